Source: an optimization exercise on an open RTL-to-GDS flow (aim: a short achievable clock period and few clock cycles). Production flows keep margins and buffers that such runs may drop. Where RTL was checked, it was by simulation tests only, not by an equivalence proof against the original. The runs stand in the order in which they began. Some may have run side by side, so a run need not build on the results above it, and the first need not be the original design. The series may have gaps, and a smaller design here may also do less where the tests do not look. For run 5, only the layout was checked, not whether the RTL still works.

==> design.v <==
package mips_pkg;
    typedef enum logic [3:0] {
        stFetch         = 4'd0,
        stDecode        = 4'd1,
        stMemAdr        = 4'd2,      
        stMemRead       = 4'd3,
        stMemWriteback  = 4'd4,
        stMemWrite      = 4'd5,
        stExecute       = 4'd6,      
        stAluWriteback  = 4'd7,
        stBranch        = 4'd8,
        stAddiExecute   = 4'd9,
        stAddiWriteback = 4'd10
    } stateT;
    typedef enum logic [5:0] {
        opRtype = 6'b000000,
        opLw    = 6'b100011,
        opSw    = 6'b101011,
        opBeq   = 6'b000100,
        opAddi  = 6'b001000
    } opcodeT;
    typedef enum logic [5:0] {
        fnAdd = 6'b100000,
        fnSub = 6'b100010,
        fnAnd = 6'b100100,
        fnOr  = 6'b100101,
        fnSlt = 6'b101010
    } functT;
    typedef enum logic [1:0] {
        aluOpAdd   = 2'b00,
        aluOpSub   = 2'b01,
        aluOpFunct = 2'b10       
    } aluOpT;
    typedef enum logic [2:0] {
        aluAnd = 3'b000,
        aluOr  = 3'b001,
        aluAdd = 3'b010,
        aluSub = 3'b110,
        aluSlt = 3'b111
    } aluCtrlT;
    typedef enum logic [1:0] {
        srcBReg      = 2'b00,
        srcBFour     = 2'b01,
        srcBImm      = 2'b10,
        srcBImmShift = 2'b11     
    } srcBSelT;
endpackage
`timescale 1ns/1ps
module controlFsm (
    input  logic    Clk,
    input  logic    Reset,
    input  mips_pkg::opcodeT  Opcode,
    output logic    IorD,
    output logic    IRWrite,
    output logic    PCWrite,
    output logic    Branch,
    output logic    PCSrc,
    output logic    RegDst,
    output logic    MemtoReg,
    output logic    RegWrite,
    output logic    MemWrite,
    output logic    ALUSrcA,
    output mips_pkg::srcBSelT ALUSrcB,
    output mips_pkg::aluOpT   AluOp
);
    mips_pkg::stateT state, nextState;
    always_ff @(posedge Clk or posedge Reset) begin
        if (Reset) begin
            state <= mips_pkg::stFetch;
        end else begin
            state <= nextState;
        end
    end
    always_comb begin
        case (state)
            mips_pkg::stFetch:  nextState = mips_pkg::stDecode;
            mips_pkg::stDecode: begin
                case (Opcode)
                    mips_pkg::opLw, mips_pkg::opSw: nextState = mips_pkg::stMemAdr;
                    mips_pkg::opRtype:    nextState = mips_pkg::stExecute;
                    mips_pkg::opBeq:      nextState = mips_pkg::stBranch;
                    mips_pkg::opAddi:     nextState = mips_pkg::stAddiExecute;
                    default:    nextState = mips_pkg::stFetch;     
                endcase
            end
            mips_pkg::stMemAdr: begin
                if (Opcode == mips_pkg::opLw) begin
                    nextState = mips_pkg::stMemRead;
                end else if (Opcode == mips_pkg::opSw) begin
                    nextState = mips_pkg::stMemWrite;
                end else begin
                    nextState = mips_pkg::stFetch;
                end
            end
            mips_pkg::stMemRead:     nextState = mips_pkg::stMemWriteback;
            mips_pkg::stExecute:     nextState = mips_pkg::stAluWriteback;
            mips_pkg::stAddiExecute: nextState = mips_pkg::stAddiWriteback;
            default:       nextState = mips_pkg::stFetch;    
        endcase
    end
    always_comb begin
        IorD     = 1'b0;
        IRWrite  = 1'b0;
        PCWrite  = 1'b0;
        Branch   = 1'b0;
        PCSrc    = 1'b0;
        RegDst   = 1'b0;
        MemtoReg = 1'b0;
        RegWrite = 1'b0;
        MemWrite = 1'b0;
        ALUSrcA  = 1'b0;
        ALUSrcB  = mips_pkg::srcBReg;
        AluOp    = mips_pkg::aluOpAdd;
        case (state)
            mips_pkg::stFetch: begin
                IRWrite = 1'b1;
                PCWrite = 1'b1;          
                ALUSrcB = mips_pkg::srcBFour;
            end
            mips_pkg::stDecode: begin
                ALUSrcB = mips_pkg::srcBImmShift;  
            end
            mips_pkg::stMemAdr, mips_pkg::stAddiExecute: begin
                ALUSrcA = 1'b1;
                ALUSrcB = mips_pkg::srcBImm;
            end
            mips_pkg::stMemRead: IorD = 1'b1;
            mips_pkg::stMemWriteback: begin
                MemtoReg = 1'b1;
                RegWrite = 1'b1;         
            end
            mips_pkg::stMemWrite: begin
                IorD     = 1'b1;
                MemWrite = 1'b1;
            end
            mips_pkg::stExecute: begin
                ALUSrcA = 1'b1;
                AluOp   = mips_pkg::aluOpFunct;
            end
            mips_pkg::stAluWriteback: begin
                RegDst   = 1'b1;         
                RegWrite = 1'b1;
            end
            mips_pkg::stBranch: begin
                ALUSrcA = 1'b1;
                AluOp   = mips_pkg::aluOpSub;
                Branch  = 1'b1;
                PCSrc   = 1'b1;
            end
            mips_pkg::stAddiWriteback: RegWrite = 1'b1;
            default: ;
        endcase
    end
endmodule
`timescale 1ns/1ps
module programCounter (
    input  logic                   Clk,
    input  logic                   Reset,
    input  logic                   PCWrite,
    input  logic                   Branch,
    input  logic                   PCSrc,
    input  logic                   Zero,
    input  logic [32-1:0] AluResult,
    input  logic [32-1:0] AluOut,
    output logic [32-1:0] Pc
);
    logic [32-1:0] pcNext;
    logic                   pcEn;
    assign pcNext = PCSrc ? AluOut : AluResult;
    assign pcEn = PCWrite | (Branch & Zero);
    always_ff @(posedge Clk or posedge Reset) begin
        if (Reset) begin
            Pc <= '0;                
        end else if (pcEn) begin
            Pc <= pcNext;
        end
    end
endmodule
`timescale 1ns/1ps
module registerFile (
    input  logic                       Clk,
    input  logic                       RegWrite,
    input  logic [5-1:0] ReadAdr1,
    input  logic [5-1:0] ReadAdr2,
    input  logic [5-1:0] WriteAdr,
    input  logic [32-1:0]     WriteData,
    output logic [32-1:0]     ReadData1,
    output logic [32-1:0]     ReadData2
);
    logic [32-1:0] regs [32];
    always_ff @(posedge Clk) begin
        if (RegWrite) begin
            regs[WriteAdr] <= WriteData;     
        end
    end
    assign ReadData1 = (ReadAdr1 != '0) ? regs[ReadAdr1] : '0;
    assign ReadData2 = (ReadAdr2 != '0) ? regs[ReadAdr2] : '0;
endmodule
`timescale 1ns/1ps
module aluUnit (
    input  mips_pkg::aluOpT                  AluOp,
    input  mips_pkg::functT                  Funct,
    input  logic [32-1:0] SrcA,
    input  logic [32-1:0] SrcB,
    output logic [32-1:0] AluResult,
    output logic                   Zero
);
    mips_pkg::aluCtrlT                aluCtrl;
    logic                   subtract;
    logic [32-1:0] srcBMod;
    logic [32-1:0] sum;
    always_comb begin
        case (AluOp)
            mips_pkg::aluOpAdd: aluCtrl = mips_pkg::aluAdd;
            mips_pkg::aluOpSub: aluCtrl = mips_pkg::aluSub;
            default: begin
                case (Funct)
                    mips_pkg::fnSub:   aluCtrl = mips_pkg::aluSub;
                    mips_pkg::fnAnd:   aluCtrl = mips_pkg::aluAnd;
                    mips_pkg::fnOr:    aluCtrl = mips_pkg::aluOr;
                    mips_pkg::fnSlt:   aluCtrl = mips_pkg::aluSlt;
                    default: aluCtrl = mips_pkg::aluAdd;   
                endcase
            end
        endcase
    end
    assign subtract = (aluCtrl == mips_pkg::aluSub) || (aluCtrl == mips_pkg::aluSlt);
    assign srcBMod  = subtract ? ~SrcB : SrcB;
    assign sum      = SrcA + srcBMod + 32'(subtract);
    always_comb begin
        case (aluCtrl)
            mips_pkg::aluAnd:  AluResult = SrcA & SrcB;
            mips_pkg::aluOr:   AluResult = SrcA | SrcB;
            mips_pkg::aluSlt:  AluResult = {{(32-1){1'b0}}, sum[32-1]};   
            default: AluResult = sum;
        endcase
    end
    assign Zero = (AluResult == '0);
endmodule
`timescale 1ns/1ps
module datapath (
    input  logic                   Clk,
    input  logic                   Reset,
    input  logic                   IorD,
    input  logic                   IRWrite,
    input  logic                   PCWrite,
    input  logic                   Branch,
    input  logic                   PCSrc,
    input  logic                   RegDst,
    input  logic                   MemtoReg,
    input  logic                   RegWrite,
    input  logic                   ALUSrcA,
    input  mips_pkg::srcBSelT                ALUSrcB,
    input  mips_pkg::aluOpT                  AluOp,
    input  logic [32-1:0] ReadData,
    output logic [32-1:0] Adr,
    output logic [32-1:0] WriteData,
    output mips_pkg::opcodeT                 Opcode
);
    logic [32-1:0]     instr;
    logic [32-1:0]     dataReg;
    logic [32-1:0]     aReg;
    logic [32-1:0]     bReg;
    logic [32-1:0]     aluOut;
    logic [32-1:0]     pc;
    logic [32-1:0]     rd1;
    logic [32-1:0]     rd2;
    logic [5-1:0] writeReg;
    logic [32-1:0]     regWriteData;
    logic [32-1:0]     signImm;
    logic [32-1:0]     srcA;
    logic [32-1:0]     srcB;
    logic [32-1:0]     aluResult;
    logic                       zero;
    always_ff @(posedge Clk) begin
        if (IRWrite) begin
            instr <= ReadData;
        end
    end
    always_ff @(posedge Clk) begin
        dataReg <= ReadData;
        aReg    <= rd1;
        bReg    <= rd2;
        aluOut  <= aluResult;
    end
    assign Opcode = mips_pkg::opcodeT'(instr[31:26]);
    assign writeReg     = RegDst ? instr[15:11] : instr[20:16];
    assign regWriteData = MemtoReg ? dataReg : aluOut;
    registerFile regFile (
        .Clk       (Clk),
        .RegWrite  (RegWrite),
        .ReadAdr1  (instr[25:21]),
        .ReadAdr2  (instr[20:16]),
        .WriteAdr  (writeReg),
        .WriteData (regWriteData),
        .ReadData1 (rd1),
        .ReadData2 (rd2)
    );
    assign signImm = {{(32-16){instr[15]}}, instr[15:0]};
    assign srcA = ALUSrcA ? aReg : pc;
    always_comb begin
        case (ALUSrcB)
            mips_pkg::srcBReg:      srcB = bReg;
            mips_pkg::srcBFour:     srcB = 32'(4);
            mips_pkg::srcBImm:      srcB = signImm;
            mips_pkg::srcBImmShift: srcB = {signImm[32-3:0], 2'b00};
        endcase
    end
    aluUnit alu (
        .AluOp     (AluOp),
        .Funct     (mips_pkg::functT'(instr[5:0])),
        .SrcA      (srcA),
        .SrcB      (srcB),
        .AluResult (aluResult),
        .Zero      (zero)
    );
    programCounter pcReg (
        .Clk       (Clk),
        .Reset     (Reset),
        .PCWrite   (PCWrite),
        .Branch    (Branch),
        .PCSrc     (PCSrc),
        .Zero      (zero),
        .AluResult (aluResult),
        .AluOut    (aluOut),
        .Pc        (pc)
    );
    assign Adr       = IorD ? aluOut : pc;
    assign WriteData = bReg;
endmodule
`timescale 1ns/1ps
module mipsMulti (
    input  logic                   Clk,
    input  logic                   Reset,
    input  logic [32-1:0] ReadData,
    output logic [32-1:0] Adr,
    output logic [32-1:0] WriteData,
    output logic                   MemWrite
);
    logic    iorD, irWrite, pcWrite, branch, pcSrc;
    logic    regDst, memtoReg, regWrite, aluSrcA;
    mips_pkg::srcBSelT aluSrcB;
    mips_pkg::aluOpT   aluOp;
    mips_pkg::opcodeT  opcode;
    controlFsm ctrl (
        .Clk      (Clk),
        .Reset    (Reset),
        .Opcode   (opcode),
        .IorD     (iorD),
        .IRWrite  (irWrite),
        .PCWrite  (pcWrite),
        .Branch   (branch),
        .PCSrc    (pcSrc),
        .RegDst   (regDst),
        .MemtoReg (memtoReg),
        .RegWrite (regWrite),
        .MemWrite (MemWrite),        
        .ALUSrcA  (aluSrcA),
        .ALUSrcB  (aluSrcB),
        .AluOp    (aluOp)
    );
    datapath dp (
        .Clk       (Clk),
        .Reset     (Reset),
        .IorD      (iorD),
        .IRWrite   (irWrite),
        .PCWrite   (pcWrite),
        .Branch    (branch),
        .PCSrc     (pcSrc),
        .RegDst    (regDst),
        .MemtoReg  (memtoReg),
        .RegWrite  (regWrite),
        .ALUSrcA   (aluSrcA),
        .ALUSrcB   (aluSrcB),
        .AluOp     (aluOp),
        .ReadData  (ReadData),
        .Adr       (Adr),
        .WriteData (WriteData),
        .Opcode    (opcode)
    );
endmodule
==> run.sh <==
#!/bin/bash
# synth_recipe.tcl (not shown) runs the flow's synth.tcl, then flattens the netlist and writes it again
# the make line also repeats each setting of config.mk as NAME=value (left out here)
make -C /OpenROAD-flow-scripts/flow DESIGN_CONFIG=/design/flow/config.mk WORK_HOME=/design/flow/orfs CLKGATE_MAP_FILE= SYNTH_SCRIPT=/design/flow/synth_recipe.tcl finish
==> config.mk <==
export PLATFORM = sky130hd
export DESIGN_NAME = mipsMulti
export DESIGN_NICKNAME = mipsMulti
export VERILOG_FILES = /design/flow/design.v
export SDC_FILE = /design/flow/constraint.sdc
export NUM_CORES = 4
export LEC_CHECK = 0
export CAP_MARGIN = 20
export CORE_MARGIN = 2
export CORE_UTILIZATION = 40
export SLEW_MARGIN = 20
==> constraint.sdc <==
create_clock -name core_clock -period 7.5 [get_ports {Clk}]
set_input_delay 1.5000 -clock core_clock [delete_from_list [all_inputs] [get_ports {Clk}]]
set_output_delay 1.5000 -clock core_clock [all_outputs]
set_load 0.01 [all_outputs]
==> impl_results.md, run 1 <==
- Share of the synthesized netlist area taken by xor and xnor gates: 0.8525%
- CTS tree: done
- Post-route clock period utilization: 86.26%
- Post-synthesis share of cell area spent on full adders, half adders and majority gates: around 1.0%
- Synthesis Warnings: 5
- Die Span Y: between 300 and 400 um
- Core region area: ~140000 um^2
- Final count of hold timing violations: 0
- Sequential element share of the synthesized area: a little over 60%
- Effective utilization at floorplan: 40.20%
- Number of buffers inserted to repair setup after CTS: 0
- Clock edge transition at the registers on the reported setup and hold paths: approximately 60 ps
- Count of pins over their slew limit: 0
- RSZ-0062 raised after global routing: false
- Share of the synthesized area in the top cell type: between 50 and 60%
- Combinational family with the most area after synthesis: multiplexers
- Largest cells by area after synthesis: edfxtp_1 (55%), mux4_2 (21%), dfxtp_1 (4.5%)
- Aggregate global routing overflow: 0
- Cell taking the most area after synthesis: edfxtp_1
- Via count of the first global-routing pass: ~34000
- Mean instance size in the synthesized netlist: ~18 um^2
- Max-cap viol count: 0
- Area growth, synth to finish: 13.35%
- Min cycle time layout: 6470 ps
- FF+latch count, synth: 1220
- Worst hold slack after final layout: between 500 and 600 ps
- Residual antenna-violating net count after detailed routing: 0
- Kind of start point of the critical path: flip-flop
- Total global routing track utilization: between 20 and 30%
- Port Buffer Count: 98
- Most used flip-flop cell after synthesis: edfxtp_1
- Simple-gate portion of the synthesized area: 2.877%
- Placement row count: ~140
- Max H-tree Level: 3
- RR Endpoint: dp.pcReg.Pc[11]$_DFFE_PP0P_
- Total half-perimeter wirelength after legalization and detailed placement: about 110000 um
- Number of design rule violations left after detail routing: 0
- Depth of the most critical reg-to-reg path: 20
- Initial antenna violation count: 5
- Data required time of the worst path: 8140 ps
- First-pass GRT wire length: 261100 um
- Setup violation total in the final timing report: 0
- Via-to-Cell Ratio: between 6 and 7
- TritonCTS sink count: approximately 1200
- Largest net degree at the start of global routing: 120
- Number of DRC markers in iteration 0: 4612
- Largest fanout on the critical path: 27
- Area of the mapped netlist: approximately 58000 um^2
- Total of cells resized after clock tree synthesis: 0
- Max-slew headroom: 22.41%
- Summed negative setup slack over all endpoints: 0 ps
- Worst Tran Pin Value: between 1000 and 1500 ps
- Cells after Synth: between 3000 and 4000
- # nets final: 3379
- Worst setup path end: dp.pcReg.Pc[11]$_DFFE_PP0P_
- Share of final-layout standard cells stronger than drive strength 1: 31.00%
- Die Outline Area: approximately 150000 um^2
- Start-to-end type of the worst setup path: flip-flop to flip-flop
- Source of the critical timing path: ctrl.state[1]$_DFF_PP0_
- Crit end category: flip-flop
- Number of enable-type register cells in the synthesized netlist: between 1000 and 1500
- Detailed-route via count: between 30000 and 40000
- Class of the tightest hold or removal check: flip-flop to flip-flop
- Worst hold path stage count: 1
- Max Clock Freq: between 0.15 and 0.2 GHz
- Post-layout util: between 40% and 50%
- Clock tree root driver cell: clkbuf_16
- Reg-to-reg critical path startpoint: ctrl.state[1]$_DFF_PP0_
- Async SR Flop Fraction: a little under 3%
- Critical path arrival: about 7100 ps
- R2r setup slk: between 1000 and 1500 ps
- Number of nets in the synthesized netlist: 3300
- Final Wtd Congestion: between 1 and 1.5
- Final worst clock skew: 39.43 ps
- Maximum buffer depth of the clock tree: 3
- WL final: around 190000 um
- Compound-Gate Fraction of Synth Area: ~4.8%
- Die Width: between 300 and 400 um
- Final routed wire length divided by cell count: between 30 and 40 um
- Count of boundary I/O pins: ~100
- Netlist cell types: 79
- Post-CTS Hold Fix Bufs: 0
- Number of search-and-repair iterations in the first detailed-routing pass: 5
- Result of the run: complete, no violations
- TritonCTS Buffers: about 120
- Later-pin clock latency in the skew report: 770 ps
- Multiplexer fraction of the synthesized cell area: between 20% and 30%
through the flow:
| stage | worst slack [ps] | instances | area [um^2] |
|---|---|---|---|
| final | 1030 | 5317 | 65220 |
| after global placement | 1192 | 5086 | 61090 |
| after global routing | 483.5 | 5316 | 65210 |
| after floorplan | 1748 | 3231 | 57530 |
| after detailed placement | 1135 | 5088 | 61150 |
| after CTS | 1096 | 5314 | 65160 |
cells in the mapped netlist, types with 19 or more instances:
master       n
mux4_2     524
dfrtp_1     36
a221oi_1    29
ha_1        34
mux2i_1    172
a21oi_1     95
mux2_2     164
a21o_1      19
o221ai_1    34
buf_1       68
o21ai_0     45
nor2_1     157
inv_1       24
mux2_4      29
xor2_1      33
a211o_1     24
edfxtp_1  1056
o22ai_1     42
nor3_1      33
xnor2_1     23
clkbuf_1   161
dfxtp_1    128
nand2_1     67
sequential cells by signal, indices dropped and copies added (netlist names):
name and count:
dp.dataReg 32, dp.aReg 32, dp.aluOut 32, dp.instr 32, dp.bReg 32, dp.regFile.regs 1024
ctrl.state 4, dp.pcReg.Pc 32
cell type report:
type | instances | area, um^2
Fill cell | 12050 | 77920
Tap cell | 1903 | 2381
Clock buffer | 151 | 3283
Timing Repair Buffer | 194 | 1894
Clock inverter | 75 | 726.9
Sequential cell | 1220 | 35170
Antenna cell | 1 | 2.502
Multi-Input combinational cell | 1749 | 21660
Inverter | 24 | 90.09
metal layers:
layer	track usage (%)	up-vias	part of all wire [%]
li1	-	13680	-
met1	36.82	18250	42
met2	39.13	1821	46
met3	4.518	288	9.8
met4	6.861	0	2.5
met5	0	-	0
cell families (layout without fill, tap and decap cells):
| logic type | after synthesis | count (layout) |
|---|---|---|
| adder cells (fa/ha/maj) | 49 | 49 |
| AND/OR/NAND/NOR | 353 | 353 |
| AO/OA/AOI/OAI | 399 | 399 |
| flip-flops | 1220 | 1220 |
| buffers and inverters | 262 | 444 |
| multiplexers | 892 | 892 |
| XOR/XNOR | 56 | 56 |
| other | 0 | 1 |
worst min path at each step:
stage,startpoint,to,slack [ps]
6_report,dp.pcReg.Pc[29]$_DFFE_PP0P_,dp.pcReg.Pc[29]$_DFFE_PP0P_,540
5_1_grt,dp.pcReg.Pc[5]$_DFFE_PP0P_,dp.pcReg.Pc[5]$_DFFE_PP0P_,560
4_1_cts,dp.pcReg.Pc[29]$_DFFE_PP0P_,dp.pcReg.Pc[29]$_DFFE_PP0P_,540
3_5_place_dp,dp.pcReg.Pc[26]$_DFFE_PP0P_,dp.pcReg.Pc[26]$_DFFE_PP0P_,510
3_3_place_gp,dp.pcReg.Pc[29]$_DFFE_PP0P_,dp.pcReg.Pc[29]$_DFFE_PP0P_,520
2_1_floorplan,dp.pcReg.Pc[12]$_DFFE_PP0P_,dp.pcReg.Pc[12]$_DFFE_PP0P_,480
cells in the final DEF, fill, tap and decap left out, drive strengths merged, types with 30 or more instances in the layout:
cell type	netlist	layout
mux4	524	524
o21ai	52	52
edfxtp	1056	1056
o22ai	42	42
clkbuf	161	151
dfrtp	36	36
clkinv	0	51
nand2	67	67
nor2	157	157
clkdlybuf4s50	0	98
ha	34	34
mux2i	172	172
nor3	34	34
a21oi	96	96
a221oi	30	30
mux2	196	196
o221ai	34	34
dfxtp	128	128
xor2	33	33
buf	77	96
worst max-delay path, cell delays in order (launching register included):
cell and delay, ps:
dfrtp_1 510, inv_1 110, ha_1 340, nor3b_1 250, or3_1 560, buf_4 340
a21oi_1 130, xor2_1 170, ha_1 520, nand4_1 210, or3_1 460, a2111oi_0 400
o31ai_1 250, a31o_1 350, xor2_1 140, o22ai_1 130, a2111o_1 410, nor4_2 260
a21oi_4 190, buf_12 240, mux2_1 340
Testbench counts, summed over its fixed seeds: cycles 98,512.
Power of run 1 is not shown: the default activity estimate is doubtful for this run.
==> run 2: changes to the inputs <==
==> design.v (replaced) <==
package mips_pkg;
    typedef enum logic [3:0] {
        stFetch         = 4'd0,
        stDecode        = 4'd1,
        stMemAdr        = 4'd2,      
        stMemRead       = 4'd3,
        stMemWriteback  = 4'd4,
        stMemWrite      = 4'd5,
        stExecute       = 4'd6,      
        stAluWriteback  = 4'd7,
        stBranch        = 4'd8,
        stAddiExecute   = 4'd9,
        stAddiWriteback = 4'd10
    } stateT;
    typedef enum logic [5:0] {
        opRtype = 6'b000000,
        opLw    = 6'b100011,
        opSw    = 6'b101011,
        opBeq   = 6'b000100,
        opAddi  = 6'b001000
    } opcodeT;
    typedef enum logic [5:0] {
        fnAdd = 6'b100000,
        fnSub = 6'b100010,
        fnAnd = 6'b100100,
        fnOr  = 6'b100101,
        fnSlt = 6'b101010
    } functT;
    typedef enum logic [1:0] {
        aluOpAdd   = 2'b00,
        aluOpSub   = 2'b01,
        aluOpFunct = 2'b10       
    } aluOpT;
    typedef enum logic [2:0] {
        aluAnd = 3'b000,
        aluOr  = 3'b001,
        aluAdd = 3'b010,
        aluSub = 3'b110,
        aluSlt = 3'b111
    } aluCtrlT;
    typedef enum logic [1:0] {
        srcBReg      = 2'b00,
        srcBFour     = 2'b01,
        srcBImm      = 2'b10,
        srcBImmShift = 2'b11     
    } srcBSelT;
endpackage
`timescale 1ns/1ps
module controlFsm (
    input  logic [32-1:0] Instr,
    input  logic                   Valid,
    output logic                   IsAlu,        
    output logic                   IsLw,         
    output logic                   IsSw,
    output logic                   IsBeq,
    output logic                   UseRs,
    output logic                   UseRt,
    output logic                   ImmB,         
    output logic [5-1:0] Dst,
    output logic                   SelAnd,
    output logic                   SelOr,
    output logic                   SelSub,
    output logic                   SelSlt
);
    logic [5:0] op;
    logic [5:0] fn;
    logic [4:0] rt;
    logic [4:0] rd;
    logic       rType;
    logic       addi;
    assign op = Instr[31:26];
    assign fn = Instr[5:0];
    assign rt = Instr[20:16];
    assign rd = Instr[15:11];
    assign rType = Valid && op == 6'b000000;
    assign addi  = Valid && op == 6'b001000;
    assign IsLw  = Valid && op == 6'b100011 && rt != 5'd0;    
    assign IsSw  = Valid && op == 6'b101011;
    assign IsBeq = Valid && op == 6'b000100;
    assign Dst   = rType ? rd : rt;
    assign IsAlu = (rType && rd != 5'd0) || (addi && rt != 5'd0);
    assign UseRs = rType || addi || IsLw || IsSw || IsBeq;
    assign UseRt = rType || IsSw || IsBeq;
    assign ImmB  = !rType;
    assign SelSub = rType && fn == 6'b100010;
    assign SelAnd = rType && fn == 6'b100100;
    assign SelOr  = rType && fn == 6'b100101;
    assign SelSlt = rType && fn == 6'b101010;
endmodule
`timescale 1ns/1ps
module programCounter (
    input  logic        Redirect,       
    input  logic [11:0] RedirectPc,
    input  logic        Accept,         
    input  logic [11:0] Fpc,            
    input  logic [32-1:0] FetchWord,
    output logic        FetchUncond,    
    output logic [11:0] FpcNext
);
    logic [11:0] target;
    assign FetchUncond = FetchWord[31:26] == 6'b000100 && FetchWord[25:21] == FetchWord[20:16];
    assign target      = Fpc + FetchWord[11:0] + 12'd1;
    always_comb begin
        if (Redirect)    FpcNext = RedirectPc;
        else if (Accept) FpcNext = FetchUncond ? target : Fpc + 12'd1;
        else             FpcNext = Fpc;
    end
endmodule
`timescale 1ns/1ps
module registerFile (
    input  logic                       Clk,
    input  logic                       WrEn1,        
    input  logic [5-1:0] WrAdr1,
    input  logic [32-1:0]     WrData1,
    input  logic                       WrEn2,
    input  logic [5-1:0] WrAdr2,
    input  logic [32-1:0]     WrData2,
    input  logic [5-1:0] ReadAdr1,
    input  logic [5-1:0] ReadAdr2,
    output logic [32-1:0]     ReadData1,
    output logic [32-1:0]     ReadData2
);
    logic [32-1:0][32-1:0] regs;
    assign regs[0] = '0;
    genvar i;
    generate
        for (i = 1; i < 32; i++) begin : g_reg
            always_ff @(posedge Clk) begin
                if (WrEn1 && WrAdr1 == i) begin
                    regs[i] <= WrData1;
                end else if (WrEn2 && WrAdr2 == i) begin
                    regs[i] <= WrData2;
                end
            end
        end
    endgenerate
    assign ReadData1 = regs[ReadAdr1];
    assign ReadData2 = regs[ReadAdr2];
endmodule
`timescale 1ns/1ps
module aluUnit (
    input  logic [32-1:0] SrcA,
    input  logic [32-1:0] SrcB,
    input  logic                   SelAnd,
    input  logic                   SelOr,
    input  logic                   SelSub,
    input  logic                   SelSlt,
    output logic [32-1:0] AluResult
);
    logic [32-1:0] sum;
    logic [32-1:0] diff;
    assign sum  = SrcA + SrcB;
    assign diff = SrcA - SrcB;
    always_comb begin
        if (SelAnd)      AluResult = SrcA & SrcB;
        else if (SelOr)  AluResult = SrcA | SrcB;
        else if (SelSlt) AluResult = {{(32-1){1'b0}}, diff[32-1]};   
        else if (SelSub) AluResult = diff;
        else             AluResult = sum;     
    end
endmodule
`timescale 1ns/1ps
module datapath (
    input  logic                   Clk,
    input  logic                   Reset,
    input  logic [32-1:0] ReadData,
    output logic [32-1:0] Adr,
    output logic [32-1:0] WriteData,
    output logic                   MemWrite
);
    logic [32-1:0] adrQ;
    logic                   memCyc;      
    logic                   memWrQ;
    logic [32-1:0] wdQ;
    logic [11:0]            fpc;         
    logic                   dValid;
    logic [32-1:0] ir;
    logic [11:0]            dPc;
    logic                   xAlu, xLw, xSw, xBeq;
    logic [32-1:0] xA, xB, xT;
    logic [4:0]             xDst;
    logic                   xAnd, xOr, xSub, xSlt;
    logic [11:0]            xTgt;
    logic                   mLw;
    logic [4:0]             mDst;
    logic                   wxEn, wmEn;
    logic [4:0]             wxDst, wmDst;
    logic [32-1:0] wxData, wmData;
    logic       dAlu, dLw, dSw, dBeq, dUseRs, dUseRt, dImmB;
    logic [4:0] dDst, rs, rt;
    logic       dAnd, dOr, dSub, dSlt;
    assign rs = ir[25:21];
    assign rt = ir[20:16];
    controlFsm dec (
        .Instr  (ir),
        .Valid  (dValid),
        .IsAlu  (dAlu),
        .IsLw   (dLw),
        .IsSw   (dSw),
        .IsBeq  (dBeq),
        .UseRs  (dUseRs),
        .UseRt  (dUseRt),
        .ImmB   (dImmB),
        .Dst    (dDst),
        .SelAnd (dAnd),
        .SelOr  (dOr),
        .SelSub (dSub),
        .SelSlt (dSlt)
    );
    logic [32-1:0] rf1, rf2;
    registerFile regFile (
        .Clk       (Clk),
        .WrEn1     (wxEn),
        .WrAdr1    (wxDst),
        .WrData1   (wxData),
        .WrEn2     (wmEn),
        .WrAdr2    (wmDst),
        .WrData2   (wmData),
        .ReadAdr1  (rs),
        .ReadAdr2  (rt),
        .ReadData1 (rf1),
        .ReadData2 (rf2)
    );
    logic [32-1:0] alu;
    logic                   redirect;
    aluUnit aluX (
        .SrcA      (xA),
        .SrcB      (xB),
        .SelAnd    (xAnd),
        .SelOr     (xOr),
        .SelSub    (xSub),
        .SelSlt    (xSlt),
        .AluResult (alu)
    );
    assign redirect = xBeq && (xA == xT);
    logic xHitA, xHitB, mHitA, mHitB;
    logic [32-1:0] fwdA, fwdB;
    assign xHitA = xAlu && xDst == rs;
    assign xHitB = xAlu && xDst == rt;
    assign mHitA = mLw && mDst == rs;
    assign mHitB = mLw && mDst == rt;
    logic [32-1:0] wbA, wbB;
    always_comb begin
        if (wxEn && wxDst == rs)      wbA = wxData;
        else if (wmEn && wmDst == rs) wbA = wmData;
        else                          wbA = rf1;
        if (wxEn && wxDst == rt)      wbB = wxData;
        else if (wmEn && wmDst == rt) wbB = wmData;
        else                          wbB = rf2;
        fwdA = xHitA ? alu : mHitA ? ReadData : wbA;
        fwdB = xHitB ? alu : mHitB ? ReadData : wbB;
    end
    logic stall;
    assign stall = xLw && ((dUseRs && rs == xDst) || (dUseRt && rt == xDst));
    logic dGo;
    assign dGo = !stall && !redirect;
    always_ff @(posedge Clk or posedge Reset) begin
        if (Reset) begin
            xAlu <= 1'b0;
            xLw  <= 1'b0;
            xSw  <= 1'b0;
            xBeq <= 1'b0;
        end else begin
            xAlu <= dAlu && dGo;
            xLw  <= dLw && dGo;
            xSw  <= dSw && dGo;
            xBeq <= dBeq && dGo;
        end
    end
    always_ff @(posedge Clk) begin
        xA   <= fwdA;
        xB   <= dImmB ? {{(32-16){ir[15]}}, ir[15:0]} : fwdB;
        xT   <= fwdB;
        xDst <= dDst;
        xAnd <= dAnd;
        xOr  <= dOr;
        xSub <= dSub;
        xSlt <= dSlt;
        xTgt <= dPc + ir[11:0] + 12'd1;
    end
    always_ff @(posedge Clk or posedge Reset) begin
        if (Reset) begin
            memCyc <= 1'b0;
            memWrQ <= 1'b0;
            mLw    <= 1'b0;
            wxEn   <= 1'b0;
            wmEn   <= 1'b0;
        end else begin
            memCyc <= xLw || xSw;
            memWrQ <= xSw;
            mLw    <= xLw;
            wxEn   <= xAlu;
            wmEn   <= mLw;
        end
    end
    always_ff @(posedge Clk) begin
        wdQ    <= xT;
        mDst   <= xDst;
        wxDst  <= xDst;
        wxData <= alu;
        wmDst  <= mDst;
        wmData <= ReadData;
    end
    logic        accept, fUncond;
    logic [11:0] fpcNext;
    assign accept = !memCyc && !stall && !redirect;
    programCounter pcUnit (
        .Redirect    (redirect),
        .RedirectPc  (xTgt),
        .Accept      (accept),
        .Fpc         (fpc),
        .FetchWord   (ReadData),
        .FetchUncond (fUncond),
        .FpcNext     (fpcNext)
    );
    always_ff @(posedge Clk or posedge Reset) begin
        if (Reset) begin
            adrQ   <= '0;
            fpc    <= '0;
            dValid <= 1'b0;
        end else begin
            adrQ   <= (xLw || xSw) ? alu : {{(32-14){1'b0}}, fpcNext, 2'b00};
            fpc    <= fpcNext;
            if (!stall) dValid <= accept && !fUncond;
        end
    end
    always_ff @(posedge Clk) begin
        if (accept) begin
            ir  <= ReadData;
            dPc <= fpc;
        end
    end
    assign Adr       = adrQ;
    assign WriteData = wdQ;
    assign MemWrite  = memWrQ;
endmodule
`timescale 1ns/1ps
module mipsMulti (
    input  logic                   Clk,
    input  logic                   Reset,
    input  logic [32-1:0] ReadData,
    output logic [32-1:0] Adr,
    output logic [32-1:0] WriteData,
    output logic                   MemWrite
);
    datapath core (
        .Clk       (Clk),
        .Reset     (Reset),
        .ReadData  (ReadData),
        .Adr       (Adr),
        .WriteData (WriteData),
        .MemWrite  (MemWrite)
    );
endmodule
==> impl_results.md, run 2 <==
- Final Wtd Congestion: 0.9439 (-6.3%)
- Pre-CTS WS: 2417 ps (+1282 ps)
- Largest cells by area after synthesis: edfxtp_1 (41%), mux4_2 (17%), mux2_2 (16%)
- Final routed wire length divided by cell count: 35.29 um (+0.93%)
- Largest register FFs: 992 (-3.1%)
- Synthesis Warnings: 4 (-1)
- Area growth, synth to finish: 10.95%
- Combinational family with the most area after synthesis: multiplexers
- Crit end category: flip-flop
- Count of pins over their slew limit: 0 (unchanged)
- First-pass GRT wire length: 388700 um (+49%)
- Max Clock Freq: 0.2260 GHz (+46%)
- Top register by number of flip-flops: core.regFile.regs
- Final count of hold timing violations: 0 (unchanged)
- Maximum buffer depth of the clock tree: 3 (unchanged)
- RSZ-0062 raised after global routing: false
- Critical path arrival: 5140 ps (-1970 ps)
- Max H-tree Level: 4 (+1)
- Count of boundary I/O pins: 99 (unchanged)
- Delay of the slowest cell on the worst path: 780 ps (+220 ps)
- Post-route clock period utilization: 59.00% (-27 points)
- Worst Slack Setup Final: 3075 ps (+2045 ps)
- Die Span Y: 439.8 um (+15%)
- TritonCTS Buffers: 146 (+21%)
- Clock edge transition at the registers on the reported setup and hold paths: 70 ps (about the same)
- Via count of the first global-routing pass: 50580 (+49%)
- Largest fanout on the critical path: 80 (+200%)
- Die Outline Area: 193400 um^2 (+32%)
- Number of buffers inserted to repair setup after CTS: 0 (unchanged)
- Compound-Gate Fraction of Synth Area: 6.535% (+1.7 points)
- Class of the tightest hold or removal check: flip-flop to flip-flop
- Summed negative setup slack over all endpoints: 0 ps (unchanged)
- Simple-gate portion of the synthesized area: 3.879% (+1.0 points)
- Later-pin clock latency in the skew report: 830 ps (+60 ps)
- Effective utilization at floorplan: 40.36% (+0.16 points)
- Number of search-and-repair iterations in the first detailed-routing pass: 6 (+1)
- Total of cells resized after clock tree synthesis: 0 (unchanged)
- Post-CTS Hold Fix Bufs: 0 (unchanged)
- Number of enable-type register cells in the synthesized netlist: 1036 (-1.9%)
- Top library cells by usage in the layout, fill and taps aside: mux2_2 (1078), edfxtp_1 (1036), mux4_2 (563), dfxtp_1 (206), nand2_1 (186)
- Share of the synthesized netlist area taken by xor and xnor gates: 1.245% (+0.39 points)
- Post-synthesis share of cell area spent on full adders, half adders and majority gates: 2.049% (+1.0 points)
- Detailed-route via count: 50990 (+50%)
- Netlist cell types: 94 (+19%)
- Cell taking the most area after synthesis: edfxtp_1
- Most common cell after layout, fill and taps aside: mux2_2
- Worst-path cell with the longest stage delay: mux2i_1
- Max-slew headroom: 19.30% (-3.1 points)
- Data required time of the worst path: 8220 ps (+80 ps)
- Setup violation total in the final timing report: 0 (unchanged)
- Area of the mapped netlist: 75960 um^2 (+32%)
- Residual antenna-violating net count after detailed routing: 0 (unchanged)
- Final worst clock skew: 40.50 ps (+1.066 ps)
- TritonCTS sink count: 1313 (+7.6%)
- Max-cap viol count: 0 (unchanged)
- Clock tree root driver cell: clkbuf_16
- Number of nets in the synthesized netlist: 5529 (+68%)
- Mean instance size in the synthesized netlist: 14.14 um^2 (-21%)
- Most used flip-flop cell after synthesis: edfxtp_1
- Chain of cells forming the critical path: buf_12 > mux4_2 > mux4_2 > mux2i_1 > nand2_1 > o21ai_0 > a21oi_1 > a211oi_1 > a21oi_1 > mux2_2
- Placement row count: 159 (+14%)
- Result of the run: complete, no violations
- Aggregate global routing overflow: 0 (unchanged)
- Number of design rule violations left after detail routing: 0 (unchanged)
- Largest net degree at the start of global routing: 108 (-10%)
- Kind of start point of the critical path: flip-flop
- Sequential element share of the synthesized area: 48.61% (-13 points)
- Core region area: 188200 um^2 (+31%)
- Start-to-end type of the worst setup path: flip-flop to flip-flop
- Multiplexer fraction of the synthesized cell area: 33.90% (+6.4 points)
- Port Buffer Count: 98 (unchanged)
- Most instantiated library cell after synthesis: mux2_2
- Share of final-layout standard cells stronger than drive strength 1: 40.12% (+9.1 points)
- Total half-perimeter wirelength after legalization and detailed placement: 164400 um (+49%)
- Via-to-Cell Ratio: 6.528 (+2.0%)
- CTS tree: done
- Cells after Synth: 5373 (+66%)
- Top cell types by occurrence after synthesis: mux2_2 (1078), edfxtp_1 (1036), mux4_2 (563)
- Share of the synthesized area in the top cell type: 40.96% (-14 points)
- Total global routing track utilization: 28.24% (+3.0 points)
- # nets final: 5354 (+58%)
- FF+latch count, synth: 1313 (+7.6%)
- Initial antenna violation count: 15 (+10)
- Die Width: 439.8 um (+15%)
- Number of DRC markers in iteration 0: 7112 (+54%)
- Worst Tran Pin Value: 1206 ps (+44.84 ps)
- Async SR Flop Fraction: 4.113% (+1.2 points)
- Min cycle time layout: 4425 ps (-2045 ps)
- WL final: 275700 um (+48%)
run 2: cells by family after synthesis:
kind of cell	count (synthesis)
compound gates	734
buf+inv	729
fa+ha+maj	122
mux	1734
flops	1313
xor+xnor	108
simple gates	633
run 2: cell type report:
class                   count  area [um^2]
flip-flops and latches   1313        36950
diodes                      5        12.51
repair buffers            259         2327
clock buffers             199         3999
well taps                2495         3122
multi-input cells        3331        36780
clock inverters            63        528.0
inverters                 147        554.3
fillers                 16780       103900
run 2: worst paths after layout:
path,from,endpoint,slack (ps),cells past startpoint
worst max register to register,core.ir[16]$_DFFE_PN_,core.xB[14]$_DFF_P_,3080,10
min in group asynchronous,Reset,core.adrQ[5]$_DFF_PP0_,1250,3
worst min-delay path,core.xT[24]$_DFF_P_,core.wdQ[24]$_DFF_P_,360,0
worst min register to register,core.xT[24]$_DFF_P_,core.wdQ[24]$_DFF_P_,360,0
max in group asynchronous,Reset,core.adrQ[28]$_DFF_PP0_,5580,3
worst max-delay path,core.ir[16]$_DFFE_PN_,core.xB[14]$_DFF_P_,3080,10
run 2: stage by stage:
stage                     hold WS [ps]  cells  instance area, um^2  util (%)
final                            363.8   7812                84270     44.78
after detailed placement         359.2   7545                79720     42.36
after global placement           356.7   7545                79710     42.35
after global routing             374.4   7810                84270     44.78
after floorplan                  329.0   5373                75960         -
after CTS                        364.8   7807                84240     44.76
run 2: metal layers:
layer  wire, um  vias up  track usage [%]
met2     126500     3009            43.98
met1     107300    26540            37.64
met3      27430      687            6.007
met4      14430        4            13.34
met5         33        -                0
li1           -    20760                -
run 2: critical path: cells and delay by family, from the launching register on:
kind                   cells  cell delay, ps
multiplexers               4            2200
flip-flops                 1             660
AO/OA/AOI/OAI              4             630
buffers and inverters      1             570
AND/OR/NAND/NOR            1             100
Testbench counts for the RTL of run 2, summed over its fixed seeds: cycles 33,187.
Power of run 2 is not shown: the default activity estimate is doubtful for this run.
==> run 3: changes to the inputs <==
--- a/config.mk
+++ b/config.mk
@@ -5,7 +5,10 @@
 export SDC_FILE = /design/flow/constraint.sdc
 export NUM_CORES = 4
 export LEC_CHECK = 0
+export ABC_CLOCK_PERIOD_IN_PS = 2500
 export CAP_MARGIN = 20
 export CORE_MARGIN = 2
 export CORE_UTILIZATION = 40
+export SETUP_SLACK_MARGIN = 5
 export SLEW_MARGIN = 20
+export TNS_END_PERCENT = 100
==> impl_results.md, run 3 <==
- Largest net degree at the start of global routing: 65 (-40%)
- Cells after Synth: 5373 (unchanged)
- Die Width: 439.8 um (unchanged)
- Number of design rule violations left after detail routing: 0 (unchanged)
- Most common cell after layout, fill and taps aside: mux2_2
- Final routed wire length divided by cell count: 38.49 um (+9.1%)
- Synthesis Warnings: 4 (unchanged)
- # nets final: 5800 (+8.3%)
- Count of boundary I/O pins: 99 (unchanged)
- Clock edge transition at the registers on the reported setup and hold paths: 60 ps (about the same)
- Initial antenna violation count: 13 (-2)
- Result of the run: complete, no violations
- Number of DRC markers in iteration 0: 7765 (+9.2%)
- Met2 Wirelength: 142400 um (+13%)
- Kind of start point of the critical path: flip-flop
- Cell taking the most area after synthesis: edfxtp_1
- Number of search-and-repair iterations in the first detailed-routing pass: 6 (unchanged)
- Share of the synthesized area in the top cell type: 40.96% (unchanged)
- TritonCTS sink count: 1313 (unchanged)
- Aggregate global routing overflow: 0 (unchanged)
- Family of cells with the greatest summed delay on the critical path: multiplexers
- Sequential element share of the synthesized area: 48.61% (unchanged)
- Later-pin clock latency in the skew report: 860 ps (+30 ps)
- Worst Path Buf+Inv: 4 (+3)
- Via-to-Cell Ratio: 6.736 (+3.2%)
- Summed negative setup slack over all endpoints: 0 ps (unchanged)
- Chain of cells forming the critical path: buf_12 > buf_12 > buf_12 > buf_16 > mux4_2 > mux4_2 > mux2i_4 > nand2_1 > o21ai_1 > a21oi_1 > a211oi_1 > a21oi_1 > mux2_2
- Clock tree root driver cell: clkbuf_16
- Die Outline Area: 193400 um^2 (unchanged)
- Simple-gate portion of the synthesized area: 3.879% (unchanged)
- Most used flip-flop cell after synthesis: edfxtp_1
- First-pass GRT wire length: 436900 um (+12%)
- Largest cells by area after synthesis: edfxtp_1 (41%), mux4_2 (17%), mux2_2 (16%)
- Residual antenna-violating net count after detailed routing: 0 (unchanged)
- Share of the synthesized netlist area taken by xor and xnor gates: 1.245% (unchanged)
- Min cycle time layout: 3547 ps (-878.2 ps)
- Data required time of the worst path: 8240 ps (+20 ps)
- Final worst clock skew: 39.30 ps (-1.199 ps)
- Most frequent CP cell: buf_12
- Port Buffer Count: 98 (unchanged)
- Final Wtd Congestion: 0.9210 (-2.4%)
- Netlist cell types: 94 (unchanged)
- Final count of hold timing violations: 0 (unchanged)
- Area growth, synth to finish: 24.99%
- Via count of the first global-routing pass: 54140 (+7.0%)
- Combinational family with the most area after synthesis: multiplexers
- Number of nets in the synthesized netlist: 5529 (unchanged)
- Max-slew headroom: 33.41% (+14 points)
- Routed length on met1: 112500 um (+4.8%)
- TritonCTS Buffers: 150 (+2.7%)
- Multiplexer fraction of the synthesized cell area: 33.90% (unchanged)
- Post-route clock period utilization: 47.29% (-12 points)
- Post-CTS Hold Fix Bufs: 0 (unchanged)
- Largest fanout on the critical path: 5 (-94%)
- Share of final-layout standard cells stronger than drive strength 1: 54.67% (+15 points)
- Worst-path cell with the longest stage delay: mux4_2
- Largest register FFs: 992 (unchanged)
- Filler cells: 15620 (-7.0%)
- Wire length on met3: 40250 um (+47%)
- Total global routing track utilization: 32.35% (+4.1 points)
- Mean instance size in the synthesized netlist: 14.14 um^2 (unchanged)
- Delay of the slowest cell on the worst path: 510 ps (-270 ps)
- Maximum buffer depth of the clock tree: 3 (unchanged)
- Worst Tran Pin Value: 991.7 ps (-214.2 ps)
- Compound-Gate Fraction of Synth Area: 6.535% (unchanged)
- CTS tree: done
- Number of enable-type register cells in the synthesized netlist: 1036 (unchanged)
- FF+latch count, synth: 1313 (unchanged)
- Class of the tightest hold or removal check: flip-flop to flip-flop
- Setup violation total in the final timing report: 0 (unchanged)
- Total half-perimeter wirelength after legalization and detailed placement: 159900 um (-2.7%)
- Crit end category: flip-flop
- Critical path arrival: 4290 ps (-850 ps)
- Top library cells by usage in the layout, fill and taps aside: mux2_2 (1061), edfxtp_1 (1036), mux4_2 (563), buf_4 (262), nand2_1 (167)
- Count of pins over their slew limit: 0 (unchanged)
- Start-to-end type of the worst setup path: flip-flop to flip-flop
- Placement row count: 159 (unchanged)
- Top register by number of flip-flops: core.regFile.regs
- Die Span Y: 439.8 um (unchanged)
- Top cell types by occurrence after synthesis: mux2_2 (1078), edfxtp_1 (1036), mux4_2 (563)
- Max Clock Freq: 0.2820 GHz (+25%)
- Post-synthesis share of cell area spent on full adders, half adders and majority gates: 2.049% (unchanged)
- Area of the mapped netlist: 75960 um^2 (unchanged)
- Highest layer used for signal routing: met5
- Most instantiated library cell after synthesis: mux2_2
- RSZ-0062 raised after global routing: true
- WL final: 318200 um (+15%)
- Max-cap viol count: 0 (unchanged)
- Detailed-route via count: 55690 (+9.2%)
- Async SR Flop Fraction: 4.113% (unchanged)
- Max H-tree Level: 4 (unchanged)
- Core region area: 188200 um^2 (unchanged)
- Effective utilization at floorplan: 40.36% (unchanged)
[run 3: cell counts after synthesis]
No cell type changed its count.
[run 3: final timing paths]
| path | startpoint | to | slack [ps] | cells after the start |
|---|---|---|---|---|
| worst max-delay path | core.ir[16]$_DFFE_PN_ | core.xB[14]$_DFF_P_ | 3950 | 13 |
| worst min-delay path | core.xT[29]$_DFF_P_ | core.wdQ[29]$_DFF_P_ | 340 | 0 |
| worst max register to register | core.ir[16]$_DFFE_PN_ | core.xB[14]$_DFF_P_ | 3950 | 13 |
| worst min register to register | core.xT[29]$_DFF_P_ | core.wdQ[29]$_DFF_P_ | 340 | 0 |
| max in group asynchronous | Reset | core.wxEn$_DFF_PP0_ | 5530 | 3 |
| min in group asynchronous | Reset | core.fpc[6]$_DFF_PP0_ | 1300 | 3 |
[run 3: final cells by class]
type | count | area [um^2] | share of cell area, %
diodes | 8 | 20.02 | 0.02109
clock buffers | 189 | 4108 | 4.327
clock inverters | 84 | 812.0 | 0.8553
inverters | 147 | 589.3 | 0.6207
multi-input cells | 3342 | 40050 | 42.18
flip-flops and latches | 1313 | 37090 | 39.06
well taps | 2495 | 3122 | 3.288
repair buffers | 690 | 9154 | 9.642
[run 3: cells by family (layout without fill, tap and decap cells)]
| kind of cell | count (synthesis) | after routing |
|---|---|---|
| compound gates | 734 | 734 |
| xor+xnor | 108 | 108 |
| fa+ha+maj | 122 | 122 |
| buf+inv | 729 | 1110 |
| flops | 1313 | 1313 |
| mux | 1734 | 1734 |
| other cells | 0 | 8 |
| simple gates | 633 | 644 |
[run 3: per-layer routing]
layer / global-route usage (%) / vias up
li1: - / 21770
met1: 40.92 / 28680
met2: 49.25 / 4107
met3: 9.276 / 1126
met4: 19.23 / 12
met5: 0.7196 / -
[run 3: repair_timing]
item                        CTS  global route
setup buffers               279            65
pin swaps                   171           103
gates resized for setup    1244           217
cloned                       84             9
hold endpoints to repair      0             0
setup endpoints to repair  2236          1203
[run 3: per-stage QoR]
stage          setup WS, ps  cells  cell area, um^2  hold WS [ps]  util [%]
3_3_place_gp           2357   7549            80110         356.0     42.57
4_1_cts                3949   8186            93300         341.2     49.57
2_1_floorplan          3790   5373            77110         330.0         -
3_5_place_dp           2442   7550            80140         357.5     42.58
6_report               3953   8268            94940         342.0     50.44
5_1_grt                3902   8263            94920         342.9     50.44
Power of run 3 is not shown: the default activity estimate is doubtful for this run.
==> run 4: changes to the inputs <==
--- a/config.mk
+++ b/config.mk
@@ -5,10 +5,10 @@
 export SDC_FILE = /design/flow/constraint.sdc
 export NUM_CORES = 4
 export LEC_CHECK = 0
-export ABC_CLOCK_PERIOD_IN_PS = 2500
+export ABC_CLOCK_PERIOD_IN_PS = 3000
 export CAP_MARGIN = 20
 export CORE_MARGIN = 2
 export CORE_UTILIZATION = 40
-export SETUP_SLACK_MARGIN = 5
+export SETUP_SLACK_MARGIN = 4.5
 export SLEW_MARGIN = 20
 export TNS_END_PERCENT = 100
==> impl_results.md, run 4 <==
- Result of the run: complete, no violations
- WL final: 306800 um (-3.6%)
- Die Span Y: 439.8 um (unchanged)
- Initial antenna violation count: 16 (+3)
- Effective utilization at floorplan: 40.36% (unchanged)
- Top register by number of flip-flops: core.regFile.regs
- Post-route clock period utilization: 48.37% (+1.1 points)
- Start-to-end type of the worst setup path: flip-flop to flip-flop
- Kind of start point of the critical path: flip-flop
- CTS tree: done
- Min cycle time layout: 3627 ps (+80.92 ps)
- Number of design rule violations left after detail routing: 0 (unchanged)
- Final Wtd Congestion: 0.9198 (-0.13%)
- Placement row count: 159 (unchanged)
- Largest register FFs: 992 (unchanged)
- Async SR Flop Fraction: 4.113% (unchanged)
- Sequential cell area: 37020 um^2 (-0.19%)
- Number of DRC markers in iteration 0: 7305 (-5.9%)
- Area growth, synth to finish: 21.75%
- Top library cells by usage in the layout, fill and taps aside: mux2_2 (1064), edfxtp_1 (1036), mux4_2 (563), buf_4 (312), nand2_1 (174)
- Number of search-and-repair iterations in the first detailed-routing pass: 6 (unchanged)
- Data required time of the worst path: 8230 ps (about the same)
- TritonCTS sink count: 1313 (unchanged)
- Max-cap viol count: 0 (unchanged)
- Clock edge transition at the registers on the reported setup and hold paths: 60 ps (about the same)
- Total half-perimeter wirelength after legalization and detailed placement: 162900 um (+1.9%)
- Depth of the most critical reg-to-reg path: 11 (-2)
- DP Cell Count: 7553 (+0.040%)
- Crit end category: flip-flop
- Total global routing track utilization: 31.15% (-1.2 points)
- Final worst clock skew: 31.01 ps (-8.290 ps)
- Area of the multi-input gates: 39540 um^2 (-1.3%)
- Fin cells: 8195 (-0.88%)
- Maximum buffer depth of the clock tree: 3 (unchanged)
- Aggregate global routing overflow: 0 (unchanged)
- Count of boundary I/O pins: 99 (unchanged)
- Final routed wire length divided by cell count: 37.44 um (-2.7%)
- End point of the most critical hold path: core.wdQ[20]$_DFF_P_
- # nets final: 5724 (-1.3%)
- Critical path arrival: 4360 ps (+70 ps)
- TritonCTS Buffers: 148 (-1.3%)
- Number of nets in the synthesized netlist: 5529 (unchanged)
- Most used flip-flop cell after synthesis: edfxtp_1
- Count of pins over their slew limit: 0 (unchanged)
- Max Clock Freq: 0.2757 GHz (-2.2%)
- Number of enable-type register cells in the synthesized netlist: 1036 (unchanged)
- Die Width: 439.8 um (unchanged)
- Detailed-route via count: 54260 (-2.6%)
- Netlist cell types: 94 (unchanged)
- Mean instance size in the synthesized netlist: 14.14 um^2 (unchanged)
- First-pass GRT wire length: 422100 um (-3.4%)
- Top cell types by occurrence after synthesis: mux2_2 (1078), edfxtp_1 (1036), mux4_2 (563)
- Largest fanout on the critical path: 15 (+10)
- Synthesis Warnings: 4 (unchanged)
- Clock tree root driver cell: clkbuf_16
- Share of final-layout standard cells stronger than drive strength 1: 51.49% (-3.2 points)
- Worst Tran Pin Value: 1132 ps (+140.7 ps)
- Max H-tree Level: 4 (unchanged)
- FF+latch count, synth: 1313 (unchanged)
- RSZ-0062 raised after global routing: true
- Via-to-Cell Ratio: 6.621 (-1.7%)
- Most instantiated library cell after synthesis: mux2_2
- Die Outline Area: 193400 um^2 (unchanged)
- Class of the tightest hold or removal check: flip-flop to flip-flop
- Cells after Synth: 5373 (unchanged)
- Worst hold path stage count: 0 (unchanged)
- Cell taking the most area after synthesis: edfxtp_1
- Via count of the first global-routing pass: 52820 (-2.4%)
- RR Endpoint: core.xB[20]$_DFF_P_
- Final count of hold timing violations: 0 (unchanged)
- Reg-to-reg critical path startpoint: core.ir[17]$_DFFE_PN_
- R2r setup slk: 3870 ps (-80 ps)
- Hold path start: core.xT[20]$_DFF_P_
- Largest net degree at the start of global routing: 65 (unchanged)
- Residual antenna-violating net count after detailed routing: 0 (unchanged)
- Port Buffer Count: 98 (unchanged)
- Share of the synthesized area in the top cell type: 40.96% (unchanged)
- Filler cells: 16060 (+2.9%)
- Core region area: 188200 um^2 (unchanged)
- Summed negative setup slack over all endpoints: 0 ps (unchanged)
- Setup violation total in the final timing report: 0 (unchanged)
- Worst Slack Setup Final: 3873 ps (-80.92 ps)
- Most common cell after layout, fill and taps aside: mux2_2
- Pre-CTS WS: 2478 ps (+35.99 ps)
- Max-slew headroom: 24.41% (-9.0 points)
- Sequential element share of the synthesized area: 48.61% (unchanged)
- Largest cells by area after synthesis: edfxtp_1 (41%), mux4_2 (17%), mux2_2 (16%)
- Area of the mapped netlist: 75960 um^2 (unchanged)
- Later-pin clock latency in the skew report: 850 ps (about the same)
[run 4: cell count changes in the layout (fill, tap and decap cells not counted), moves of 12 or more]
cell,delta
buf_12,-32
buf_16,-16
buf_2,-15
buf_4,+50
buf_6,-93
clkbuf_1,+20
clkdlybuf4s15_1,+25
clkdlybuf4s15_2,+12
dfxtp_1,+29
dfxtp_2,-17
dfxtp_4,-12
dlygate4sd2_1,+18
[run 4: worst max-delay path, cell delays in order, from the launching register on]
cell	delay, ps
edfxtp_1	370
buf_12	230
buf_6	220
buf_16	220
mux2_2	350
a22o_1	200
mux4_2	440
mux2i_1	780
o211ai_1	180
o211ai_1	190
a2bb2oi_2	120
o21a_1	170
[run 4: kinds of logic after synthesis]
| family | count (synthesis) | synth area share [%] |
|---|---|---|
| muxes | 1734 | 33.90 |
| DFF | 1313 | 48.61 |
| AOI/OAI and AO/OA | 734 | 6.535 |
| buffers and inverters | 729 | 3.777 |
| and+or+nand+nor | 633 | 3.879 |
| adders and majority gates | 122 | 2.049 |
| xor gates and xnor gates | 108 | 1.245 |
[run 4: worst max-delay path by stage]
stage | start | to | slack, ps
2_1_floorplan | ReadData[0] | core.adrQ[10]$_DFF_PP0_ | 3790
3_3_place_gp | ReadData[31] | core.adrQ[13]$_DFF_PP0_ | 2350
3_5_place_dp | ReadData[31] | core.adrQ[13]$_DFF_PP0_ | 2480
4_1_cts | core.xA[0]$_DFF_P_ | core.xB[24]$_DFF_P_ | 3850
5_1_grt | core.xA[0]$_DFF_P_ | core.xA[28]$_DFF_P_ | 3810
6_report | core.ir[17]$_DFFE_PN_ | core.xB[20]$_DFF_P_ | 3870
[run 4: area by class of cell]
| class | count | share of cell area [%] |
|---|---|---|
| inverter | 147 | 0.6359 |
| antenna | 8 | 0.02165 |
| clock inverter | 76 | 0.7793 |
| timing repair buffer | 623 | 8.125 |
| sequential | 1313 | 40.03 |
| clock buffer | 198 | 4.274 |
| multi-input combinational | 3335 | 42.76 |
| tap | 2495 | 3.376 |
[run 4: per-layer routing]
layer  part of all wire (%)  vias to the layer above  track usage [%]
met4                    6.6                       10            16.73
met2                     46                     3579            49.04
met1                     36                    28170            39.35
li1                       -                    21550                -
met5                  0.021                        -                0
met3                     12                      947            8.065
[run 4: repair_timing]
| action | in CTS | in global routing |
|---|---|---|
| pin swaps | 151 | 161 |
| hold buffers | 0 | 0 |
| setup endpoints to repair | 972 | 609 |
| gates cloned | 57 | 7 |
| gates resized for setup | 843 | 233 |
| setup buffers | 179 | 116 |
[run 4: per-stage QoR]
stage | hold slack [ps] | instance area [um^2] | util (%)
finish | 355.3 | 92470 | 49.14
global route | 372.5 | 92460 | 49.13
CTS | 360.0 | 90440 | 48.06
detailed placement | 357.4 | 80000 | 42.51
global placement | 355.1 | 79860 | 42.43
floorplan | 329.0 | 76200 | -
Power of run 4 is not shown: the default activity estimate is doubtful for this run.
==> run 5: changes to the inputs <==
--- a/design.v
+++ b/design.v
@@ -57,6 +57,7 @@
     output logic                   UseRt,
     output logic                   ImmB,         
     output logic [5-1:0] Dst,
+    output logic                   SelAdd,
     output logic                   SelAnd,
     output logic                   SelOr,
     output logic                   SelSub,
@@ -86,6 +87,7 @@
     assign SelAnd = rType && fn == 6'b100100;
     assign SelOr  = rType && fn == 6'b100101;
     assign SelSlt = rType && fn == 6'b101010;
+    assign SelAdd = !(SelSub || SelAnd || SelOr || SelSlt);
 endmodule
 `timescale 1ns/1ps
 module programCounter (
@@ -120,8 +122,7 @@
     output logic [32-1:0]     ReadData1,
     output logic [32-1:0]     ReadData2
 );
-    logic [32-1:0][32-1:0] regs;
-    assign regs[0] = '0;
+    logic [32-1:1][32-1:0] regs;
     genvar i;
     generate
         for (i = 1; i < 32; i++) begin : g_reg
@@ -134,30 +135,62 @@
             end
         end
     endgenerate
-    assign ReadData1 = regs[ReadAdr1];
-    assign ReadData2 = regs[ReadAdr2];
+    logic [32-1:0][32-1:0] all;
+    assign all = {regs, {32{1'b0}}};
+    assign ReadData1 = all[ReadAdr1];
+    assign ReadData2 = all[ReadAdr2];
 endmodule
 `timescale 1ns/1ps
+module prefixAdder #(
+    parameter int W = 32
+) (
+    input  logic [W-1:0] A,
+    input  logic [W-1:0] B,
+    input  logic         Cin,
+    output logic [W-1:0] Sum
+);
+    localparam int L = $clog2(W);
+    logic [W-1:0] g [L+1];
+    logic [W-1:0] p [L+1];
+    logic [W-1:0] h;
+    assign h    = A ^ B;
+    assign g[0] = (A & B) | {{(W-1){1'b0}}, h[0] & Cin};
+    assign p[0] = h;
+    genvar l, i;
+    generate
+        for (l = 0; l < L; l++) begin : g_lvl
+            for (i = 0; i < W; i++) begin : g_bit
+                if (i >= (1 << l)) begin : g_comb
+                    assign g[l+1][i] = g[l][i] | (p[l][i] & g[l][i-(1<<l)]);
+                    assign p[l+1][i] = p[l][i] & p[l][i-(1<<l)];
+                end else begin : g_pass
+                    assign g[l+1][i] = g[l][i];
+                    assign p[l+1][i] = p[l][i];
+                end
+            end
+        end
+    endgenerate
+    assign Sum = h ^ {g[L][W-2:0], Cin};
+endmodule
 module aluUnit (
     input  logic [32-1:0] SrcA,
     input  logic [32-1:0] SrcB,
+    input  logic                   SelAdd,
     input  logic                   SelAnd,
     input  logic                   SelOr,
     input  logic                   SelSub,
     input  logic                   SelSlt,
+    output logic [32-1:0] Sum,
     output logic [32-1:0] AluResult
 );
-    logic [32-1:0] sum;
     logic [32-1:0] diff;
-    assign sum  = SrcA + SrcB;
-    assign diff = SrcA - SrcB;
-    always_comb begin
-        if (SelAnd)      AluResult = SrcA & SrcB;
-        else if (SelOr)  AluResult = SrcA | SrcB;
-        else if (SelSlt) AluResult = {{(32-1){1'b0}}, diff[32-1]};   
-        else if (SelSub) AluResult = diff;
-        else             AluResult = sum;     
-    end
+    prefixAdder #(.W(32)) addU (.A(SrcA), .B(SrcB),  .Cin(1'b0), .Sum(Sum));
+    prefixAdder #(.W(32)) subU (.A(SrcA), .B(~SrcB), .Cin(1'b1), .Sum(diff));
+    assign AluResult = ({32{SelAdd}} & Sum)
+                     | ({32{SelSub}} & diff)
+                     | ({32{SelAnd}} & (SrcA & SrcB))
+                     | ({32{SelOr}}  & (SrcA | SrcB))
+                     | {{(32-1){1'b0}}, SelSlt & diff[32-1]};   
 endmodule
 `timescale 1ns/1ps
 module datapath (
@@ -176,11 +209,14 @@
     logic                   dValid;
     logic [32-1:0] ir;
     logic [11:0]            dPc;
+    logic [32-1:0] dA, dB;          
     logic                   xAlu, xLw, xSw, xBeq;
     logic [32-1:0] xA, xB, xT;
     logic [4:0]             xDst;
-    logic                   xAnd, xOr, xSub, xSlt;
+    logic                   xAdd, xAnd, xOr, xSub, xSlt;
     logic [11:0]            xTgt;
+    logic [4:0]             xRs;         
+    logic [15:0]            xImm;        
     logic                   mLw;
     logic [4:0]             mDst;
     logic                   wxEn, wmEn;
@@ -188,7 +224,7 @@
     logic [32-1:0] wxData, wmData;
     logic       dAlu, dLw, dSw, dBeq, dUseRs, dUseRt, dImmB;
     logic [4:0] dDst, rs, rt;
-    logic       dAnd, dOr, dSub, dSlt;
+    logic       dAdd, dAnd, dOr, dSub, dSlt;
     assign rs = ir[25:21];
     assign rt = ir[20:16];
     controlFsm dec (
@@ -202,6 +238,7 @@
         .UseRt  (dUseRt),
         .ImmB   (dImmB),
         .Dst    (dDst),
+        .SelAdd (dAdd),
         .SelAnd (dAnd),
         .SelOr  (dOr),
         .SelSub (dSub),
@@ -216,40 +253,69 @@
         .WrEn2     (wmEn),
         .WrAdr2    (wmDst),
         .WrData2   (wmData),
-        .ReadAdr1  (rs),
-        .ReadAdr2  (rt),
+        .ReadAdr1  (ReadData[25:21]),
+        .ReadAdr2  (ReadData[20:16]),
         .ReadData1 (rf1),
         .ReadData2 (rf2)
     );
-    logic [32-1:0] alu;
+    logic [32-1:0] alu, sum;
     logic                   redirect;
     aluUnit aluX (
         .SrcA      (xA),
         .SrcB      (xB),
+        .SelAdd    (xAdd),
         .SelAnd    (xAnd),
         .SelOr     (xOr),
         .SelSub    (xSub),
         .SelSlt    (xSlt),
+        .Sum       (sum),
         .AluResult (alu)
     );
     assign redirect = xBeq && (xA == xT);
     logic xHitA, xHitB, mHitA, mHitB;
     logic [32-1:0] fwdA, fwdB;
-    assign xHitA = xAlu && xDst == rs;
+    logic ldFromSt;
+    assign ldFromSt = dLw && xSw && xRs == rs && xImm == ir[15:0];
+    assign xHitA = xAlu && xDst == rs && !ldFromSt;
     assign xHitB = xAlu && xDst == rt;
     assign mHitA = mLw && mDst == rs;
     assign mHitB = mLw && mDst == rt;
-    logic [32-1:0] wbA, wbB;
-    always_comb begin
-        if (wxEn && wxDst == rs)      wbA = wxData;
-        else if (wmEn && wmDst == rs) wbA = wmData;
-        else                          wbA = rf1;
-        if (wxEn && wxDst == rt)      wbB = wxData;
-        else if (wmEn && wmDst == rt) wbB = wmData;
-        else                          wbB = rf2;
-        fwdA = xHitA ? alu : mHitA ? ReadData : wbA;
-        fwdB = xHitB ? alu : mHitB ? ReadData : wbB;
-    end
+    logic [32-1:0] immX;
+    logic wxHitA, wxHitB, wmHitA, wmHitB;
+    logic pmA, pwxA, pwmA, prfA, pxB, pmB, pwxB, pwmB, prfB, pImm;
+    assign immX   = {{(32-16){ir[15]}}, ir[15:0]};
+    assign wxHitA = wxEn && wxDst == rs;
+    assign wxHitB = wxEn && wxDst == rt;
+    assign wmHitA = wmEn && wmDst == rs;
+    assign wmHitB = wmEn && wmDst == rt;
+    assign pmA  = !xHitA && mHitA && !ldFromSt;
+    assign pwxA = !xHitA && !mHitA && wxHitA && !ldFromSt;
+    assign pwmA = !xHitA && !mHitA && !wxHitA && wmHitA && !ldFromSt;
+    assign prfA = !xHitA && !mHitA && !wxHitA && !wmHitA && !ldFromSt;
+    assign pmB  = !xHitB && mHitB;
+    assign pwxB = !xHitB && !mHitB && wxHitB;
+    assign pwmB = !xHitB && !mHitB && !wxHitB && wmHitB;
+    assign prfB = !xHitB && !mHitB && !wxHitB && !wmHitB;
+    assign pxB  = xHitB && !dImmB;
+    assign pImm = dImmB && !ldFromSt;
+    assign fwdA = ({32{xHitA}} & alu)
+                | ({32{pmA}}   & ReadData)
+                | ({32{pwxA}}  & wxData)
+                | ({32{pwmA}}  & wmData)
+                | ({32{prfA}}  & dA)
+                | ({32{ldFromSt}} & xT);
+    assign fwdB = ({32{xHitB}} & alu)
+                | ({32{pmB}}   & ReadData)
+                | ({32{pwxB}}  & wxData)
+                | ({32{pwmB}}  & wmData)
+                | ({32{prfB}}  & dB);
+    logic [32-1:0] opB;
+    assign opB  = ({32{pxB}}          & alu)
+                | ({32{pmB && !dImmB}}  & ReadData)
+                | ({32{pwxB && !dImmB}} & wxData)
+                | ({32{pwmB && !dImmB}} & wmData)
+                | ({32{prfB && !dImmB}} & dB)
+                | ({32{pImm}}          & immX);
     logic stall;
     assign stall = xLw && ((dUseRs && rs == xDst) || (dUseRt && rt == xDst));
     logic dGo;
@@ -261,22 +327,25 @@
             xSw  <= 1'b0;
             xBeq <= 1'b0;
         end else begin
-            xAlu <= dAlu && dGo;
-            xLw  <= dLw && dGo;
+            xAlu <= (dAlu || ldFromSt) && dGo;
+            xLw  <= dLw && !ldFromSt && dGo;
             xSw  <= dSw && dGo;
             xBeq <= dBeq && dGo;
         end
     end
     always_ff @(posedge Clk) begin
         xA   <= fwdA;
-        xB   <= dImmB ? {{(32-16){ir[15]}}, ir[15:0]} : fwdB;
+        xB   <= opB;
         xT   <= fwdB;
         xDst <= dDst;
+        xAdd <= dAdd;
         xAnd <= dAnd;
         xOr  <= dOr;
         xSub <= dSub;
         xSlt <= dSlt;
         xTgt <= dPc + ir[11:0] + 12'd1;
+        xRs  <= rs;
+        xImm <= ir[15:0];
     end
     always_ff @(posedge Clk or posedge Reset) begin
         if (Reset) begin
@@ -319,17 +388,35 @@
             fpc    <= '0;
             dValid <= 1'b0;
         end else begin
-            adrQ   <= (xLw || xSw) ? alu : {{(32-14){1'b0}}, fpcNext, 2'b00};
+            adrQ   <= (xLw || xSw) ? sum : {{(32-14){1'b0}}, fpcNext, 2'b00};
             fpc    <= fpcNext;
             if (!stall) dValid <= accept && !fUncond;
         end
     end
+    logic irLoad;
+    assign irLoad = !memCyc && !stall;
     always_ff @(posedge Clk) begin
-        if (accept) begin
+        if (irLoad) begin
             ir  <= ReadData;
             dPc <= fpc;
         end
     end
+    logic [4:0]             fRs, fRt;
+    logic [32-1:0] preA, preB;
+    assign fRs = ReadData[25:21];
+    assign fRt = ReadData[20:16];
+    always_comb begin
+        if (wxEn && wxDst == fRs)      preA = wxData;
+        else if (wmEn && wmDst == fRs) preA = wmData;
+        else                           preA = rf1;
+        if (wxEn && wxDst == fRt)      preB = wxData;
+        else if (wmEn && wmDst == fRt) preB = wmData;
+        else                           preB = rf2;
+    end
+    always_ff @(posedge Clk) begin
+        dA <= irLoad ? preA : fwdA;
+        dB <= irLoad ? preB : fwdB;
+    end
     assign Adr       = adrQ;
     assign WriteData = wdQ;
     assign MemWrite  = memWrQ;
--- a/config.mk
+++ b/config.mk
@@ -5,10 +5,10 @@
 export SDC_FILE = /design/flow/constraint.sdc
 export NUM_CORES = 4
 export LEC_CHECK = 0
-export ABC_CLOCK_PERIOD_IN_PS = 3000
+export ABC_CLOCK_PERIOD_IN_PS = 2500
 export CAP_MARGIN = 20
 export CORE_MARGIN = 2
 export CORE_UTILIZATION = 40
-export SETUP_SLACK_MARGIN = 4.5
+export SETUP_SLACK_MARGIN = 5
 export SLEW_MARGIN = 20
 export TNS_END_PERCENT = 100
==> impl_results.md, run 5 <==
- Result of the run: complete, no violations
- Cells after Synth: 5824 (+8.4%)
- First-pass GRT wire length: 471700 um (+12%)
- Most utilized layer in the global route result: met2
- GRT met3 Usage: 8.516% (+0.45 points)
- Die Span Y: 451.2 um (+2.6%)
- Final worst clock skew: 64.75 ps (+33.73 ps)
- Number of DRC markers in iteration 0: 9458 (+29%)
- Crit end category: flip-flop
- Number of design rule violations left after detail routing: 0 (unchanged)
- Residual antenna-violating net count after detailed routing: 0 (unchanged)
- Kind of start point of the critical path: flip-flop
- Number of search-and-repair iterations in the first detailed-routing pass: 7 (+1)
- CTS tree: done
- Async SR Flop Fraction: 3.860% (-0.25 points)
- Via count of the first global-routing pass: 58460 (+11%)
- TritonCTS Buffers: 154 (+4.1%)
- WL final: 348400 um (+14%)
- Later-pin clock latency in the skew report: 850 ps (about the same)
- Max-slew headroom: 29.98% (+5.6 points)
- Area growth, synth to finish: 26.63%
- Number of nets in the synthesized netlist: 5980 (+8.2%)
- Port Buffer Count: 98 (unchanged)
- FF+latch count, synth: 1399 (+6.5%)
- Final Wtd Congestion: 0.9703 (+5.5%)
- Synthesis Warnings: 6 (+2)
- Count of boundary I/O pins: 99 (unchanged)
- Most used flip-flop cell after synthesis: edfxtp_1
- Post-CTS Hold Fix Bufs: 0 (unchanged)
- Effective utilization at floorplan: 40.14% (-0.22 points)
- Detailed-route via count: 60450 (+11%)
- Die Width: 451.2 um (+2.6%)
- Max H-tree Level: 4 (unchanged)
- Die Outline Area: 203500 um^2 (+5.2%)
- Core region area: 199200 um^2 (+5.9%)
- Critical path arrival: 4240 ps (-120 ps)
- Initial antenna violation count: 8 (-8)
- Share of the synthesized area in the top cell type: 38.90% (-2.1 points)
- Max-cap viol count: 0 (unchanged)
- Top register by number of flip-flops: core.regFile.regs
- Worst hold slack after final layout: 392.4 ps (+37.12 ps)
- Max Clock Freq: 0.2824 GHz (+2.5%)
- Worst Tran Pin Value: 1050 ps (-82.03 ps)
- Number of enable-type register cells in the synthesized netlist: 1036 (unchanged)
- Netlist cell types: 89 (-5.3%)
- Start-to-end type of the worst setup path: flip-flop to flip-flop
- Via-to-Cell Ratio: 6.726 (+1.6%)
- Clock edge transition at the registers on the reported setup and hold paths: 60 ps (about the same)
- Placement row count: 164 (+3.1%)
- Min cycle time layout: 3541 ps (-86.81 ps)
- Largest net degree at the start of global routing: 64 (-1.5%)
- # nets final: 6355 (+11%)
- Mean instance size in the synthesized netlist: 13.73 um^2 (-2.9%)
- Most common cell after layout, fill and taps aside: edfxtp_1
- Aggregate global routing overflow: 0 (unchanged)
- Most instantiated library cell after synthesis: edfxtp_1
- Global routing met2 resource utilization: 49.14% (+0.11 points)
- Total half-perimeter wirelength after legalization and detailed placement: 170200 um (+4.4%)
- Class of the tightest hold or removal check: flip-flop to flip-flop
- Total global routing track utilization: 33.13% (+2.0 points)
- Post-route clock period utilization: 47.21% (-1.2 points)
- Cell taking the most area after synthesis: edfxtp_1
- Count of pins over their slew limit: 0 (unchanged)
- Met1 global-route usage: 42.53% (+3.2 points)
- Summed negative setup slack over all endpoints: 0 ps (unchanged)
- Share of final-layout standard cells stronger than drive strength 1: 52.99% (+1.5 points)
- Final routed wire length divided by cell count: 38.77 um (+3.6%)
- Clock tree root driver cell: clkbuf_16
- Largest cells by area after synthesis: edfxtp_1 (39%), mux4_2 (16%), mux2_2 (14%)
- Setup violation total in the final timing report: 0 (unchanged)
- Data required time of the worst path: 8200 ps (-30 ps)
- Maximum buffer depth of the clock tree: 3 (unchanged)
- Sequential element share of the synthesized area: 48.32% (-0.29 points)
- TritonCTS sink count: 1399 (+6.5%)
- Top library cells by usage in the layout, fill and taps aside: edfxtp_1 (1036), mux2_2 (1013), mux4_2 (576), buf_4 (366), dfxtp_1 (227)
- Area of the mapped netlist: 79980 um^2 (+5.3%)
- RSZ-0062 raised after global routing: true
- Final count of hold timing violations: 0 (unchanged)
- Largest register FFs: 992 (unchanged)
- Top cell types by occurrence after synthesis: edfxtp_1 (1036), mux2_2 (1026), mux4_2 (576)
- Largest fanout on the critical path: 3 (-12)
[run 5: changes by cell type in the layout (fill, tap and decap cells not counted), moves of 51 or more]
cell,delta
mux2_2,-51
buf_6,+121
buf_4,+54
o21ai_1,+62
mux2i_1,+143
nand2_1,+51
a21oi_1,+88
dfxtp_1,+58
o211ai_1,-54
[run 5: final timing paths]
kind	startpoint	to	slack [ps]	depth (start not counted)
max	core.xA[0]$_DFF_P_	core.xB[16]$_DFF_P_	3960	16
max in group asynchronous	Reset	core.wmEn$_DFF_PP0_	5640	3
min in group asynchronous	Reset	core.fpc[0]$_DFF_PP0_	1280	3
min reg2reg	core.xDst[3]$_DFF_P_	core.mDst[3]$_DFF_P_	390	0
min	core.xDst[3]$_DFF_P_	core.mDst[3]$_DFF_P_	390	0
max reg2reg	core.xA[0]$_DFF_P_	core.xB[16]$_DFF_P_	3960	16
[run 5: through the flow]
| stage | cell area (um^2) | setup slack, ps | util [%] | instances |
|---|---|---|---|---|
| floorplan | 82070 | 3378 | - | 5824 |
| global placement | 84480 | 2298 | 42.40 | 8111 |
| detailed placement | 84550 | 2369 | 42.44 | 8114 |
| CTS | 98320 | 3987 | 49.34 | 8828 |
| finish | 101300 | 3959 | 50.83 | 8987 |
| global route | 101300 | 3893 | 50.83 | 8984 |
[run 5: cell type report]
type | instances | area [um^2]
fillers | 16330 | 97960
repair inverters | 5 | 96.34
flip-flops and latches | 1399 | 38810
well taps | 2656 | 3323
multi-input cells | 3645 | 42720
diodes | 3 | 7.507
clock inverters | 68 | 686.9
inverters | 151 | 648.1
clock buffers | 217 | 4380
repair buffers | 843 | 10610
[run 5: cells by family (layout without fill, tap and decap cells)]
family | Yosys count | after routing | synth area share, %
XOR/XNOR | 164 | 164 | 1.796
AO/OA/AOI/OAI | 842 | 842 | 6.793
multiplexers | 1812 | 1812 | 33.29
buffers and inverters | 785 | 1284 | 3.787
adder cells (fa/ha/maj) | 122 | 122 | 1.946
other | 0 | 3 | 0
flip-flops | 1399 | 1399 | 48.32
AND/OR/NAND/NOR | 700 | 705 | 4.064
[run 5: worst max-delay path, stage by stage, from the launching register on]
cell      delay [ps]
dfxtp_4          380
inv_4             40
ha_4             150
inv_2             60
fa_2             200
nor2b_4          170
o211ai_1          90
buf_4            160
a211oi_4         270
o21ai_4          130
buf_4            160
buf_6            130
o31ai_4          230
nor3_2            70
or4_4            570
a221oi_4         470
o21ai_1          100
[run 5: metal layers]
layer  part of all wire, %  vias to the layer above
met2                    43                     4769
met3                    13                     1268
met1                    35                    30960
li1                      -                    23440
met5                 0.010                        -
met4                   8.4                        6
[run 5: timing repair]
action | 4_1_cts | 5_1_grt
cloned | 80 | 12
setup buffers | 349 | 144
setup endpoints to repair | 2268 | 1245
pin swaps | 229 | 177
resized for setup | 1174 | 376
endpoints found under the hold margin | 0 | 0
Power of run 5 is not shown: the default activity estimate is doubtful for this run.
==> run 6: changes to the inputs <==
--- a/design.v
+++ b/design.v
@@ -99,14 +99,20 @@
     output logic        FetchUncond,    
     output logic [11:0] FpcNext
 );
+    logic [12:0] targetX;
     logic [11:0] target;
+    logic        selRed, selU, selInc, selHold;
     assign FetchUncond = FetchWord[31:26] == 6'b000100 && FetchWord[25:21] == FetchWord[20:16];
-    assign target      = Fpc + FetchWord[11:0] + 12'd1;
-    always_comb begin
-        if (Redirect)    FpcNext = RedirectPc;
-        else if (Accept) FpcNext = FetchUncond ? target : Fpc + 12'd1;
-        else             FpcNext = Fpc;
-    end
+    assign targetX = {Fpc, 1'b1} + {FetchWord[11:0], 1'b1};
+    assign target  = targetX[12:1];
+    assign selRed  = Redirect;
+    assign selU    = Accept && FetchUncond;
+    assign selInc  = Accept && !FetchUncond;
+    assign selHold = !Accept && !Redirect;
+    assign FpcNext = ({12{selRed}}  & RedirectPc)
+                   | ({12{selU}}    & target)
+                   | ({12{selInc}}  & (Fpc + 12'd1))
+                   | ({12{selHold}} & Fpc);
 endmodule
 `timescale 1ns/1ps
 module registerFile (
@@ -149,7 +155,7 @@
     input  logic         Cin,
     output logic [W-1:0] Sum
 );
-    localparam int L = $clog2(W);
+    localparam int L = (W > 16) ? 5 : (W > 8) ? 4 : (W > 4) ? 3 : 2;
     logic [W-1:0] g [L+1];
     logic [W-1:0] p [L+1];
     logic [W-1:0] h;
@@ -181,9 +187,11 @@
     input  logic                   SelSub,
     input  logic                   SelSlt,
     output logic [32-1:0] Sum,
+    output logic [32-1:0] Diff,
     output logic [32-1:0] AluResult
 );
     logic [32-1:0] diff;
+    assign Diff = diff;
     prefixAdder #(.W(32)) addU (.A(SrcA), .B(SrcB),  .Cin(1'b0), .Sum(Sum));
     prefixAdder #(.W(32)) subU (.A(SrcA), .B(~SrcB), .Cin(1'b1), .Sum(diff));
     assign AluResult = ({32{SelAdd}} & Sum)
@@ -258,7 +266,7 @@
         .ReadData1 (rf1),
         .ReadData2 (rf2)
     );
-    logic [32-1:0] alu, sum;
+    logic [32-1:0] alu, sum, diff;
     logic                   redirect;
     aluUnit aluX (
         .SrcA      (xA),
@@ -269,6 +277,7 @@
         .SelSub    (xSub),
         .SelSlt    (xSlt),
         .Sum       (sum),
+        .Diff      (diff),
         .AluResult (alu)
     );
     assign redirect = xBeq && (xA == xT);
@@ -298,19 +307,52 @@
     assign prfB = !xHitB && !mHitB && !wxHitB && !wmHitB;
     assign pxB  = xHitB && !dImmB;
     assign pImm = dImmB && !ldFromSt;
-    assign fwdA = ({32{xHitA}} & alu)
+    logic [32-1:0] aAnd, aOr, aSlt;
+    logic hAddA, hSubA, hAndA, hOrA, hSltA, hAddB, hSubB, hAndB, hOrB, hSltB;
+    logic hAddO, hSubO, hAndO, hOrO, hSltO;
+    assign aAnd  = xA & xB;
+    assign aOr   = xA | xB;
+    assign aSlt  = {{(32-1){1'b0}}, diff[32-1]};
+    assign hAddA = xHitA && xAdd;
+    assign hSubA = xHitA && xSub;
+    assign hAndA = xHitA && xAnd;
+    assign hOrA  = xHitA && xOr;
+    assign hSltA = xHitA && xSlt;
+    assign hAddB = xHitB && xAdd;
+    assign hSubB = xHitB && xSub;
+    assign hAndB = xHitB && xAnd;
+    assign hOrB  = xHitB && xOr;
+    assign hSltB = xHitB && xSlt;
+    assign hAddO = pxB && xAdd;
+    assign hSubO = pxB && xSub;
+    assign hAndO = pxB && xAnd;
+    assign hOrO  = pxB && xOr;
+    assign hSltO = pxB && xSlt;
+    assign fwdA = ({32{hAddA}} & sum)
+                | ({32{hSubA}} & diff)
+                | ({32{hAndA}} & aAnd)
+                | ({32{hOrA}}  & aOr)
+                | ({32{hSltA}} & aSlt)
                 | ({32{pmA}}   & ReadData)
                 | ({32{pwxA}}  & wxData)
                 | ({32{pwmA}}  & wmData)
                 | ({32{prfA}}  & dA)
                 | ({32{ldFromSt}} & xT);
-    assign fwdB = ({32{xHitB}} & alu)
+    assign fwdB = ({32{hAddB}} & sum)
+                | ({32{hSubB}} & diff)
+                | ({32{hAndB}} & aAnd)
+                | ({32{hOrB}}  & aOr)
+                | ({32{hSltB}} & aSlt)
                 | ({32{pmB}}   & ReadData)
                 | ({32{pwxB}}  & wxData)
                 | ({32{pwmB}}  & wmData)
                 | ({32{prfB}}  & dB);
     logic [32-1:0] opB;
-    assign opB  = ({32{pxB}}          & alu)
+    assign opB  = ({32{hAddO}} & sum)
+                | ({32{hSubO}} & diff)
+                | ({32{hAndO}} & aAnd)
+                | ({32{hOrO}}  & aOr)
+                | ({32{hSltO}} & aSlt)
                 | ({32{pmB && !dImmB}}  & ReadData)
                 | ({32{pwxB && !dImmB}} & wxData)
                 | ({32{pwmB && !dImmB}} & wmData)
@@ -413,9 +455,18 @@
         else if (wmEn && wmDst == fRt) preB = wmData;
         else                           preB = rf2;
     end
+    logic [32-1:0] holdA, holdB;
+    assign holdA = ({32{mHitA}} & ReadData)
+                 | ({32{!mHitA && wxHitA}} & wxData)
+                 | ({32{!mHitA && !wxHitA && wmHitA}} & wmData)
+                 | ({32{!mHitA && !wxHitA && !wmHitA}} & dA);
+    assign holdB = ({32{mHitB}} & ReadData)
+                 | ({32{!mHitB && wxHitB}} & wxData)
+                 | ({32{!mHitB && !wxHitB && wmHitB}} & wmData)
+                 | ({32{!mHitB && !wxHitB && !wmHitB}} & dB);
     always_ff @(posedge Clk) begin
-        dA <= irLoad ? preA : fwdA;
-        dB <= irLoad ? preB : fwdB;
+        dA <= irLoad ? preA : holdA;
+        dB <= irLoad ? preB : holdB;
     end
     assign Adr       = adrQ;
     assign WriteData = wdQ;
==> impl_results.md, run 6 <==
- Max Clock Freq: 0.3038 GHz (+7.6%)
- Share of the synthesized area in the top cell type: 38.71% (-0.19 points)
- Crit end category: flip-flop
- RSZ-0062 raised after global routing: true
- Final Wtd Congestion: 0.9104 (-6.2%)
- Die Span Y: 452.2 um (+0.24%)
- Die Outline Area: 204500 um^2 (+0.48%)
- Setup violation total in the final timing report: 0 (unchanged)
- Most common cell after layout, fill and taps aside: edfxtp_1
- Placement row count: 164 (unchanged)
- Filler cells: 16140 (-1.2%)
- Data required time of the worst path: 8220 ps (+20 ps)
- RR Endpoint: core.xB[23]$_DFF_P_
- Total global routing track utilization: 35.23% (+2.1 points)
- Final worst clock skew: 27.23 ps (-37.52 ps)
- Largest register FFs: 992 (unchanged)
- Critical path arrival: 4010 ps (-230 ps)
- Max H-tree Level: 4 (unchanged)
- Area of the mapped netlist: 80370 um^2 (+0.48%)
- Mean instance size in the synthesized netlist: 13.65 um^2 (-0.58%)
- Max-slew headroom: 28.49% (-1.5 points)
- Result of the run: complete, no violations
- Min cycle time layout: 3292 ps (-248.6 ps)
- Top cell types by occurrence after synthesis: mux2_2 (1041), edfxtp_1 (1036), mux4_2 (576)
- Count of boundary I/O pins: 99 (unchanged)
- Post-route clock period utilization: 43.89% (-3.3 points)
- Via-to-Cell Ratio: 6.956 (+3.4%)
- Max-cap viol count: 0 (unchanged)
- Delay of the slowest cell on the worst path: 440 ps (-130 ps)
- Residual antenna-violating net count after detailed routing: 0 (unchanged)
- Aggregate global routing overflow: 0 (unchanged)
- Sequential element share of the synthesized area: 48.09% (-0.23 points)
- Summed negative setup slack over all endpoints: 0 ps (unchanged)
- Largest cells by area after synthesis: edfxtp_1 (39%), mux4_2 (16%), mux2_2 (15%)
- CTS tree: done
- End point of the most critical hold path: core.mDst[3]$_DFF_P_
- Maximum buffer depth of the clock tree: 3 (unchanged)
- Core region area: 199700 um^2 (+0.21%)
- Share of final-layout standard cells stronger than drive strength 1: 53.70% (+0.72 points)
- Later-pin clock latency in the skew report: 840 ps (about the same)
- Clock tree root driver cell: clkbuf_16
- TritonCTS sink count: 1399 (unchanged)
- FF+latch count, synth: 1399 (unchanged)
- Final routed wire length divided by cell count: 41.01 um (+5.8%)
- Port Buffer Count: 98 (unchanged)
- Number of search-and-repair iterations in the first detailed-routing pass: 13 (+6)
- Most instantiated library cell after synthesis: mux2_2
- Area growth, synth to finish: 29.34%
- Top library cells by usage in the layout, fill and taps aside: edfxtp_1 (1036), mux2_2 (1012), mux4_2 (576), buf_4 (413), nand2_1 (254)
- TritonCTS Buffers: 156 (+1.3%)
- Cells after Synth: 5886 (+1.1%)
- Number of nets in the synthesized netlist: 6044 (+1.1%)
- Largest net degree at the start of global routing: 65 (+1.6%)
- Count of pins over their slew limit: 0 (unchanged)
- Top register by number of flip-flops: core.regFile.regs
- Worst hold slack after final layout: 400.3 ps (+7.870 ps)
- DP Cell Count: 8164 (+0.62%)
- Async SR Flop Fraction: 3.860% (unchanged)
- Number of enable-type register cells in the synthesized netlist: 1036 (unchanged)
- Post-layout util: 52.06% (+1.2 points)
- Cell taking the most area after synthesis: edfxtp_1
- Via count of the first global-routing pass: 60590 (+3.6%)
- First-pass GRT wire length: 500000 um (+6.0%)
- Hold path start: core.xDst[3]$_DFF_P_
- Class of the tightest hold or removal check: flip-flop to flip-flop
- Largest fanout on the critical path: 7 (+4)
- Number of design rule violations left after detail routing: 0 (unchanged)
- Chain of cells forming the critical path: buf_6 > xor2_2 > nor4_2 > and3_4 > buf_12 > buf_12 > buf_8 > mux2_4 > a222oi_1 > buf_4 > and2_4 > a41oi_2 > a21o_1
- Post-CTS Hold Fix Bufs: 0 (unchanged)
- Worst hold path stage count: 0 (unchanged)
- Netlist cell types: 89 (unchanged)
- R2r setup slk: 4210 ps (+250 ps)
- Die Width: 452.2 um (+0.24%)
- Start-to-end type of the worst setup path: flip-flop to flip-flop
- Number of DRC markers in iteration 0: 10840 (+15%)
- Final count of hold timing violations: 0 (unchanged)
- Detailed-route via count: 63740 (+5.4%)
- Effective utilization at floorplan: 40.25% (+0.11 points)
- Initial antenna violation count: 20 (+12)
- Most frequent CP cell: buf_12
- WL final: 375700 um (+7.8%)
- Clock edge transition at the registers on the reported setup and hold paths: 70 ps (about the same)
- Total half-perimeter wirelength after legalization and detailed placement: 180100 um (+5.9%)
- Reg-to-reg critical path startpoint: core.ir[20]$_DFFE_PN_
- Most used flip-flop cell after synthesis: edfxtp_1
- Kind of start point of the critical path: flip-flop
- Fin cells: 9162 (+1.9%)
- Depth of the most critical reg-to-reg path: 13 (-3)
- Worst-path cell with the longest stage delay: edfxtp_1
- # nets final: 6520 (+2.6%)
- Worst Tran Pin Value: 1073 ps (+22.26 ps)
- Synthesis Warnings: 5 (-1)
==> run 6: changes by cell type after synthesis, moves of 30 or more <==
cell	delta
a221o_1	-34
a222oi_1	+30
mux2i_1	-56
nand2_1	+32
nor2_1	-42
o211ai_1	+102
==> run 6: through the flow <==
stage	area (um^2)	worst slack, ps
after floorplan	82380	3986
after global placement	84780	2577
after detailed placement	84830	2656
after CTS	100800	4270
after global routing	103900	4179
final	104000	4208
==> run 6: worst max path at each step <==
stage	startpoint	to	slack, ps	depth (start not counted)
floorplan	ReadData[27]	core.adrQ[13]$_DFF_PP0_	3990	8
global placement	ReadData[17]	core.adrQ[13]$_DFF_PP0_	2580	8
detailed placement	ReadData[17]	core.adrQ[13]$_DFF_PP0_	2660	8
CTS	core.xA[0]$_DFF_P_	core.xB[16]$_DFF_P_	4270	14
global route	core.ir[20]$_DFFE_PN_	core.xB[16]$_DFF_P_	4180	12
finish	core.ir[20]$_DFFE_PN_	core.xB[23]$_DFF_P_	4210	13
==> run 6: cell type report <==
cell class / count / area [um^2] / share of cell area, %
diodes: 13 / 32.53 / 0.03130
clock buffers: 229 / 4507 / 4.336
clock inverters: 60 / 503.0 / 0.4839
inverters: 129 / 569.3 / 0.5477
multi-input cells: 3725 / 43600 / 41.94
flip-flops and latches: 1399 / 38810 / 37.33
well taps: 2656 / 3323 / 3.197
repair buffers: 944 / 12490 / 12.02
repair inverters: 7 / 113.9 / 0.1095
==> run 6: kinds of logic (layout without fill, tap and decap cells) <==
kind of cell	Yosys count	after routing	share of synthesized area [%]
muxes	1771	1771	32.65
AOI/OAI and AO/OA	895	895	7.311
and+or+nand+nor	751	761	4.426
adders and majority gates	124	124	1.968
other	0	13	0
xor gates and xnor gates	174	174	1.896
DFF	1399	1399	48.09
buffers and inverters	772	1369	3.665
==> run 6: metal layers <==
layer  track usage [%]  up-vias  part of all wire, %
met5            0.6763        -                0.038
met3             13.17     1602                   15
met2             51.38     5578                   42
met1             43.13    32480                   34
li1                  -    24060                    -
met4             24.37       18                  9.1
==> run 6: critical path: cells and delay by family (launching register included) <==
family	cells	cell delay [ps]
compound gates	3	660
buf+inv	5	850
flops	1	440
simple gates	3	740
mux	1	290
xor+xnor	1	170
==> run 6: what timing repair did <==
action / in CTS / in global routing
setup buffers: 431 / 131
cloned: 116 / 18
pin swaps: 277 / 204
setup endpoints to repair: 2330 / 907
gates resized for setup: 1350 / 345
Testbench counts for the RTL of run 6, summed over its fixed seeds: cycles 32,518.
Power of run 6 is not shown: the default activity estimate is doubtful for this run.
==> run 7: changes to the inputs <==
--- a/design.v
+++ b/design.v
@@ -230,28 +230,71 @@
     logic                   wxEn, wmEn;
     logic [4:0]             wxDst, wmDst;
     logic [32-1:0] wxData, wmData;
+    logic       irLoad;
     logic       dAlu, dLw, dSw, dBeq, dUseRs, dUseRt, dImmB;
     logic [4:0] dDst, rs, rt;
     logic       dAdd, dAnd, dOr, dSub, dSlt;
     assign rs = ir[25:21];
     assign rt = ir[20:16];
+    logic [4:0]  rsN, rtN;
+    logic [15:0] immN;
+    logic        eqXs, eqXt, eqMs, eqMt, eqWs, eqWt, eqSt;
+    assign rsN  = irLoad ? ReadData[25:21] : rs;
+    assign rtN  = irLoad ? ReadData[20:16] : rt;
+    assign immN = irLoad ? ReadData[15:0]  : ir[15:0];
+    always_ff @(posedge Clk) begin
+        eqXs <= dDst == rsN;
+        eqXt <= dDst == rtN;
+        eqMs <= xDst == rsN;
+        eqMt <= xDst == rtN;
+        eqWs <= mDst == rsN;
+        eqWt <= mDst == rtN;
+        eqSt <= rs == rsN && ir[15:0] == immN;      
+    end
+    logic       fAlu, fLw, fSw, fBeq, fUseRs, fUseRt, fImmB;
+    logic [4:0] fDst;
+    logic       fAdd, fAnd, fOr, fSub, fSlt;
+    logic       pAlu, pLw, pSw, pBeq, pUseRs, pUseRt;
     controlFsm dec (
-        .Instr  (ir),
-        .Valid  (dValid),
-        .IsAlu  (dAlu),
-        .IsLw   (dLw),
-        .IsSw   (dSw),
-        .IsBeq  (dBeq),
-        .UseRs  (dUseRs),
-        .UseRt  (dUseRt),
-        .ImmB   (dImmB),
-        .Dst    (dDst),
-        .SelAdd (dAdd),
-        .SelAnd (dAnd),
-        .SelOr  (dOr),
-        .SelSub (dSub),
-        .SelSlt (dSlt)
+        .Instr  (ReadData),
+        .Valid  (1'b1),
+        .IsAlu  (fAlu),
+        .IsLw   (fLw),
+        .IsSw   (fSw),
+        .IsBeq  (fBeq),
+        .UseRs  (fUseRs),
+        .UseRt  (fUseRt),
+        .ImmB   (fImmB),
+        .Dst    (fDst),
+        .SelAdd (fAdd),
+        .SelAnd (fAnd),
+        .SelOr  (fOr),
+        .SelSub (fSub),
+        .SelSlt (fSlt)
     );
+    always_ff @(posedge Clk) begin
+        if (irLoad) begin
+            pAlu   <= fAlu;
+            pLw    <= fLw;
+            pSw    <= fSw;
+            pBeq   <= fBeq;
+            pUseRs <= fUseRs;
+            pUseRt <= fUseRt;
+            dImmB  <= fImmB;
+            dDst   <= fDst;
+            dAdd   <= fAdd;
+            dAnd   <= fAnd;
+            dOr    <= fOr;
+            dSub   <= fSub;
+            dSlt   <= fSlt;
+        end
+    end
+    assign dAlu   = dValid && pAlu;
+    assign dLw    = dValid && pLw;
+    assign dSw    = dValid && pSw;
+    assign dBeq   = dValid && pBeq;
+    assign dUseRs = dValid && pUseRs;
+    assign dUseRt = dValid && pUseRt;
     logic [32-1:0] rf1, rf2;
     registerFile regFile (
         .Clk       (Clk),
@@ -284,19 +327,19 @@
     logic xHitA, xHitB, mHitA, mHitB;
     logic [32-1:0] fwdA, fwdB;
     logic ldFromSt;
-    assign ldFromSt = dLw && xSw && xRs == rs && xImm == ir[15:0];
-    assign xHitA = xAlu && xDst == rs && !ldFromSt;
-    assign xHitB = xAlu && xDst == rt;
-    assign mHitA = mLw && mDst == rs;
-    assign mHitB = mLw && mDst == rt;
+    assign ldFromSt = dLw && xSw && eqSt;
+    assign xHitA = xAlu && eqXs && !ldFromSt;
+    assign xHitB = xAlu && eqXt;
+    assign mHitA = mLw && eqMs;
+    assign mHitB = mLw && eqMt;
     logic [32-1:0] immX;
     logic wxHitA, wxHitB, wmHitA, wmHitB;
     logic pmA, pwxA, pwmA, prfA, pxB, pmB, pwxB, pwmB, prfB, pImm;
     assign immX   = {{(32-16){ir[15]}}, ir[15:0]};
-    assign wxHitA = wxEn && wxDst == rs;
-    assign wxHitB = wxEn && wxDst == rt;
-    assign wmHitA = wmEn && wmDst == rs;
-    assign wmHitB = wmEn && wmDst == rt;
+    assign wxHitA = wxEn && eqMs;      
+    assign wxHitB = wxEn && eqMt;
+    assign wmHitA = wmEn && eqWs;
+    assign wmHitB = wmEn && eqWt;
     assign pmA  = !xHitA && mHitA && !ldFromSt;
     assign pwxA = !xHitA && !mHitA && wxHitA && !ldFromSt;
     assign pwmA = !xHitA && !mHitA && !wxHitA && wmHitA && !ldFromSt;
@@ -359,7 +402,7 @@
                 | ({32{prfB && !dImmB}} & dB)
                 | ({32{pImm}}          & immX);
     logic stall;
-    assign stall = xLw && ((dUseRs && rs == xDst) || (dUseRt && rt == xDst));
+    assign stall = xLw && ((dUseRs && eqXs) || (dUseRt && eqXt));
     logic dGo;
     assign dGo = !stall && !redirect;
     always_ff @(posedge Clk or posedge Reset) begin
@@ -392,19 +435,26 @@
     always_ff @(posedge Clk or posedge Reset) begin
         if (Reset) begin
             memCyc <= 1'b0;
-            memWrQ <= 1'b0;
             mLw    <= 1'b0;
             wxEn   <= 1'b0;
             wmEn   <= 1'b0;
         end else begin
             memCyc <= xLw || xSw;
-            memWrQ <= xSw;
             mLw    <= xLw;
             wxEn   <= xAlu;
             wmEn   <= mLw;
         end
     end
     always_ff @(posedge Clk) begin
+        if (Reset) begin
+            adrQ   <= '0;
+            memWrQ <= 1'b0;
+        end else begin
+            adrQ   <= (xLw || xSw) ? sum : {{(32-14){1'b0}}, fpcNext, 2'b00};
+            memWrQ <= xSw;
+        end
+    end
+    always_ff @(posedge Clk) begin
         wdQ    <= xT;
         mDst   <= xDst;
         wxDst  <= xDst;
@@ -426,16 +476,13 @@
     );
     always_ff @(posedge Clk or posedge Reset) begin
         if (Reset) begin
-            adrQ   <= '0;
             fpc    <= '0;
             dValid <= 1'b0;
         end else begin
-            adrQ   <= (xLw || xSw) ? sum : {{(32-14){1'b0}}, fpcNext, 2'b00};
             fpc    <= fpcNext;
             if (!stall) dValid <= accept && !fUncond;
         end
     end
-    logic irLoad;
     assign irLoad = !memCyc && !stall;
     always_ff @(posedge Clk) begin
         if (irLoad) begin
==> impl_results.md, run 7 <==
- GRT met3 Usage: 11.76% (-1.4 points)
- Result of the run: complete, no violations
- Via-to-Cell Ratio: 6.874 (-1.2%)
- Start-to-end type of the worst setup path: flip-flop to flip-flop
- Chain of cells forming the critical path: buf_6 > ha_4 > fa_2 > a211oi_4 > nor3_4 > o21ai_4 > buf_6 > buf_6 > o31ai_4 > a311oi_2 > xnor2_2 > o221ai_4 > mux2_4 > a21o_1
- Detailed-route via count: 62250 (-2.3%)
- Most used flip-flop cell after synthesis: edfxtp_1
- Mean instance size in the synthesized netlist: 13.47 um^2 (-1.3%)
- Cells after Synth: 5978 (+1.6%)
- Most frequent CP cell: buf_6
- Area of the multi-input gates: 43540 um^2 (-0.13%)
- Worst Tran Pin Value: 1073 ps (+0.01672 ps)
- Max Clock Freq: 0.2989 GHz (-1.6%)
- Placement row count: 164 (unchanged)
- Crit end category: flip-flop
- Cell taking the most area after synthesis: edfxtp_1
- Post-CTS Hold Fix Bufs: 0 (unchanged)
- Pre-CTS WS: 2428 ps (-227.9 ps)
- Top register by number of flip-flops: core.regFile.regs
- Number of search-and-repair iterations in the first detailed-routing pass: 10 (-3)
- Netlist cell types: 97 (+9.0%)
- Number of nets in the synthesized netlist: 6137 (+1.5%)
- WL final: 366100 um (-2.6%)
- Max H-tree Level: 4 (unchanged)
- Post-route clock period utilization: 44.61% (+0.71 points)
- Most utilized layer in the global route result: met2
- Share of the synthesized netlist area taken by xor and xnor gates: 1.957% (+0.061 points)
- Final count of hold timing violations: 0 (unchanged)
- FF+latch count, synth: 1396 (-0.21%)
- Simple-gate portion of the synthesized area: 4.612% (+0.19 points)
- Async SR Flop Fraction: 1.504% (-2.4 points)
- Setup violation total in the final timing report: 0 (unchanged)
- Clock edge transition at the registers on the reported setup and hold paths: 60 ps (about the same)
- TritonCTS Buffers: 158 (+1.3%)
- Total global routing track utilization: 34.43% (-0.80 points)
- Effective utilization at floorplan: 40.30% (+0.049 points)
- Largest cells by area after synthesis: edfxtp_1 (39%), mux4_2 (16%), mux2_2 (14%)
- Synthesis Warnings: 5 (unchanged)
- Summed negative setup slack over all endpoints: 0 ps (unchanged)
- Sequential element share of the synthesized area: 47.84% (-0.25 points)
- Global routing met2 resource utilization: 50.95% (-0.43 points)
- Port Buffer Count: 98 (unchanged)
- Post-synthesis share of cell area spent on full adders, half adders and majority gates: 1.979% (+0.011 points)
- Initial antenna violation count: 18 (-10%)
- Clock tree root driver cell: clkbuf_16
- Max-cap viol count: 0 (unchanged)
- Number of DRC markers in iteration 0: 9901 (-8.7%)
- Maximum buffer depth of the clock tree: 3 (unchanged)
- Worst-path cell with the longest stage delay: fa_2
- Total half-perimeter wirelength after legalization and detailed placement: 173700 um (-3.6%)
- Max-slew headroom: 28.05% (-0.44 points)
- Sequential cell area: 38750 um^2 (-0.15%)
- Core region area: 199900 um^2 (+0.10%)
- Worst Slack Setup Final: 4155 ps (-53.47 ps)
- Residual antenna-violating net count after detailed routing: 0 (unchanged)
- Count of pins over their slew limit: 0 (unchanged)
- Post-layout util: 50.86% (-1.2 points)
- Met1 global-route usage: 41.03% (-2.1 points)
- # nets final: 6420 (-1.5%)
- TritonCTS sink count: 1396 (-0.21%)
- Later-pin clock latency in the skew report: 860 ps (+20 ps)
- Share of final-layout standard cells stronger than drive strength 1: 51.56% (-2.1 points)
- Critical path arrival: 4090 ps (+80 ps)
- Area of the mapped netlist: 80550 um^2 (+0.22%)
- Largest register FFs: 992 (unchanged)
- Largest net degree at the start of global routing: 94 (+45%)
- Data required time of the worst path: 8240 ps (+20 ps)
- Delay of the slowest cell on the worst path: 390 ps (-50 ps)
- Share of the synthesized area in the top cell type: 39.03% (+0.32 points)
- Die Width: 452.7 um (+0.11%)
- Compound-Gate Fraction of Synth Area: 7.545% (+0.23 points)
- Die Outline Area: 205000 um^2 (+0.22%)
- Top library cells by usage in the layout, fill and taps aside: edfxtp_1 (1047), mux2_2 (1000), mux4_2 (576), buf_4 (295), nand2_1 (262)
- Via count of the first global-routing pass: 59880 (-1.2%)
- Count of boundary I/O pins: 99 (unchanged)
- Largest fanout on the critical path: 4 (-3)
- Area growth, synth to finish: 26.19%
- Worst Path Buf+Inv: 3 (-2)
- Family of cells with the greatest summed delay on the critical path: compound AO/OA/AOI/OAI gates
- Number of enable-type register cells in the synthesized netlist: 1047 (+1.1%)
- Filler cells: 16560 (+2.6%)
- RSZ-0062 raised after global routing: true
- Aggregate global routing overflow: 0 (unchanged)
- Multiplexer fraction of the synthesized cell area: 32.36% (-0.28 points)
- Number of design rule violations left after detail routing: 0 (unchanged)
- Most common cell after layout, fill and taps aside: edfxtp_1
- Class of the tightest hold or removal check: flip-flop to flip-flop
- Final routed wire length divided by cell count: 40.43 um (-1.4%)
- Kind of start point of the critical path: flip-flop
- Final worst clock skew: 45.50 ps (+18.27 ps)
- CTS tree: done
- Min cycle time layout: 3346 ps (+53.47 ps)
- Most instantiated library cell after synthesis: edfxtp_1
- First-pass GRT wire length: 489100 um (-2.2%)
- Combinational family with the most area after synthesis: multiplexers
- Top cell types by occurrence after synthesis: edfxtp_1 (1047), mux2_2 (1018), mux4_2 (576)
- Die Span Y: 452.7 um (+0.11%)
- Final Wtd Congestion: 0.9618 (+5.6%)
[run 7: kinds of logic after synthesis]
family,after synthesis
DFF,1396
muxes,1757
and+or+nand+nor,824
adders and majority gates,125
AOI/OAI and AO/OA,922
xor gates and xnor gates,180
buffers and inverters,774
[run 7: worst register-to-register path, cell delays in order (launching register included)]
cell and delay, ps:
dfxtp_4 370, buf_6 120, ha_4 160, fa_2 390, a211oi_4 300, nor3_4 90
o21ai_4 240, buf_6 140, buf_6 90, o31ai_4 80, a311oi_2 350, xnor2_2 200
o221ai_4 200, mux2_4 370, a21o_1 160
[run 7: area by class of cell]
type | instances | area share (%)
antenna | 5 | 0.01231
clock inverter | 50 | 0.4813
multi-input combinational | 3812 | 42.84
tap | 2656 | 3.270
timing repair buffer | 772 | 10.34
inverter | 121 | 0.4887
sequential | 1396 | 38.13
clock buffer | 244 | 4.439
[run 7: final timing paths]
kind	startpoint	endpoint	slack (ps)	cells after the start
setup / recovery	core.xA[0]$_DFF_P_	core.xB[18]$_DFF_P_	4150	14
max in group asynchronous	Reset	core.wxEn$_DFF_PP0_	5610	3
min in group asynchronous	Reset	core.fpc[11]$_DFF_PP0_	1530	3
setup reg to reg	core.xA[0]$_DFF_P_	core.xB[18]$_DFF_P_	4150	14
hold / removal	core.dAdd$_DFFE_PP_	core.xAdd$_DFF_P_	340	0
hold reg to reg	core.dAdd$_DFFE_PP_	core.xAdd$_DFF_P_	340	0
[run 7: repair_timing]
item | 4_1_cts | 5_1_grt
pin swaps | 255 | 190
hold endpoints to repair | 0 | 0
endpoints found under the setup margin | 2269 | 732
resized for setup | 1290 | 313
cloned | 92 | 19
setup buffers | 295 | 114
[run 7: routing by layer]
metal / vias to the layer above / share of wire, %
met5: - / 0.039
met4: 22 / 9.9
met3: 1632 / 14
met2: 5214 / 43
met1: 31360 / 33
li1: 24020 / -
[run 7: through the flow]
step	cell area, um^2	hold WS [ps]	instances
2_1_floorplan	82410	323.3	5978
4_1_cts	98840	339.8	8918
3_3_place_gp	84790	331.3	8237
5_1_grt	101600	346.5	9052
6_report	101600	339.3	9056
3_5_place_dp	84800	326.9	8237
Testbench counts for the RTL of run 7, summed over its fixed seeds: cycles 32,518.
Power of run 7 is not shown: the default activity estimate is doubtful for this run.
==> run 8: changes to the inputs <==
--- a/config.mk
+++ b/config.mk
@@ -8,7 +8,7 @@
 export ABC_CLOCK_PERIOD_IN_PS = 2500
 export CAP_MARGIN = 20
 export CORE_MARGIN = 2
-export CORE_UTILIZATION = 40
+export CORE_UTILIZATION = 50
 export SETUP_SLACK_MARGIN = 5
 export SLEW_MARGIN = 20
 export TNS_END_PERCENT = 100
==> impl_results.md, run 8 <==
- Class of the tightest hold or removal check: flip-flop to flip-flop
- Fin cells: 8619 (-4.8%)
- Max-cap viol count: 0 (unchanged)
- Cell taking the most area after synthesis: edfxtp_1
- Effective utilization at floorplan: 50.28% (+10 points)
- Via count of the first global-routing pass: 58980 (-1.5%)
- Result of the run: complete, no violations
- Delay of the slowest cell on the worst path: 470 ps (+80 ps)
- Sequential element share of the synthesized area: 47.84% (unchanged)
- Maximum buffer depth of the clock tree: 3 (unchanged)
- Number of nets in the synthesized netlist: 6137 (unchanged)
- TritonCTS sink count: 1396 (unchanged)
- Largest net degree at the start of global routing: 154 (+64%)
- Share of the synthesized area in the top cell type: 39.03% (unchanged)
- Worst setup path end: core.xB[16]$_DFF_P_
- CTS tree: done
- Chain of cells forming the critical path: inv_4 > ha_4 > fa_2 > nor2_4 > o311a_4 > o311a_4 > or4_4 > a31oi_4 > xnor2_2 > o221ai_2 > a21o_1 > mux2_4 > a21o_1
- Final Wtd Congestion: 0.9396 (-2.3%)
- Most instantiated library cell after synthesis: edfxtp_1
- Number of enable-type register cells in the synthesized netlist: 1047 (unchanged)
- First-pass GRT wire length: 471200 um (-3.7%)
- Largest register FFs: 992 (unchanged)
- Max-slew headroom: 25.08% (-3.0 points)
- Number of design rule violations left after detail routing: 0 (unchanged)
- Detailed-route via count: 62480 (+0.38%)
- WL final: 355400 um (-2.9%)
- Family of cells with the greatest summed delay on the critical path: compound AO/OA/AOI/OAI gates
- Residual antenna-violating net count after detailed routing: 0 (unchanged)
- Max Clock Freq: 0.2993 GHz (+0.14%)
- Most common cell after layout, fill and taps aside: edfxtp_1
- Min cycle time layout: 3341 ps (-4.530 ps)
- Die Outline Area: 164300 um^2 (-20%)
- Depth of the most critical reg-to-reg path: 13 (-1)
- Area of the mapped netlist: 80550 um^2 (unchanged)
- Number of DRC markers in iteration 0: 9771 (-1.3%)
- RR Endpoint: core.xB[16]$_DFF_P_
- Kind of start point of the critical path: flip-flop
- RSZ-0062 raised after global routing: true
- Area growth, synth to finish: 25.73%
- Post-layout util: 63.22% (+12 points)
- Top cell types by occurrence after synthesis: edfxtp_1 (1047), mux2_2 (1018), mux4_2 (576)
- Post-CTS Hold Fix Bufs: 0 (unchanged)
- Initial antenna violation count: 20 (+2)
- Die Span Y: 405.4 um (-10%)
- Reg-to-reg critical path startpoint: core.xA[0]$_DFF_P_
- Via-to-Cell Ratio: 7.249 (+5.5%)
- Total global routing track utilization: 41.55% (+7.1 points)
- Worst Slack Setup Final: 4159 ps (+4.530 ps)
- Post-route clock period utilization: 44.55% (-0.060 points)
- TritonCTS Buffers: 158 (unchanged)
- Final routed wire length divided by cell count: 41.24 um (+2.0%)
- Mean instance size in the synthesized netlist: 13.47 um^2 (unchanged)
- Largest cells by area after synthesis: edfxtp_1 (39%), mux4_2 (16%), mux2_2 (14%)
- Worst hold path stage count: 0 (unchanged)
- Worst Path Buf+Inv: 1 (-2)
- Final count of hold timing violations: 0 (unchanged)
- Largest fanout on the critical path: 3 (-1)
- Depth of the critical timing path with buffers and inverters included: 13 (-1)
- Synthesis Warnings: 5 (unchanged)
- Worst Tran Pin Value: 1124 ps (+51.12 ps)
- Filler cells: 11780 (-29%)
- Start-to-end type of the worst setup path: flip-flop to flip-flop
- Core region area: 160200 um^2 (-20%)
- Clock tree root driver cell: clkbuf_16
- Critical path arrival: 4080 ps (about the same)
- Netlist cell types: 97 (unchanged)
- Top library cells by usage in the layout, fill and taps aside: edfxtp_1 (1047), mux2_2 (1000), mux4_2 (576), buf_4 (358), nand2_1 (266)
- # nets final: 6473 (+0.83%)
- Count of boundary I/O pins: 99 (unchanged)
- Crit end category: flip-flop
- Top register by number of flip-flops: core.regFile.regs
- Die Width: 405.4 um (-10%)
- Async SR Flop Fraction: 1.504% (unchanged)
- Final worst clock skew: 31.92 ps (-13.58 ps)
- Placement row count: 147 (-10%)
- FF+latch count, synth: 1396 (unchanged)
- Most used flip-flop cell after synthesis: edfxtp_1
- Share of final-layout standard cells stronger than drive strength 1: 51.53% (about the same)
- R2r setup slk: 4160 ps (about the same)
- Cells after Synth: 5978 (unchanged)
- Total half-perimeter wirelength after legalization and detailed placement: 174600 um (+0.51%)
- Max H-tree Level: 4 (unchanged)
- Number of search-and-repair iterations in the first detailed-routing pass: 9 (-1)
- Count of pins over their slew limit: 0 (unchanged)
- Clock edge transition at the registers on the reported setup and hold paths: 60 ps (about the same)
- Data required time of the worst path: 8240 ps (about the same)
- DP Cell Count: 7762 (-5.8%)
- Aggregate global routing overflow: 0 (unchanged)
- Pre-CTS WS: 2440 ps (+12.75 ps)
- Setup violation total in the final timing report: 0 (unchanged)
- Later-pin clock latency in the skew report: 860 ps (about the same)
- Source of the critical timing path: core.xA[0]$_DFF_P_
- Port Buffer Count: 98 (unchanged)
- Worst-path cell with the longest stage delay: or4_4
- Summed negative setup slack over all endpoints: 0 ps (unchanged)
## run 8: cell counts after synthesis
No cell type changed its count.
## run 8: cells by family (layout without fill, tap and decap cells)
kind of cell	Yosys count	in the layout	synth area share, %
compound gates	922	922	7.545
xor+xnor	180	180	1.957
fa+ha+maj	125	125	1.979
buf+inv	774	1237	3.705
flops	1396	1396	47.84
mux	1757	1757	32.36
other cells	0	10	0
simple gates	824	832	4.612
## run 8: cell type report
type | count | area, um^2 | area share, %
well taps | 2160 | 2703 | 2.669
multi-input cells | 3816 | 43380 | 42.84
diodes | 10 | 25.02 | 0.02471
clock inverters | 66 | 671.9 | 0.6635
clock buffers | 229 | 4473 | 4.417
inverters | 121 | 493.0 | 0.4868
repair buffers | 821 | 10810 | 10.68
flip-flops and latches | 1396 | 38710 | 38.22
## run 8: worst register-to-register path: cells and delay by family (launching register included)
kind,cells,cell delay [ps]
flops,1,360
fa+ha+maj,2,390
compound gates,6,1490
buf+inv,1,60
simple gates,2,520
xor+xnor,1,160
mux,1,280
## run 8: worst min-delay path by stage
stage                        start                end  slack [ps]
6_report       core.dAnd$_DFFE_PP_  core.xAnd$_DFF_P_         340
5_1_grt        core.dAnd$_DFFE_PP_  core.xAnd$_DFF_P_         350
4_1_cts        core.dAnd$_DFFE_PP_  core.xAnd$_DFF_P_         340
3_5_place_dp   core.dAnd$_DFFE_PP_  core.xAnd$_DFF_P_         330
3_3_place_gp   core.dSub$_DFFE_PP_  core.xSub$_DFF_P_         330
2_1_floorplan  core.dAdd$_DFFE_PP_  core.xAdd$_DFF_P_         320
## run 8: what timing repair did
item,in CTS,in global routing
setup buffers,273,156
setup endpoints to repair,2306,1099
resized for setup,1135,425
pin swaps,195,177
gates cloned,89,34
## run 8: metrics by stage
step | area, um^2 | hold slack [ps]
global placement | 84330 | 330.4
CTS | 97380 | 342.8
finish | 101300 | 342.3
detailed placement | 84440 | 329.9
global route | 101300 | 354.1
floorplan | 82410 | 323.3
## run 8: per-layer routing
metal,global-route usage [%],up-vias,routed length (um)
li1,-,24090,-
met1,52.73,31660,121800
met2,61.20,5271,153100
met3,13.71,1435,51430
met4,26.39,26,28480
met5,0.5055,-,538
Power of run 8 is not shown: the default activity estimate is doubtful for this run.

==> separate check: timing with driven ports <==
The flow's constraints put no driver on any port. The routed layouts listed below were extracted and timed again, unchanged, in two steps. Step 1 assumes that a clkbuf_16 drives the clock port and a buf_2 every other input. Step 2 adds t to the input delays and takes it off the output delays; t is the mean of the earliest and latest rising clock arrival at the registers after step 1. Input paths then give back, and output paths get back, about the clock's delay inside the block. Three values: no drivers, after step 1, after step 2; two values: the first two.
run | t (ns) | slack for setup (ns) | hold slack, ns | worst setup path after step 2
run 1 | 0.833 | 1.030 / 1.030 / 1.030 | 0.537 / 0.537 / 0.537 | register to register
run 2 | 0.898 | 3.075 / 3.075 / 2.316 | 0.364 / 0.364 / 0.364 | input to register
run 3 | 0.924 | 3.953 / 3.953 / 3.395 | 0.342 / 0.342 / 0.342 | input to register
run 4 | 0.923 | 3.873 / 3.873 / 3.437 | 0.355 / 0.355 / 0.355 | input to register
run 5 | 0.914 | 3.959 / 3.959 / 3.119 | 0.392 / 0.392 / 0.392 | input to register
run 6 | 0.919 | 4.208 / 4.093 / 3.175 | 0.400 / 0.400 / 0.400 | input to register
run 7 | 0.923 | 4.155 / 4.112 / 3.189 | 0.339 / 0.339 / 0.339 | input to register
run 8 | 0.930 | 4.159 / 3.817 / 2.887 | 0.342 / 0.342 / 0.342 | input to register
After both steps setup and hold are still met in every run listed. For run 8, which loses most, drivers alone change the setup slack by -0.342 ns; drivers and shift together by -1.272 ns.
